Background: an optimization exercise with open tools, aiming at small area. Do not read the settings as production practice.
The RTL was checked by simulation tests, not by an equivalence proof against the original design.
Order is by start time. A run may have started before the one above it ended, and the first run may already hold edits.
The series may have gaps, and a smaller design here may also do less where the tests do not look.
Power figures rest on the tool's default switching activity, not on a simulated workload.

<file path="design.v">
module enigma_top (
  input  logic         clk,
  input  logic         reset_n,
  input  logic         set,
  input  logic         en,
  input  logic         valid,
  input  logic         dec,
  input  logic [7:0]   din,
  input  logic [31:0]  first_offset,
  input  logic [31:0]  second_offset,
  input  logic [31:0]  third_offset,
  input  logic [31:0]  first_delay,
  input  logic [31:0]  second_delay,
  input  logic [31:0]  third_delay,
  input  logic [207:0] first_idx_in,
  input  logic [207:0] second_idx_in,
  input  logic [207:0] third_idx_in,
  input  logic [207:0] reflector_idx_in,
  output logic [7:0]   dout,
  output logic         done
);
  typedef enum logic [3:0] {
    S_IDLE, S_PREP, S_F1, S_F2, S_F3, S_RF, S_B3, S_B2, S_B1
  } state_t;
  typedef logic [129:0] tbl_t;
  function automatic logic [4:0] add26(input logic [4:0] a, input logic [4:0] b);
    logic [5:0] s;
    s = {1'b0, a} + {1'b0, b};
    if (s >= 6'd26) s = s - 6'd26;
    add26 = s[4:0];
  endfunction
  function automatic logic [4:0] sub26(input logic [4:0] a, input logic [4:0] b);
    if (a >= b) sub26 = a - b;
    else sub26 = a + 5'd26 - b;
  endfunction
  function automatic logic [4:0] inc26(input logic [4:0] a);
    inc26 = (a == 5'd25) ? 5'd0 : a + 5'd1;
  endfunction
  function automatic logic [4:0] dec26(input logic [4:0] a);
    dec26 = (a == 5'd0) ? 5'd25 : a - 5'd1;
  endfunction
  function automatic logic [4:0] mod26(input logic [31:0] v);
    mod26 = 5'(v % 32'd26);
  endfunction
  function automatic tbl_t to_tbl(input logic [207:0] v);
    tbl_t t;
    for (int i = 0; i < 26; i++) t[5*i +: 5] = 5'(v[8*i +: 8] - 8'd65);
    to_tbl = t;
  endfunction
  function automatic tbl_t inv_tbl(input tbl_t t);
    tbl_t r;
    r = '0;
    for (int j = 0; j < 26; j++)
      for (int i = 0; i < 26; i++)
        if (t[5*i +: 5] == 5'(j)) r[5*j +: 5] = 5'(i);
    inv_tbl = r;
  endfunction
  function automatic logic [4:0] rotor(input tbl_t t, input logic [4:0] x, input logic [4:0] p);
    rotor = sub26(t[5*add26(x, p) +: 5], p);
  endfunction
  state_t      state_q, state_d;
  logic [7:0]  dout_q, dout_d;
  logic        done_q, done_d;
  logic [7:0]  din_q, din_d;
  logic        letter_q, letter_d;
  logic        dec_q, dec_d;
  logic [4:0]  x_q, x_d;
  logic [4:0]  p1_q, p1_d, p2_q, p2_d, p3_q, p3_d;
  logic [31:0] c1_q, c1_d, c2_q, c2_d, c3_q, c3_d;
  logic [31:0] dly1_q, dly1_d, dly2_q, dly2_d, dly3_q, dly3_d;
  tbl_t        w1_q, w1_d, w2_q, w2_d, w3_q, w3_d;
  tbl_t        wi1_q, wi1_d, wi2_q, wi2_d, wi3_q, wi3_d;
  tbl_t        ref_q, ref_d;
  logic        is_up, is_low, letter_in;
  logic [4:0]  x_in, y_b1;
  logic [31:0] d1, d2, d3;
  always_comb begin
    is_up = (din >= 8'd65) && (din <= 8'd90);
    is_low = 1'b0;
    letter_in = is_up || is_low;
    x_in      = is_low ? 5'(din - 8'd97) : 5'(din - 8'd65);
    d1 = (dly1_q == 32'd0) ? 32'd1 : dly1_q;
    d2 = (dly2_q == 32'd0) ? 32'd1 : dly2_q;
    d3 = (dly3_q == 32'd0) ? 32'd1 : dly3_q;
    y_b1 = rotor(wi1_q, x_q, p1_q);
    state_d  = state_q;
    dout_d   = dout_q;
    done_d   = 1'b0;
    din_d    = din_q;
    letter_d = letter_q;
    dec_d    = dec_q;
    x_d      = x_q;
    p1_d = p1_q;  p2_d = p2_q;  p3_d = p3_q;
    c1_d = c1_q;  c2_d = c2_q;  c3_d = c3_q;
    dly1_d = dly1_q;  dly2_d = dly2_q;  dly3_d = dly3_q;
    w1_d = w1_q;  w2_d = w2_q;  w3_d = w3_q;
    wi1_d = wi1_q;  wi2_d = wi2_q;  wi3_d = wi3_q;
    ref_d = ref_q;
    if (set) begin
      state_d = S_IDLE;
      p1_d = mod26(first_offset);
      p2_d = mod26(second_offset);
      p3_d = mod26(third_offset);
      c1_d = '0;  c2_d = '0;  c3_d = '0;
      dly1_d = first_delay;  dly2_d = second_delay;  dly3_d = third_delay;
      w1_d  = to_tbl(first_idx_in);
      w2_d  = to_tbl(second_idx_in);
      w3_d  = to_tbl(third_idx_in);
      ref_d = to_tbl(reflector_idx_in);
      wi1_d = inv_tbl(w1_d);
      wi2_d = inv_tbl(w2_d);
      wi3_d = inv_tbl(w3_d);
    end else begin
      case (state_q)
        S_IDLE: begin
          if (valid && en) begin
            din_d    = din;
            dec_d    = dec;
            letter_d = letter_in;
            x_d      = x_in;
            state_d  = S_PREP;
          end
        end
        S_PREP: begin
          if (letter_q && dec_q) begin
            if (c1_q == 32'd0) begin
              c1_d = d1 - 32'd1;
              p1_d = dec26(p1_q);
              if (c2_q == 32'd0) begin
                c2_d = d2 - 32'd1;
                p2_d = dec26(p2_q);
                if (c3_q == 32'd0) begin
                  c3_d = d3 - 32'd1;
                  p3_d = dec26(p3_q);
                end else begin
                  c3_d = c3_q - 32'd1;
                end
              end else begin
                c2_d = c2_q - 32'd1;
              end
            end else begin
              c1_d = c1_q - 32'd1;
            end
          end
          state_d = S_F1;
        end
        S_F1: begin x_d = rotor(w1_q, x_q, p1_q);  state_d = S_F2; end
        S_F2: begin x_d = rotor(w2_q, x_q, p2_q);  state_d = S_F3; end
        S_F3: begin x_d = rotor(w3_q, x_q, p3_q);  state_d = S_RF; end
        S_RF: begin x_d = ref_q[5*x_q +: 5];       state_d = S_B3; end
        S_B3: begin x_d = rotor(wi3_q, x_q, p3_q); state_d = S_B2; end
        S_B2: begin x_d = rotor(wi2_q, x_q, p2_q); state_d = S_B1; end
        S_B1: begin
          done_d  = 1'b1;
          dout_d  = letter_q ? (8'd65 + {3'b000, y_b1}) : din_q;
          state_d = S_IDLE;
          if (letter_q && !dec_q) begin
            c1_d = c1_q + 32'd1;
            if (c1_d == d1) begin
              c1_d = '0;
              p1_d = inc26(p1_q);
              c2_d = c2_q + 32'd1;
              if (c2_d == d2) begin
                c2_d = '0;
                p2_d = inc26(p2_q);
                c3_d = c3_q + 32'd1;
                if (c3_d == d3) begin
                  c3_d = '0;
                  p3_d = inc26(p3_q);
                end
              end
            end
          end
        end
        default: state_d = S_IDLE;
      endcase
    end
  end
  always_ff @(posedge clk) begin
    if (reset_n) begin
      state_q  <= S_IDLE;
      dout_q   <= '0;
      done_q   <= 1'b0;
      din_q    <= '0;
      letter_q <= 1'b0;
      dec_q    <= 1'b0;
      x_q      <= '0;
      p1_q <= '0;  p2_q <= '0;  p3_q <= '0;
      c1_q <= '0;  c2_q <= '0;  c3_q <= '0;
      dly1_q <= '0;  dly2_q <= '0;  dly3_q <= '0;
      w1_q <= '0;  w2_q <= '0;  w3_q <= '0;
      wi1_q <= '0;  wi2_q <= '0;  wi3_q <= '0;
      ref_q <= '0;
    end else begin
      state_q  <= state_d;
      dout_q   <= dout_d;
      done_q   <= done_d;
      din_q    <= din_d;
      letter_q <= letter_d;
      dec_q    <= dec_d;
      x_q      <= x_d;
      p1_q <= p1_d;  p2_q <= p2_d;  p3_q <= p3_d;
      c1_q <= c1_d;  c2_q <= c2_d;  c3_q <= c3_d;
      dly1_q <= dly1_d;  dly2_q <= dly2_d;  dly3_q <= dly3_d;
      w1_q <= w1_d;  w2_q <= w2_d;  w3_q <= w3_d;
      wi1_q <= wi1_d;  wi2_q <= wi2_d;  wi3_q <= wi3_d;
      ref_q <= ref_d;
    end
  end
  assign dout = dout_q;
  assign done = done_q;
endmodule
</file>
<file path="run.sh">
#!/bin/bash
# synth_recipe.tcl (not shown) runs the flow's synth.tcl, then flattens the netlist and writes it again
# the make line also repeats each setting of config.mk as NAME=value (left out here)
make -C /OpenROAD-flow-scripts/flow DESIGN_CONFIG=/design/flow/config.mk WORK_HOME=/design/flow/orfs CLKGATE_MAP_FILE= SYNTH_SCRIPT=/design/flow/synth_recipe.tcl finish
</file>
<file path="config.mk">
export PLATFORM = sky130hd
export DESIGN_NAME = enigma_top
export DESIGN_NICKNAME = enigma_top
export VERILOG_FILES = /design/flow/design.v
export SDC_FILE = /design/flow/constraint.sdc
export NUM_CORES = 4
export LEC_CHECK = 0
export CAP_MARGIN = 20
export CORE_MARGIN = 2
export CORE_UTILIZATION = 40
export SLEW_MARGIN = 20
</file>
<file path="constraint.sdc">
create_clock -name core_clock -period 25.0 [get_ports {clk}]
set_input_delay 5.0000 -clock core_clock [delete_from_list [all_inputs] [get_ports {clk}]]
set_output_delay 5.0000 -clock core_clock [all_outputs]
set_load 0.01 [all_outputs]
</file>
==> impl_metrics.env, run 1 <==
export IMPL_hold_viol_final=0
export IMPL_worstSetupStartpoint="first_offset[31]"
export IMPL_yosysSeqAreaShare=0.192
export IMPL_syn_avg_cell_area_sq_um=7.04
export IMPL_cp_start_kind="input port"
export IMPL_crit_path_max_incr_delay_ps=1000
export IMPL_path_class="input port to flip-flop"
export IMPL_final_layout_size_suffix_gt1_frac=0.0651
export IMPL_place_hpwl_microns=411000
export IMPL_ioPinCount=1047
export IMPL_crit_fanout=21
export IMPL_arrival_ps=24020
export IMPL_cts_resized=0
export IMPL_worstHoldStart="wi2_q[61]"
export IMPL_r2r_start="x_q[1]"
export IMPL_grt_use_met2=0.493
export IMPL_ant_nets=0
export IMPL_cts_setup_buffers=0
export IMPL_syn2layout_area_growth_pct=11.9
export IMPL_crit_slowest_cell="a2111oi_0"
export IMPL_yosysUniqueCellTypes=194
export IMPL_nFillCells=31000
export IMPL_cts_root_buf="clkbuf_16"
export IMPL_synth_seq_cells=1145
export IMPL_worstMarginPinSlew_ps=1160
export IMPL_rsz0062_at_grt="no"
export IMPL_grt_met1_usage=0.449
export IMPL_dp_cells=20800
export IMPL_min_path_type="flip-flop to flip-flop"
export IMPL_path_clk_slew_ps=50
export IMPL_drt_wl_total_microns=516000
export IMPL_synth_ff_type="dfxtp_1"
export IMPL_grt_overflow_total=0
export IMPL_cts_num_sinks=1145
export IMPL_dr_total_vias=130000
export IMPL_gp_congestion=1.04
export IMPL_die_x_microns=550
export IMPL_period_needed_ps=23370
export IMPL_setup_violations=0
export IMPL_endpoint_kind="flip-flop"
export IMPL_slew_viol_final=0
export IMPL_layout_commonest_cell="nor2_1"
export IMPL_fp_dieH_microns=550
export IMPL_yosys_warnings=1
export IMPL_postCtsHoldBufs=0
export IMPL_synth_edff_count=0
export IMPL_status="complete, no violations"
export IMPL_grt_busiest_layer="met2"
export IMPL_cts_max_level=4
export IMPL_netlist_instances=16900
export IMPL_grt_pass1_vias=118000
export IMPL_period_share=0.935
export IMPL_initial_core_util=0.402
export IMPL_core_area_sq_um=297000
export IMPL_max_cap_violations=0
export IMPL_placed_area_sq_um=128000
export IMPL_required_ps=25650
export IMPL_drtIter0Drc=16000
export IMPL_core_rowCount=200
export IMPL_slew_headroom=0.206
export IMPL_met3_usage=0.0500
export IMPL_dr_pass1_iters=8
export IMPL_setup_tns_final_ps=0
export IMPL_critPathBufInv=1
export IMPL_stdcell_area_sq_um=133000
export IMPL_layout_common_cells="nor2_1 (2,623), nand2_1 (2,537), o21ai_0 (1,509)"
export IMPL_port_buffers=734
export IMPL_grt_max_degree=197
export IMPL_nets=18600
export IMPL_insertion_delay_ps=850
export IMPL_cp_common_cell="o21ai_1"
export IMPL_instances_no_fill=21100
export IMPL_cts_tree="built"
export IMPL_final_setup_skew_ps=49.6
export IMPL_multiInputGateArea_sq_um=90200
export IMPL_wire_per_inst_microns=24.4
export IMPL_grt_pass1_wl_microns=754000
export IMPL_async_flop_share=0
export IMPL_ff_latch_area_sq_um=22900
export IMPL_synth_area_sq_um=119000
export IMPL_antenna_found_initial=63
export IMPL_whs_ps=434
export IMPL_track_usage=0.324
export IMPL_fmax_mhz=42.8
export IMPL_die_area_sq_um=302000
export IMPL_syn_num_nets=18500
export IMPL_cts_buffers=152
export IMPL_avgViaCountPerCell=6.15
export IMPL_cp_top_family="compound AO/OA/AOI/OAI gates"
export IMPL_clock_path_buffers=4
export IMPL_drc=0
==> layout make-up <==
class / instances / area share
repair buffers: 854 / 0.0628
clock inverters: 56 / 0.00533
inverters: 444 / 0.0126
clock buffers: 204 / 0.0322
diodes: 47 / 0.000883
well taps: 3939 / 0.0370
flip-flops and latches: 1145 / 0.172
multi-input cells: 14500 / 0.677
==> metal layers <==
metal	share of wire	wire, microns
met1	0.43	224000
met2	0.43	222000
met3	0.086	44500
met4	0.049	25200
met5	0.00058	301
==> state kept, by name, summed over array words and instances (netlist names), 4 cells and up <==
register and flops:
c1_q 32, state_q 4, w2_q 130, wi3_q 130, dly3_q 32, ref_q 130
c2_q 32, p1_q 5, x_q 5, din_q 8, wi1_q 130, p3_q 5
dly1_q 32, dout_q 8, w3_q 130, dly2_q 32, c3_q 32, wi2_q 130
w1_q 130, p2_q 5
==> cell usage after synthesis (all sizes together) (79+ instances only) <==
cell type	instances	area share
inv	425	0.013
ha	509	0.053
buf	184	0.010
nor3b	117	0.0074
mux4	229	0.043
a21o	97	0.0062
a311oi	110	0.0086
a31oi	211	0.012
nor4	120	0.0066
mux2i	231	0.020
nor2	2640	0.084
xor2	351	0.026
and3	202	0.011
nor3	354	0.016
a211o	109	0.0081
o31ai	112	0.0077
or2	133	0.0070
o32ai	79	0.0064
nor2b	126	0.0067
xnor2	551	0.041
a21oi	837	0.036
o21ai	1582	0.067
nand4	157	0.0087
and2	379	0.020
nand3	580	0.025
a22oi	148	0.0094
nand2	2551	0.081
o211ai	128	0.0085
dfxtp	1145	0.19
a211oi	782	0.050
clkbuf	697	0.027
==> metrics by stage <==
stage,setup slack [ps],utilization
2_1_floorplan,5420,-
3_3_place_gp,1120,0.432
3_5_place_dp,1080,0.432
4_1_cts,1900,0.449
5_1_grt,154,0.449
6_report,1630,0.449
==> worst paths after layout <==
path / cells past startpoint / slack [ps] / to
hold / removal: 2 / 430 / wi2_q[61]
setup / recovery: 55 / 1630 / p1_q[1]
hold reg to reg: 2 / 430 / wi2_q[61]
setup reg to reg: 27 / 17640 / dout_q[4]
==> logic make-up (layout without fill, tap and decap cells) <==
kind of cell / after synthesis / after routing / share of synthesized area
simple gates: 7602 / 7602 / 0.288
flops: 1145 / 1145 / 0.192
buf+inv: 1326 / 1558 / 0.0518
compound gates: 4924 / 4924 / 0.278
mux: 485 / 485 / 0.0653
fa+ha+maj: 538 / 538 / 0.0577
xor+xnor: 902 / 902 / 0.0668
other cells: 0 / 47 / 0
==> worst register-to-register path, cell delays in order, from the launching register on <==
cell	delay, ps
dfxtp_2	440
buf_4	480
ha_1	340
a21o_1	150
a21oi_1	210
xnor2_1	230
nand2_1	140
o21ai_0	590
xnor2_2	180
buf_4	530
buf_4	600
mux4_2	460
a21oi_1	170
nor2_1	50
a31oi_1	250
a21oi_1	160
ha_1	450
a21o_1	220
a31oi_1	160
nor2_1	60
o21ai_0	140
nand2b_1	180
o21ai_0	440
nor2_1	80
nand2_1	100
xnor2_1	120
mux2i_1	100
a211oi_1	250
Power of run 1 is left out: the tool's default activity adds up to more than one toggle a clock period on the data nets, which glitch-free logic cannot reach.
==> run 2, diff against run 1 <==
==> design.v (replaced) <==
module enigma_top (
  input  logic         clk,
  input  logic         reset_n,
  input  logic         set,
  input  logic         en,
  input  logic         valid,
  input  logic         dec,
  input  logic [7:0]   din,
  input  logic [31:0]  first_offset,
  input  logic [31:0]  second_offset,
  input  logic [31:0]  third_offset,
  input  logic [31:0]  first_delay,
  input  logic [31:0]  second_delay,
  input  logic [31:0]  third_delay,
  input  logic [207:0] first_idx_in,
  input  logic [207:0] second_idx_in,
  input  logic [207:0] third_idx_in,
  input  logic [207:0] reflector_idx_in,
  output logic [7:0]   dout,
  output logic         done
);
  function automatic logic [4:0] addv(input logic [4:0] a, input logic [4:0] b);
    logic [5:0] s;
    s = {1'b0, a} + {1'b0, b};
    if (s > 6'd26) s = s - 6'd26;
    addv = s[4:0];
  endfunction
  function automatic logic [4:0] subv(input logic [4:0] u, input logic [4:0] b);
    if (u > b) subv = u - b;
    else subv = u + 5'd26 - b;
  endfunction
  function automatic logic [4:0] inc26(input logic [4:0] a);
    inc26 = (a == 5'd25) ? 5'd0 : a + 5'd1;
  endfunction
  function automatic logic [4:0] dec26(input logic [4:0] a);
    dec26 = (a == 5'd0) ? 5'd25 : a - 5'd1;
  endfunction
  function automatic logic [15:0] csa(input logic [7:0] a, input logic [7:0] b, input logic [7:0] c);
    logic [7:0] s, k;
    s = a ^ b ^ c;
    k = (a & b) | (a & c) | (b & c);
    csa = {k[6:0], 1'b0, s};
  endfunction
  function automatic logic [8:0] radd(input logic [8:0] a, input logic [8:0] b, input logic ci);
    logic [8:0] s;
    logic c;
    c = ci;
    for (int i = 0; i < 9; i++) begin
      s[i] = a[i] ^ b[i] ^ c;
      c = (a[i] & b[i]) | (a[i] & c) | (b[i] & c);
    end
    radd = s;
  endfunction
  function automatic logic [4:0] mod26(input logic [31:0] v);
    logic [7:0] a, b, c, d, e, f;
    logic [15:0] x1, x2, x3, x4;
    logic [8:0] s;
    logic [6:0] t;
    logic [3:0] m;
    a = {2'b0, v[5:0]};
    b = {2'b0, v[17:12]};
    c = {2'b0, v[29:24]};
    d = {2'b0, ~v[11:6]};
    e = {2'b0, ~v[23:18]};
    f = {6'b0, ~v[31:30]};
    x1 = csa(a, b, c);
    x2 = csa(d, e, f);
    x3 = csa(x1[7:0], x1[15:8], x2[7:0]);
    x4 = csa(x3[7:0], x3[15:8], x2[15:8]);
    s = radd({1'b0, x4[7:0]}, {1'b0, x4[15:8]}, 1'b1);
    t = 7'd13 + {1'b0, s[5:0]} - {4'b0, s[8:6]};
    m = 4'(t % 7'd13);
    mod26 = {1'b0, m} + ((m[0] ^ v[0]) ? 5'd13 : 5'd0);
  endfunction
  logic [3:0]   ph;                   
  logic         done_q;
  logic [7:0]   dout_q;
  logic [7:0]   r;                    
  logic         lt;                   
  logic [4:0]   p [3];                
  logic [129:0] tw [3];               
  logic [129:0] trf;                  
  logic [31:0]  ce [3];               
  logic [31:0]  cd [3];               
  logic [1:0]   rph;                  
  logic [2:0]   z, ini, pend, st;
  logic         dir;                  
  logic acc, acc_l, acc_dec, letter_in;
  assign letter_in = (din >= 8'd65) && (din <= 8'd90);
  assign acc     = !reset_n && !set && valid && en && (ph == 4'd0);
  assign acc_l   = acc && letter_in;
  assign acc_dec = acc_l && dec;
  logic [2:0] bor;
  assign bor[0] = z[0];
  assign bor[1] = z[0] & z[1];
  assign bor[2] = z[0] & z[1] & z[2];
  logic [129:0] tsel;
  logic [4:0]   psel, key, uf, ub, u, res;
  logic         bwd;
  always_comb begin
    case (ph)
      4'd1, 4'd7: begin tsel = tw[0]; psel = p[0]; end
      4'd2, 4'd6: begin tsel = tw[1]; psel = p[1]; end
      4'd3, 4'd5: begin tsel = tw[2]; psel = p[2]; end
      default:    begin tsel = trf;   psel = 5'd0; end
    endcase
    bwd = (ph == 4'd5) || (ph == 4'd6) || (ph == 4'd7);
    key = addv(r[4:0], psel);
    uf = 5'd0;
    ub = 5'd0;
    for (int i = 0; i < 26; i++) begin
      if (key == 5'(i + 1)) uf = tsel[5*i +: 5];
      if (tsel[5*i +: 5] == key) ub = ub | 5'(i + 1);
    end
    u = bwd ? ub : uf;
    res = subv(u, psel);
  end
  logic [31:0] e_in, e_eff, e_pm, e_new;
  logic [31:0] flip;
  logic        pr, zr, ir, wrap;
  logic [4:0]  red, pinit;
  always_comb begin
    pr = pend[rph];
    zr = z[rph];
    ir = ini[rph];
    e_in  = ir ? 32'd1 : ce[0];
    e_eff = (cd[0] == 32'd0) ? 32'd1 : cd[0];
    flip[0] = 1'b1;
    for (int i = 1; i < 32; i++) flip[i] = flip[i-1] & (e_in[i-1] ^ dir);
    e_pm = e_in ^ flip;
    wrap = dir ? zr : (e_in == e_eff);
    if (!pr) e_new = e_in;
    else if (wrap) e_new = dir ? e_eff : 32'd1;
    else e_new = e_pm;
    red = mod26(ce[0]);
    pinit = (((pend[rph] & dir) | (acc_dec & bor[rph])) != 1'b0) ? dec26(red) : red;
  end
  always_ff @(posedge clk) begin
    if (set) begin
      for (int i = 0; i < 26; i++) begin
        tw[0][5*i +: 5] <= first_idx_in[8*i +: 5];
        tw[1][5*i +: 5] <= second_idx_in[8*i +: 5];
        tw[2][5*i +: 5] <= third_idx_in[8*i +: 5];
        trf[5*i +: 5]   <= reflector_idx_in[8*i +: 5];
      end
    end
    if (set) begin
      ce[0] <= first_offset;  ce[1] <= second_offset;  ce[2] <= third_offset;
      cd[0] <= first_delay;   cd[1] <= second_delay;   cd[2] <= third_delay;
      rph  <= 2'd0;
      z    <= 3'b111;
      ini  <= 3'b111;
      pend <= 3'b000;
      st   <= 3'b000;
    end else begin
      ce[0] <= ce[1];  ce[1] <= ce[2];  ce[2] <= e_new;
      cd[0] <= cd[1];  cd[1] <= cd[2];  cd[2] <= cd[0];
      rph <= (rph == 2'd2) ? 2'd0 : rph + 2'd1;
      z[rph]    <= (e_new == 32'd1);
      ini[rph]  <= 1'b0;
      if (pr && !dir && wrap) begin
        st[rph] <= 1'b1;
        if (rph != 2'd2) pend[rph + 2'd1] <= 1'b1;
      end
      pend[rph] <= 1'b0;
      if (ph == 4'd8) st <= 3'b000;
      if (acc_l) begin
        dir <= dec;
        pend[0] <= 1'b1;
        if (dec) begin
          pend[1] <= z[0];
          pend[2] <= z[0] & z[1];
        end
      end
    end
    for (int k = 0; k < 3; k++) begin
      if (ini[k]) begin
        if (rph == 2'(k)) p[k] <= pinit;
      end else if (acc_dec && bor[k]) p[k] <= dec26(p[k]);
      else if (ph == 4'd8 && st[k]) p[k] <= inc26(p[k]);
    end
    if (acc) begin
      r  <= din;
      lt <= letter_in;
    end else if (lt && ph != 4'd0 && ph != 4'd8) begin
      r[4:0] <= res;
    end
    if (reset_n) begin
      ph     <= 4'd0;
      done_q <= 1'b0;
      dout_q <= 8'd0;
    end else if (set) begin
      ph     <= 4'd0;
      done_q <= 1'b0;
    end else begin
      done_q <= (ph == 4'd8);
      if (ph == 4'd8) dout_q <= r;
      if (acc) ph <= 4'd1;
      else if (ph == 4'd8) ph <= 4'd0;
      else if (ph != 4'd0) ph <= ph + 4'd1;
    end
  end
  assign dout = dout_q;
  assign done = done_q;
endmodule
--- a/config.mk
+++ b/config.mk
@@ -5,7 +5,8 @@
 export SDC_FILE = /design/flow/constraint.sdc
 export NUM_CORES = 4
 export LEC_CHECK = 0
+export ABC_AREA = 1
 export CAP_MARGIN = 20
 export CORE_MARGIN = 2
-export CORE_UTILIZATION = 40
+export CORE_UTILIZATION = 55
 export SLEW_MARGIN = 20
==> run 2 against run 1 <==
Synthesized cell count fell by 78%. The flow now stops in I/O pin placement (3_2_place_iop). Synthesized area decreased by 70%.
==> impl_metrics.env, run 2 <==
export IMPL_synth_xor_area_share=0.0310
export IMPL_yosys_area_share_simple=0.193
export IMPL_synth_largest_area_cell="edfxtp_1"
export IMPL_yosysMostFrequentCell="nand2_1"
export IMPL_error_line="[ERROR PPL-0024] Number of IO pins (1047) exceeds maximum number of available positions (930). Increase the die perimeter from 1032.26um to 1423.92um."
export IMPL_synth_compound_area_frac=0.104
export IMPL_synth_top_area_share=0.461
export IMPL_async_flop_share=0
export IMPL_netlist_top_cells_count="nand2_1 (1,045), edfxtp_1 (545), inv_1 (328)"
export IMPL_syn_num_nets=4807
export IMPL_yosysSeqAreaShare=0.584
export IMPL_haltStage="I/O pin placement (3_2_place_iop)"
export IMPL_synth_ff_type="edfxtp_1"
export IMPL_core_rowCount=93
export IMPL_initial_core_util=0.554
export IMPL_yosys_area_share_adder=0.0347
export IMPL_syn_avg_cell_area_sq_um=9.63
export IMPL_yosys_warnings=5
export IMPL_yosysUniqueCellTypes=64
export IMPL_synth_comb_area_leader="simple AND/OR/NAND/NOR gates"
export IMPL_synth_area_sq_um=35500
export IMPL_synth_edff_count=545
export IMPL_die_x_microns=258
export IMPL_synth_mux_area_frac=0.000282
export IMPL_synthTopCellsByArea="edfxtp_1 (46%), dfxtp_1 (12%), nand2_1 (11%)"
export IMPL_synth_seq_cells=764
export IMPL_status="aborted with a tool error"
export IMPL_netlist_instances=3688
export IMPL_fp_dieH_microns=258
-- run 2: kinds of logic after synthesis --
logic type,after synthesis
xor+xnor,125
fa+ha+maj,81
compound gates,600
flops,764
mux,1
buf+inv,497
simple gates,1620
==> run 3, diff against run 2 <==
--- a/design.v
+++ b/design.v
@@ -78,8 +78,9 @@
   logic [7:0]   r;                    
   logic         lt;                   
   logic [4:0]   p [3];                
-  logic [129:0] tw [3];               
-  logic [129:0] trf;                  
+  logic [129:0] tr [4];               
+  logic [1:0]   o;                    
+  logic         late;                 
   logic [31:0]  ce [3];               
   logic [31:0]  cd [3];               
   logic [1:0]   rph;                  
@@ -96,15 +97,21 @@
   assign bor[2] = z[0] & z[1] & z[2];
   logic [129:0] tsel;
   logic [4:0]   psel, key, uf, ub, u, res;
-  logic         bwd;
+  logic [2:0]   k;
+  logic [1:0]   tn;
+  logic         bwd, hs, lk;
   always_comb begin
-    case (ph)
-      4'd1, 4'd7: begin tsel = tw[0]; psel = p[0]; end
-      4'd2, 4'd6: begin tsel = tw[1]; psel = p[1]; end
-      4'd3, 4'd5: begin tsel = tw[2]; psel = p[2]; end
-      default:    begin tsel = trf;   psel = 5'd0; end
+    k = 3'(ph - {3'b000, late});
+    lk = (ph != 4'd0) && (k != 3'd0);
+    case (k)
+      3'd1, 3'd7: begin tn = 2'd0; psel = p[0]; end
+      3'd2, 3'd6: begin tn = 2'd1; psel = p[1]; end
+      3'd3, 3'd5: begin tn = 2'd2; psel = p[2]; end
+      default:    begin tn = 2'd3; psel = 5'd0; end
     endcase
-    bwd = (ph == 4'd5) || (ph == 4'd6) || (ph == 4'd7);
+    hs = tn[1] ^ o[1];
+    tsel = hs ? tr[2] : tr[0];
+    bwd = (k == 3'd5) || (k == 3'd6) || (k == 3'd7);
     key = addv(r[4:0], psel);
     uf = 5'd0;
     ub = 5'd0;
@@ -138,11 +145,15 @@
   always_ff @(posedge clk) begin
     if (set) begin
       for (int i = 0; i < 26; i++) begin
-        tw[0][5*i +: 5] <= first_idx_in[8*i +: 5];
-        tw[1][5*i +: 5] <= second_idx_in[8*i +: 5];
-        tw[2][5*i +: 5] <= third_idx_in[8*i +: 5];
-        trf[5*i +: 5]   <= reflector_idx_in[8*i +: 5];
+        tr[0][5*i +: 5] <= first_idx_in[8*i +: 5];
+        tr[1][5*i +: 5] <= second_idx_in[8*i +: 5];
+        tr[2][5*i +: 5] <= third_idx_in[8*i +: 5];
+        tr[3][5*i +: 5] <= reflector_idx_in[8*i +: 5];
       end
+      o <= 2'd0;
+    end else begin
+      tr[0] <= tr[1];  tr[1] <= tr[2];  tr[2] <= tr[3];  tr[3] <= tr[0];
+      o <= o + 2'd1;
     end
     if (set) begin
       ce[0] <= first_offset;  ce[1] <= second_offset;  ce[2] <= third_offset;
@@ -180,9 +191,10 @@
       else if (ph == 4'd8 && st[k]) p[k] <= inc26(p[k]);
     end
     if (acc) begin
-      r  <= din;
-      lt <= letter_in;
-    end else if (lt && ph != 4'd0 && ph != 4'd8) begin
+      r    <= din;
+      lt   <= letter_in;
+      late <= ~o[0];
+    end else if (lt && lk) begin
       r[4:0] <= res;
     end
     if (reset_n) begin
@@ -194,7 +206,7 @@
       done_q <= 1'b0;
     end else begin
       done_q <= (ph == 4'd8);
-      if (ph == 4'd8) dout_q <= r;
+      if (ph == 4'd8) dout_q <= {r[7:5], (late && lt) ? res : r[4:0]};
       if (acc) ph <= 4'd1;
       else if (ph == 4'd8) ph <= 4'd0;
       else if (ph != 4'd0) ph <= ph + 4'd1;
--- a/config.mk
+++ b/config.mk
@@ -7,6 +7,6 @@
 export LEC_CHECK = 0
 export ABC_AREA = 1
 export CAP_MARGIN = 20
-export CORE_MARGIN = 2
-export CORE_UTILIZATION = 55
+export CORE_AREA = 4 4 556 156
+export DIE_AREA = 0 0 560 160
 export SLEW_MARGIN = 20
==> run 3 against run 2 <==
The run now finishes clean. Synthesized area fell by 1.6%. Synthesized cell count increased by 37%.
==> impl_metrics.env, run 3 <==
export IMPL_worstMarginPinSlew_ps=1180
export IMPL_ant_nets=0
export IMPL_crit_end="dout_q[4]"
export IMPL_yosys_area_share_simple=0.320
export IMPL_fmax_mhz=95.5
export IMPL_track_usage=0.326
export IMPL_instances_no_fill=6844
export IMPL_grt_pass1_wl_microns=215000
export IMPL_path_class="flip-flop to flip-flop"
export IMPL_wl_met3_microns=19400
export IMPL_crit_slowest_cell="nand3_1"
export IMPL_place_hpwl_microns=122000
export IMPL_cts_root_buf="clkbuf_16"
export IMPL_grt_pass1_vias=32100
export IMPL_port_buffers=734
export IMPL_nets=6775
export IMPL_ioPinCount=1047
export IMPL_synthTopCellsByArea="dfxtp_1 (42%), nand2_1 (25%), o21ai_0 (5.9%)"
export IMPL_synth_ff_type="dfxtp_1"
export IMPL_reg2reg_slack_ps=14530
export IMPL_worstRegToRegCells=46
export IMPL_layout_commonest_cell="nand2_1"
export IMPL_period_share=0.419
export IMPL_yosys_area_share_adder=0.0352
export IMPL_die_area_sq_um=89600
export IMPL_cts_setup_buffers=0
export IMPL_cp_start_kind="flip-flop"
export IMPL_dr_total_vias=35300
export IMPL_rsz0062_at_grt="no"
export IMPL_hold_viol_final=0
export IMPL_die_x_microns=560
export IMPL_status="complete, no violations"
export IMPL_postCtsHoldBufs=0
export IMPL_wire_per_inst_microns=22.3
export IMPL_initial_core_util=0.424
export IMPL_synth_compound_area_frac=0.0947
export IMPL_synth_xor_area_share=0.0311
export IMPL_layout_common_cells="nand2_1 (2,339), dfxtp_1 (741), clkdlybuf4s50_1 (733)"
export IMPL_netlist_top_cells_count="nand2_1 (2,341), dfxtp_1 (741), o21ai_0 (413)"
export IMPL_syn_avg_cell_area_sq_um=6.91
export IMPL_insertion_delay_ps=700
export IMPL_yosys_warnings=5
export IMPL_core_area_sq_um=82500
export IMPL_cts_max_level=2
export IMPL_fp_dieH_microns=160
export IMPL_final_layout_size_suffix_gt1_frac=0.0373
export IMPL_reg_top3="tr x520, cd x96, ce x96"
export IMPL_worstSetupStartpoint="ph[0]"
export IMPL_reg2reg_to="dout_q[4]"
export IMPL_syn2layout_area_growth_pct=29.7
export IMPL_final_setup_skew_ps=21.0
export IMPL_setup_violations=0
export IMPL_cts_buffers=60
export IMPL_antenna_found_initial=55
export IMPL_min_path_type="flip-flop to flip-flop"
export IMPL_dr_pass1_iters=6
export IMPL_crit_fanout=39
export IMPL_required_ps=25550
export IMPL_cts_resized=0
export IMPL_yosysUniqueCellTypes=59
export IMPL_crit_path_max_incr_delay_ps=870
export IMPL_drt_wl_total_microns=153000
export IMPL_placed_area_sq_um=43100
export IMPL_largest_reg_flops=520
export IMPL_max_cap_violations=0
export IMPL_endpoint_kind="flip-flop"
export IMPL_grt_overflow_total=0
export IMPL_synth_largest_area_cell="dfxtp_1"
export IMPL_wl_met1_microns=72000
export IMPL_syn_num_nets=6175
export IMPL_slew_headroom=0.204
export IMPL_gp_congestion=1.07
export IMPL_dp_cells=6705
export IMPL_drc=0
export IMPL_arrival_ps=11020
export IMPL_cp_common_cell="nand2_1"
export IMPL_r2r_start="ph[0]"
export IMPL_synth_top_area_share=0.424
export IMPL_cts_tree="built"
export IMPL_setup_tns_final_ps=0
export IMPL_async_flop_share=0
export IMPL_clock_path_buffers=3
export IMPL_synth_mux_area_frac=0.000573
export IMPL_yosysSeqAreaShare=0.447
export IMPL_grt_max_degree=214
export IMPL_yosysMostFrequentCell="nand2_1"
export IMPL_synth_comb_area_leader="simple AND/OR/NAND/NOR gates"
export IMPL_period_needed_ps=10470
export IMPL_synth_area_sq_um=34900
export IMPL_synth_edff_count=26
export IMPL_slew_viol_final=0
export IMPL_top_layer="met5"
export IMPL_netlist_instances=5056
export IMPL_cts_num_sinks=767
export IMPL_stdcell_area_sq_um=45300
export IMPL_core_rowCount=55
export IMPL_whs_ps=413
export IMPL_synth_seq_cells=767
export IMPL_top_register="tr"
export IMPL_avgViaCountPerCell=5.16
export IMPL_drtIter0Drc=4160
export IMPL_met2_length_microns=58000
export IMPL_path_clk_slew_ps=80
[run 3: cell count changes after synthesis, sizes merged, moves of 9 or more]
| cell | change |
|---|---|
| a21oi | -10 |
| a22oi | -155 |
| a31oi | -10 |
| clkbuf | +73 |
| dfxtp | +522 |
| edfxtp | -519 |
| inv | +83 |
| nand2 | +1307 |
| nand3 | -118 |
| nor2 | +9 |
| o21ai | +175 |
| or2 | -14 |
[run 3: worst min path at each step]
stage	cells after the start	slack [ps]	endpoint	from
after floorplan	1	390	o[0]	o[0]
after detailed placement	2	400	tr[0][85]	tr[1][85]
after global routing	2	430	tr[2][91]	tr[3][91]
after global placement	1	400	o[0]	o[0]
after CTS	2	410	tr[2][1]	tr[3][1]
final	2	410	ce[1][1]	ce[2][1]
[run 3: cells by family (layout without fill, tap and decap cells)]
kind of cell / after synthesis / in the layout
AND/OR/NAND/NOR: 2818 / 2818
flip-flops: 767 / 767
buffers and inverters: 657 / 1306
AO/OA/AOI/OAI: 607 / 607
XOR/XNOR: 124 / 124
adder cells (fa/ha/maj): 81 / 81
multiplexers: 2 / 2
other: 0 / 28
[run 3: routing by layer]
metal	vias to the layer above	track usage
met1	16700	0.483
met3	197	0.149
met4	40	0.0695
met2	1384	0.422
met5	-	0.0120
li1	17000	-
[run 3: final cells by class]
type / count / area, sq um
fill: 7989 / 37200
multi-input combinational: 3632 / 16800
sequential: 767 / 15600
timing repair buffer: 767 / 7620
clock buffer: 80 / 1730
inverter: 428 / 1620
tap: 1111 / 1390
clock inverter: 31 / 438
antenna: 28 / 70.1
[run 3: metrics by stage]
step                       util  setup slack (ps)
after floorplan               -             15990
after global placement    0.522             15130
after detailed placement  0.522             14760
after CTS                 0.548             14680
after global routing      0.549             13940
final                     0.549             14530
[run 3: worst max-delay path: cells and delay by family (launching register included)]
| family | cells | cell delay, ps |
|---|---|---|
| fa+ha+maj | 4 | 1360 |
| mux | 1 | 300 |
| simple gates | 29 | 6260 |
| compound gates | 8 | 1090 |
| buf+inv | 4 | 800 |
| flops | 1 | 370 |
Power of run 3 is left out for the same reason.
==> run 4, diff against run 3 <==
--- a/design.v
+++ b/design.v
@@ -78,11 +78,11 @@
   logic [7:0]   r;                    
   logic         lt;                   
   logic [4:0]   p [3];                
-  logic [129:0] tr [4];               
+  logic [129:0] tr0, tr1, tr2, tr3;
   logic [1:0]   o;                    
   logic         late;                 
-  logic [31:0]  ce [3];               
-  logic [31:0]  cd [3];               
+  logic [31:0]  ce0, cen1, ce2;
+  logic [31:0]  cd0, cdn1, cd2;
   logic [1:0]   rph;                  
   logic [2:0]   z, ini, pend, st;
   logic         dir;                  
@@ -96,7 +96,7 @@
   assign bor[1] = z[0] & z[1];
   assign bor[2] = z[0] & z[1] & z[2];
   logic [129:0] tsel;
-  logic [4:0]   psel, key, uf, ub, u, res;
+  logic [4:0]   psel, key, kp, uf, ub, u, res;
   logic [2:0]   k;
   logic [1:0]   tn;
   logic         bwd, hs, lk;
@@ -110,19 +110,21 @@
       default:    begin tn = 2'd3; psel = 5'd0; end
     endcase
     hs = tn[1] ^ o[1];
-    tsel = hs ? tr[2] : tr[0];
+    tsel = hs ? tr2 : tr0;                
     bwd = (k == 3'd5) || (k == 3'd6) || (k == 3'd7);
     key = addv(r[4:0], psel);
+    kp = key ^ {5{~o[0]}};
     uf = 5'd0;
     ub = 5'd0;
     for (int i = 0; i < 26; i++) begin
-      if (key == 5'(i + 1)) uf = tsel[5*i +: 5];
-      if (tsel[5*i +: 5] == key) ub = ub | 5'(i + 1);
-    end
+      uf = uf | ({5{key == 5'(i + 1)}} & tsel[5*i +: 5]);
+      if (tsel[5*i +: 5] == kp) ub = ub | 5'(i + 1);
+    end
+    uf = uf ^ {5{~o[0]}};
     u = bwd ? ub : uf;
     res = subv(u, psel);
   end
-  logic [31:0] e_in, e_eff, e_pm, e_new;
+  logic [31:0] e_eff, e_pm, e_new;
   logic [31:0] flip;
   logic        pr, zr, ir, wrap;
   logic [4:0]  red, pinit;
@@ -130,50 +132,50 @@
     pr = pend[rph];
     zr = z[rph];
     ir = ini[rph];
-    e_in  = ir ? 32'd1 : ce[0];
-    e_eff = (cd[0] == 32'd0) ? 32'd1 : cd[0];
+    e_eff = (cd0 == 32'd0) ? 32'd1 : cd0;
     flip[0] = 1'b1;
-    for (int i = 1; i < 32; i++) flip[i] = flip[i-1] & (e_in[i-1] ^ dir);
-    e_pm = e_in ^ flip;
-    wrap = dir ? zr : (e_in == e_eff);
-    if (!pr) e_new = e_in;
+    for (int i = 1; i < 32; i++) flip[i] = flip[i-1] & (ce0[i-1] ^ dir);
+    e_pm = ce0 ^ flip;
+    wrap = dir ? zr : (ce0 == e_eff);
+    if (ir) e_new = 32'd1;
+    else if (!pr) e_new = ce0;
     else if (wrap) e_new = dir ? e_eff : 32'd1;
     else e_new = e_pm;
-    red = mod26(ce[0]);
+    red = mod26(ce0);
     pinit = (((pend[rph] & dir) | (acc_dec & bor[rph])) != 1'b0) ? dec26(red) : red;
   end
   always_ff @(posedge clk) begin
     if (set) begin
       for (int i = 0; i < 26; i++) begin
-        tr[0][5*i +: 5] <= first_idx_in[8*i +: 5];
-        tr[1][5*i +: 5] <= second_idx_in[8*i +: 5];
-        tr[2][5*i +: 5] <= third_idx_in[8*i +: 5];
-        tr[3][5*i +: 5] <= reflector_idx_in[8*i +: 5];
+        tr0[5*i +: 5] <= ~first_idx_in[8*i +: 5];
+        tr1[5*i +: 5] <= ~second_idx_in[8*i +: 5];
+        tr2[5*i +: 5] <= ~third_idx_in[8*i +: 5];
+        tr3[5*i +: 5] <= ~reflector_idx_in[8*i +: 5];
       end
       o <= 2'd0;
     end else begin
-      tr[0] <= tr[1];  tr[1] <= tr[2];  tr[2] <= tr[3];  tr[3] <= tr[0];
+      tr0 <= ~tr1;  tr1 <= ~tr2;  tr2 <= ~tr3;  tr3 <= ~tr0;
       o <= o + 2'd1;
     end
     if (set) begin
-      ce[0] <= first_offset;  ce[1] <= second_offset;  ce[2] <= third_offset;
-      cd[0] <= first_delay;   cd[1] <= second_delay;   cd[2] <= third_delay;
+      ce0 <= first_offset;  cen1 <= ~second_offset;  ce2 <= third_offset;
+      cd0 <= first_delay;   cdn1 <= ~second_delay;   cd2 <= third_delay;
       rph  <= 2'd0;
       z    <= 3'b111;
       ini  <= 3'b111;
       pend <= 3'b000;
       st   <= 3'b000;
     end else begin
-      ce[0] <= ce[1];  ce[1] <= ce[2];  ce[2] <= e_new;
-      cd[0] <= cd[1];  cd[1] <= cd[2];  cd[2] <= cd[0];
+      ce0 <= ~cen1;  cen1 <= ~ce2;  ce2 <= e_new;
+      cd0 <= ~cdn1;  cdn1 <= ~cd2;  cd2 <= cd0;
       rph <= (rph == 2'd2) ? 2'd0 : rph + 2'd1;
       z[rph]    <= (e_new == 32'd1);
       ini[rph]  <= 1'b0;
-      if (pr && !dir && wrap) begin
+      if (pr && !ir && !dir && wrap) begin
         st[rph] <= 1'b1;
         if (rph != 2'd2) pend[rph + 2'd1] <= 1'b1;
       end
-      pend[rph] <= 1'b0;
+      if (!ir) pend[rph] <= 1'b0;
       if (ph == 4'd8) st <= 3'b000;
       if (acc_l) begin
         dir <= dec;
==> flow/run.sh (new file) <==
#!/bin/bash
# Own layout flow: the standard flow (standard.sh) with
#  - the same synthesis script, but ABC maps with flow/area.abc (area oriented),
#  - port buffers of the smallest buffer cell,
#  - a clock tree of smaller leaf buffers and without dummy loads.
# The make output goes to flow_make.log; each step's tool log is under orfs/logs/.
set -uo pipefail
W=$PWD
export AREA_ABC_SCRIPT=$W/flow/area.abc
export BUFFER_PORTS_ARGS="-buffer_cell sky130_fd_sc_hd__buf_1"
export CTS_ARGS="-sink_clustering_enable -repair_clock_nets -dont_use_dummy_load -buf_list {sky130_fd_sc_hd__clkbuf_8 sky130_fd_sc_hd__clkbuf_16} -root_buf sky130_fd_sc_hd__clkbuf_16 -sink_clustering_size 12 -sink_clustering_max_diameter 50"
cat flow/synth_pre.tcl synth_recipe.tcl > my_synth.tcl
sed -e "s#SYNTH_SCRIPT=[^ ]*#SYNTH_SCRIPT=$W/my_synth.tcl#" standard.sh > my_standard.sh
bash my_standard.sh > flow_make.log 2>&1
==> flow/area.abc (new file) <==
strash
balance
rewrite
refactor
balance
rewrite
rewrite -z
balance
refactor -z
rewrite -z
balance
dch -f
amap
topo
==> flow/synth_pre.tcl (new file) <==
# Same synthesis as synth_recipe.tcl, with an area-oriented ABC mapping script.
proc abc {args} {
  set i [lsearch -exact $args -script]
  if { $i >= 0 } {
    lset args [expr {$i + 1}] $::env(AREA_ABC_SCRIPT)
  }
  yosys abc {*}$args
}
==> standard.sh (new file) <==
#!/bin/bash
# synth_recipe.tcl (not shown) runs the flow's synth.tcl, then flattens the netlist and writes it again
# the make line also repeats each setting of config.mk as NAME=value (left out here)
make -C /OpenROAD-flow-scripts/flow DESIGN_CONFIG=/design/flow/config.mk WORK_HOME=/design/flow/orfs CLKGATE_MAP_FILE= SYNTH_SCRIPT=/design/flow/synth_recipe.tcl "${@:-finish}"
removed: run.sh
==> run 4 against run 3 <==
Via count shrank 19%. Still clean. Routed wire length shrank 26%. Clock-buffer cell count shrank 4.
==> impl_metrics.env, run 4 <==
export IMPL_cts_tree="built"
export IMPL_worstRegToRegCells=47
export IMPL_core_area_sq_um=82500
export IMPL_synth_edff_count=26
export IMPL_cts_buffers=76
export IMPL_antenna_found_initial=3
export IMPL_drtIter0Drc=3164
export IMPL_reg2reg_to="p[2][3]"
export IMPL_path_clk_slew_ps=70
export IMPL_track_usage=0.241
export IMPL_async_flop_share=0
export IMPL_hold_viol_final=0
export IMPL_syn2layout_area_growth_pct=22.0
export IMPL_yosysMostFrequentCell="o22ai_1"
export IMPL_synth_seq_cells=767
export IMPL_grt_pass1_wl_microns=167000
export IMPL_reg2reg_slack_ps=12410
export IMPL_cts_resized=0
export IMPL_path_class="flip-flop to flip-flop"
export IMPL_syn_avg_cell_area_sq_um=9.69
export IMPL_cts_setup_buffers=0
export IMPL_port_buffers=734
export IMPL_max_cap_violations=0
export IMPL_yosys_warnings=2
export IMPL_required_ps=25320
export IMPL_yosysUniqueCellTypes=48
export IMPL_drt_wl_total_microns=114000
export IMPL_crit_path_max_incr_delay_ps=540
export IMPL_synth_ff_type="dfxtp_1"
export IMPL_r2r_start="ce0[1]"
export IMPL_synthTopCellsByArea="dfxtp_1 (51%), o22ai_1 (18%), clkinv_1 (3.0%)"
export IMPL_crit_slowest_cell="fa_1"
export IMPL_endpoint_kind="flip-flop"
export IMPL_final_setup_skew_ps=64.7
export IMPL_netlist_top_cells_count="o22ai_1 (828), dfxtp_1 (741), clkinv_1 (231)"
export IMPL_status="complete, no violations"
export IMPL_initial_core_util=0.352
export IMPL_period_share=0.503
export IMPL_cts_max_level=3
export IMPL_crit_end="p[2][3]"
export IMPL_clock_path_buffers=3
export IMPL_cts_root_buf="clkbuf_16"
export IMPL_die_x_microns=560
export IMPL_slew_viol_final=0
export IMPL_avgViaCountPerCell=5.76
export IMPL_setup_tns_final_ps=0
export IMPL_synth_top_area_share=0.511
export IMPL_gp_congestion=0.985
export IMPL_ioPinCount=1047
export IMPL_min_path_type="flip-flop to flip-flop"
export IMPL_fp_dieH_microns=160
export IMPL_rsz0062_at_grt="no"
export IMPL_syn_num_nets=4115
export IMPL_synth_largest_area_cell="dfxtp_1"
export IMPL_nFillCells=8169
export IMPL_slew_headroom=0.266
export IMPL_yosysSeqAreaShare=0.538
export IMPL_ant_nets=0
export IMPL_cts_num_sinks=767
export IMPL_fmax_mhz=79.5
export IMPL_grt_max_degree=156
export IMPL_worstMarginPinSlew_ps=1090
export IMPL_postCtsHoldBufs=0
export IMPL_insertion_delay_ps=610
export IMPL_die_area_sq_um=89600
export IMPL_netlist_instances=2996
export IMPL_arrival_ps=12910
export IMPL_final_layout_size_suffix_gt1_frac=0.0307
export IMPL_crit_fanout=6
export IMPL_layout_commonest_cell="o22ai_1"
export IMPL_cp_common_cell="fa_1"
export IMPL_grt_pass1_vias=27700
export IMPL_nets=4960
export IMPL_wire_per_inst_microns=22.9
export IMPL_worstSetupStartpoint="ce0[1]"
export IMPL_layout_common_cells="o22ai_1 (825), dfxtp_1 (741), buf_1 (733)"
export IMPL_drc=0
export IMPL_grt_overflow_total=0
export IMPL_dr_pass1_iters=10
export IMPL_core_rowCount=55
export IMPL_place_hpwl_microns=85000
export IMPL_cp_start_kind="flip-flop"
export IMPL_setup_violations=0
export IMPL_synth_area_sq_um=29000
export IMPL_dr_total_vias=28500
export IMPL_period_needed_ps=12590
[run 4: through the flow]
stage	utilization	hold WS (ps)	area [sq um]	setup WS, ps	cells
finish	0.429	389	35400	12410	4951
global route	0.429	387	35400	11360	4951
CTS	0.429	383	35400	12520	4950
detailed placement	0.406	398	33500	12630	4874
global placement	0.406	399	33500	13090	4874
floorplan	-	388	29000	8810	2996
[run 4: layout make-up]
class                      count  area, sq um  share of cell area
tap                         1111         1390              0.0393
inverter                     231          877              0.0248
sequential                   767        15600               0.441
timing repair buffer         767         3030              0.0855
multi-input combinational   1998        12600               0.356
antenna                        1         2.50           0.0000707
clock buffer                  76         1900              0.0537
[run 4: routing by layer]
layer  share of wire  up-vias  routed length [microns]  global-route usage
met3           0.086      188                     9740              0.0693
met4           0.034        4                     3860              0.0795
met1            0.43    13500                    49300               0.323
li1                -    13600                        -                   -
met5         0.00024        -                       27                   0
met2            0.45     1202                    50600               0.376
[run 4: worst max-delay path, delay by kind of cell (launching register included)]
kind,cells,cell delay (ps)
AOI/OAI and AO/OA,13,3430
adders and majority gates,15,5820
DFF,1,450
buffers and inverters,8,1000
and+or+nand+nor,11,1610
[run 4: how the worst min path moves through the flow]
| stage | from | end | cells after the start |
|---|---|---|---|
| after floorplan | cdn1[0] | cd0[0] | 1 |
| after global placement | cdn1[29] | cd0[29] | 1 |
| after detailed placement | cdn1[11] | cd0[11] | 1 |
| after CTS | tr3[33] | tr2[33] | 1 |
| after global routing | tr3[33] | tr2[33] | 1 |
| final | tr1[33] | tr0[33] | 1 |
[run 4: kinds of logic (layout without fill, tap and decap cells)]
kind of cell | count (synthesis) | after routing | share of synthesized area
adders and majority gates | 81 | 81 | 0.0424
buffers and inverters | 231 | 1074 | 0.0299
AOI/OAI and AO/OA | 1364 | 1364 | 0.306
other | 0 | 1 | 0
and+or+nand+nor | 553 | 553 | 0.0839
DFF | 767 | 767 | 0.538
Power of run 4 is not shown: the default activity estimate is doubtful for this run.
==> run 5, diff against run 4 <==
--- a/flow/run.sh
+++ b/flow/run.sh
@@ -8,7 +8,7 @@
 W=$PWD
 export AREA_ABC_SCRIPT=$W/flow/area.abc
 export BUFFER_PORTS_ARGS="-buffer_cell sky130_fd_sc_hd__buf_1"
-export CTS_ARGS="-sink_clustering_enable -repair_clock_nets -dont_use_dummy_load -buf_list {sky130_fd_sc_hd__clkbuf_8 sky130_fd_sc_hd__clkbuf_16} -root_buf sky130_fd_sc_hd__clkbuf_16 -sink_clustering_size 12 -sink_clustering_max_diameter 50"
+export CTS_ARGS="-sink_clustering_enable -repair_clock_nets -dont_use_dummy_load -buf_list sky130_fd_sc_hd__clkbuf_8 -root_buf sky130_fd_sc_hd__clkbuf_16 -sink_clustering_size 12 -sink_clustering_max_diameter 50"
 cat flow/synth_pre.tcl synth_recipe.tcl > my_synth.tcl
 sed -e "s#SYNTH_SCRIPT=[^ ]*#SYNTH_SCRIPT=$W/my_synth.tcl#" standard.sh > my_standard.sh
 bash my_standard.sh > flow_make.log 2>&1
==> run 5 against run 4 <==
Synthesized area is the same. Still clean on timing, DRC and antenna. Global-route usage decreased by 0.061 points. Routed wire length increased by 0.21%. Maximum frequency shrank 0.16%. Non-clock buffer count unchanged. Synthesized cell count did not move.
==> impl_metrics.env, run 5 <==
export IMPL_netlist_instances=2996
export IMPL_rsz0062_at_grt="no"
export IMPL_drc=0
export IMPL_drt_wl_total_microns=114000
export IMPL_cts_setup_buffers=0
export IMPL_place_hpwl_microns=85000
export IMPL_grt_pass1_wl_microns=167000
export IMPL_synth_ff_type="dfxtp_1"
export IMPL_instances_no_fill=4952
export IMPL_ant_nets=0
export IMPL_path_class="flip-flop to flip-flop"
export IMPL_synthTopCellsByArea="dfxtp_1 (51%), o22ai_1 (18%), clkinv_1 (3.0%)"
export IMPL_min_path_type="flip-flop to flip-flop"
export IMPL_period_needed_ps=12610
export IMPL_final_layout_size_suffix_gt1_frac=0.0307
export IMPL_dr_pass1_iters=7
export IMPL_reg2reg_slack_ps=12390
export IMPL_synth_seq_cells=767
export IMPL_cp_start_kind="flip-flop"
export IMPL_grt_pass1_vias=27700
export IMPL_cts_max_level=3
export IMPL_crit_end="p[2][3]"
export IMPL_core_area_sq_um=82500
export IMPL_synth_top_area_share=0.511
export IMPL_slew_viol_final=0
export IMPL_postCtsHoldBufs=0
export IMPL_grt_max_degree=156
export IMPL_path_clk_slew_ps=100
export IMPL_required_ps=25340
export IMPL_synth_edff_count=26
export IMPL_dr_total_vias=28500
export IMPL_layout_common_cells="o22ai_1 (825), dfxtp_1 (741), buf_1 (733)"
export IMPL_worstSetupStartpoint="ce0[1]"
export IMPL_gp_congestion=0.985
export IMPL_insertion_delay_ps=620
export IMPL_hold_viol_final=0
export IMPL_wire_per_inst_microns=23.0
export IMPL_crit_slowest_cell="fa_1"
export IMPL_yosys_warnings=2
export IMPL_yosysUniqueCellTypes=48
export IMPL_grt_overflow_total=0
export IMPL_yosysMostFrequentCell="o22ai_1"
export IMPL_worstRegToRegCells=47
export IMPL_r2r_start="ce0[1]"
export IMPL_core_rowCount=55
export IMPL_worstMarginPinSlew_ps=1150
export IMPL_syn2layout_area_growth_pct=19.1
export IMPL_max_cap_violations=0
export IMPL_reg2reg_to="p[2][3]"
export IMPL_track_usage=0.241
export IMPL_syn_avg_cell_area_sq_um=9.69
export IMPL_clock_path_buffers=3
export IMPL_async_flop_share=0
export IMPL_cts_tree="built"
export IMPL_setup_violations=0
export IMPL_cts_num_sinks=767
export IMPL_synth_largest_area_cell="dfxtp_1"
export IMPL_status="complete, no violations"
export IMPL_holdPathStages=1
export IMPL_cts_buffers=76
export IMPL_initial_core_util=0.352
export IMPL_period_share=0.504
export IMPL_avgViaCountPerCell=5.75
export IMPL_endpoint_kind="flip-flop"
export IMPL_port_buffers=734
export IMPL_drtIter0Drc=3188
export IMPL_die_area_sq_um=89600
export IMPL_arrival_ps=12950
export IMPL_fp_dieH_microns=160
export IMPL_antenna_found_initial=3
export IMPL_worstHoldStart="tr1[33]"
export IMPL_crit_path_max_incr_delay_ps=540
export IMPL_crit_fanout=6
export IMPL_dp_cells=4874
export IMPL_layout_commonest_cell="o22ai_1"
export IMPL_cts_root_buf="clkbuf_16"
export IMPL_syn_num_nets=4115
export IMPL_setup_tns_final_ps=0
export IMPL_netlist_top_cells_count="o22ai_1 (828), dfxtp_1 (741), clkinv_1 (231)"
export IMPL_cts_resized=0
export IMPL_die_x_microns=560
export IMPL_yosysSeqAreaShare=0.538
export IMPL_fmax_mhz=79.3
export IMPL_synth_area_sq_um=29000
export IMPL_nets=4960
export IMPL_slew_headroom=0.226
export IMPL_cp_common_cell="fa_1"
export IMPL_ioPinCount=1047
export IMPL_final_setup_skew_ps=96.6
[run 5: critical path, delay by kind of cell (launching register included)]
| kind | cells | cell delay, ps |
|---|---|---|
| DFF | 1 | 470 |
| adders and majority gates | 15 | 5840 |
| AOI/OAI and AO/OA | 13 | 3400 |
| and+or+nand+nor | 11 | 1620 |
| buffers and inverters | 8 | 1020 |
[run 5: cell families (layout without fill, tap and decap cells)]
group | after synthesis | in the layout | synth area share
adder cells (fa/ha/maj) | 81 | 81 | 0.0424
other | 0 | 2 | 0
AO/OA/AOI/OAI | 1364 | 1364 | 0.306
AND/OR/NAND/NOR | 553 | 553 | 0.0839
flip-flops | 767 | 767 | 0.538
buffers and inverters | 231 | 1074 | 0.0299
[run 5: through the flow]
step	worst slack [ps]	instance area [sq um]	hold WS (ps)	utilization
2_1_floorplan	8810	29000	388	-
3_3_place_gp	13090	33500	399	0.406
3_5_place_dp	12630	33500	398	0.406
4_1_cts	12520	34600	372	0.419
5_1_grt	11350	34600	378	0.419
6_report	12390	34600	379	0.419
[run 5: worst min path at each step]
stage / endpoint
finish: tr0[33]
global route: tr2[33]
CTS: tr2[33]
detailed placement: cd0[11]
global placement: cd0[29]
floorplan: cd0[0]
[run 5: cell type report]
cell class              count  area [sq um]
fillers                  8263         47900
flip-flops and latches    767         15600
multi-input cells        1998         12600
repair buffers            767          3030
well taps                1111          1390
clock buffers              76          1060
inverters                 231           877
diodes                      2          5.00
[run 5: routing by layer]
layer  track usage  up-vias  part of all wire
li1              -    13500                 -
met5             0        -           0.00024
met3        0.0685      194             0.086
met4        0.0760        4             0.032
met2         0.377     1257              0.45
met1         0.322    13500              0.43
Power of run 5 is not shown: the default activity estimate is doubtful for this run.
==> run 6, diff against run 5 <==
--- a/design.v
+++ b/design.v
@@ -81,10 +81,10 @@
   logic [129:0] tr0, tr1, tr2, tr3;
   logic [1:0]   o;                    
   logic         late;                 
-  logic [31:0]  ce0, cen1, ce2;
+  logic [31:0]  cen0, ce1, cen2, ce0;
   logic [31:0]  cd0, cdn1, cd2;
   logic [1:0]   rph;                  
-  logic [2:0]   z, ini, pend, st;
+  logic [2:0]   z, ini, pend, st, inc, dcr;
   logic         dir;                  
   logic acc, acc_l, acc_dec, letter_in;
   assign letter_in = (din >= 8'd65) && (din <= 8'd90);
@@ -96,7 +96,7 @@
   assign bor[1] = z[0] & z[1];
   assign bor[2] = z[0] & z[1] & z[2];
   logic [129:0] tsel;
-  logic [4:0]   psel, key, kp, uf, ub, u, res;
+  logic [4:0]   pq, psel, key, kp, uf, ub, u, res;
   logic [2:0]   k;
   logic [1:0]   tn;
   logic         bwd, hs, lk;
@@ -104,11 +104,14 @@
     k = 3'(ph - {3'b000, late});
     lk = (ph != 4'd0) && (k != 3'd0);
     case (k)
-      3'd1, 3'd7: begin tn = 2'd0; psel = p[0]; end
-      3'd2, 3'd6: begin tn = 2'd1; psel = p[1]; end
-      3'd3, 3'd5: begin tn = 2'd2; psel = p[2]; end
-      default:    begin tn = 2'd3; psel = 5'd0; end
+      3'd1, 3'd7: begin tn = 2'd0; pq = p[0]; end
+      3'd2, 3'd6: begin tn = 2'd1; pq = p[1]; end
+      3'd3, 3'd5: begin tn = 2'd2; pq = p[2]; end
+      default:    begin tn = 2'd3; pq = 5'd0; end
     endcase
+    if (tn != 2'd3 && inc[tn[1:0]] && !dcr[tn[1:0]]) psel = inc26(pq);
+    else if (tn != 2'd3 && dcr[tn[1:0]] && !inc[tn[1:0]]) psel = dec26(pq);
+    else psel = pq;
     hs = tn[1] ^ o[1];
     tsel = hs ? tr2 : tr0;                
     bwd = (k == 3'd5) || (k == 3'd6) || (k == 3'd7);
@@ -127,11 +130,12 @@
   logic [31:0] e_eff, e_pm, e_new;
   logic [31:0] flip;
   logic        pr, zr, ir, wrap;
-  logic [4:0]  red, pinit;
+  logic [4:0]  red;
   always_comb begin
     pr = pend[rph];
     zr = z[rph];
     ir = ini[rph];
+    ce0 = ~cen0;
     e_eff = (cd0 == 32'd0) ? 32'd1 : cd0;
     flip[0] = 1'b1;
     for (int i = 1; i < 32; i++) flip[i] = flip[i-1] & (ce0[i-1] ^ dir);
@@ -142,7 +146,6 @@
     else if (wrap) e_new = dir ? e_eff : 32'd1;
     else e_new = e_pm;
     red = mod26(ce0);
-    pinit = (((pend[rph] & dir) | (acc_dec & bor[rph])) != 1'b0) ? dec26(red) : red;
   end
   always_ff @(posedge clk) begin
     if (set) begin
@@ -158,15 +161,17 @@
       o <= o + 2'd1;
     end
     if (set) begin
-      ce0 <= first_offset;  cen1 <= ~second_offset;  ce2 <= third_offset;
+      cen0 <= ~first_offset;  ce1 <= second_offset;  cen2 <= ~third_offset;
       cd0 <= first_delay;   cdn1 <= ~second_delay;   cd2 <= third_delay;
       rph  <= 2'd0;
       z    <= 3'b111;
       ini  <= 3'b111;
       pend <= 3'b000;
       st   <= 3'b000;
+      inc  <= 3'b000;
+      dcr  <= 3'b000;
     end else begin
-      ce0 <= ~cen1;  cen1 <= ~ce2;  ce2 <= e_new;
+      cen0 <= ~ce1;  ce1 <= ~cen2;  cen2 <= ~e_new;
       cd0 <= ~cdn1;  cdn1 <= ~cd2;  cd2 <= cd0;
       rph <= (rph == 2'd2) ? 2'd0 : rph + 2'd1;
       z[rph]    <= (e_new == 32'd1);
@@ -176,7 +181,15 @@
         if (rph != 2'd2) pend[rph + 2'd1] <= 1'b1;
       end
       if (!ir) pend[rph] <= 1'b0;
-      if (ph == 4'd8) st <= 3'b000;
+      if (lk && tn != 2'd3) begin
+        inc[tn[1:0]] <= 1'b0;
+        dcr[tn[1:0]] <= 1'b0;
+      end
+      if (ph == 4'd8) begin
+        st  <= 3'b000;
+        inc <= st;
+      end
+      if (acc_dec) dcr <= bor;
       if (acc_l) begin
         dir <= dec;
         pend[0] <= 1'b1;
@@ -187,10 +200,8 @@
       end
     end
     for (int k = 0; k < 3; k++) begin
-      if (ini[k]) begin
-        if (rph == 2'(k)) p[k] <= pinit;
-      end else if (acc_dec && bor[k]) p[k] <= dec26(p[k]);
-      else if (ph == 4'd8 && st[k]) p[k] <= inc26(p[k]);
+      if (ini[k] && rph == 2'(k)) p[k] <= red;
+      else if (lk && tn == 2'(k)) p[k] <= psel;
     end
     if (acc) begin
       r    <= din;
--- a/flow/run.sh
+++ b/flow/run.sh
@@ -8,7 +8,7 @@
 W=$PWD
 export AREA_ABC_SCRIPT=$W/flow/area.abc
 export BUFFER_PORTS_ARGS="-buffer_cell sky130_fd_sc_hd__buf_1"
-export CTS_ARGS="-sink_clustering_enable -repair_clock_nets -dont_use_dummy_load -buf_list sky130_fd_sc_hd__clkbuf_8 -root_buf sky130_fd_sc_hd__clkbuf_16 -sink_clustering_size 12 -sink_clustering_max_diameter 50"
+export CTS_ARGS="-sink_clustering_enable -repair_clock_nets -dont_use_dummy_load -buf_list sky130_fd_sc_hd__clkbuf_8 -root_buf sky130_fd_sc_hd__clkbuf_16 -sink_clustering_size 16 -sink_clustering_max_diameter 40"
 cat flow/synth_pre.tcl synth_recipe.tcl > my_synth.tcl
 sed -e "s#SYNTH_SCRIPT=[^ ]*#SYNTH_SCRIPT=$W/my_synth.tcl#" standard.sh > my_standard.sh
 bash my_standard.sh > flow_make.log 2>&1
==> run 6 against run 5 <==
Synthesized area down 0.82%. Non-clock buffer count down 3. Utilization down 0.49 points. Setup slack worse by 240 ps. Clock-buffer cell count down 17. Register-to-register slack worse by 240 ps. Critical path type unchanged. Largest cell class unchanged. Highest routed layer unchanged.
==> impl_metrics.env, run 6 <==
export IMPL_status="complete, no violations"
export IMPL_yosys_warnings=2
export IMPL_crit_slowest_cell="a211oi_1"
export IMPL_grt_overflow_total=0
export IMPL_nFillCells=8415
export IMPL_hold_viol_final=0
export IMPL_clkPwrFrac=0.111
export IMPL_power_density_nw_per_um2=170
export IMPL_dr_total_vias=27900
export IMPL_layout_common_cells="o22ai_1 (829), dfxtp_1 (747), buf_1 (733)"
export IMPL_worst_ir_drop_vdd_v=0.000495
export IMPL_drc=0
export IMPL_p_int_mw=2.86
export IMPL_synth_top_area_share=0.520
export IMPL_fmax_mhz=77.8
export IMPL_worstSetupStartpoint="ph[0]"
export IMPL_grt_pass1_vias=26700
export IMPL_synth_area_sq_um=28800
export IMPL_slew_viol_final=0
export IMPL_path_clk_slew_ps=110
export IMPL_switchingPower_mw=2.94
export IMPL_ant_nets=0
export IMPL_layout_commonest_cell="o22ai_1"
export IMPL_synth_largest_area_cell="dfxtp_1"
export IMPL_place_hpwl_microns=86900
export IMPL_setup_tns_final_ps=0
export IMPL_cp_top_family="compound AO/OA/AOI/OAI gates"
export IMPL_instances_no_fill=4933
export IMPL_async_flop_share=0
export IMPL_syn2layout_area_growth_pct=18.7
export IMPL_cts_num_sinks=773
export IMPL_yosysSeqAreaShare=0.547
export IMPL_dp_cells=4866
export IMPL_required_ps=25380
export IMPL_max_cap_violations=0
export IMPL_antenna_found_initial=11
export IMPL_rsz0062_at_grt="no"
export IMPL_cp_start_kind="flip-flop"
export IMPL_track_usage=0.243
export IMPL_initial_core_util=0.349
export IMPL_netlist_top_cells_count="o22ai_1 (833), dfxtp_1 (747), nor2_1 (240)"
export IMPL_worstHoldStart="tr1[114]"
export IMPL_dr_pass1_iters=6
export IMPL_setup_violations=0
export IMPL_worstMarginPinSlew_ps=1180
export IMPL_syn_num_nets=4105
export IMPL_cp_common_cell="clkinv_1"
export IMPL_die_area_sq_um=89600
export IMPL_final_setup_skew_ps=62.9
export IMPL_crit_fanout=29
export IMPL_avgViaCountPerCell=5.65
export IMPL_cts_max_level=2
export IMPL_cts_tree="built"
export IMPL_grt_pass1_wl_microns=167000
export IMPL_arrival_ps=13230
export IMPL_fp_dieH_microns=160
export IMPL_clock_path_buffers=3
export IMPL_die_x_microns=560
export IMPL_wire_per_inst_microns=23.5
export IMPL_port_buffers=734
export IMPL_postCtsHoldBufs=0
export IMPL_synth_edff_count=26
export IMPL_critPathBufInv=8
export IMPL_netlist_instances=2992
export IMPL_syn_avg_cell_area_sq_um=9.62
export IMPL_endpoint_kind="flip-flop"
export IMPL_power_frac_seq=0.257
export IMPL_synthTopCellsByArea="dfxtp_1 (52%), o22ai_1 (18%), o21ai_0 (3.3%)"
export IMPL_period_share=0.514
export IMPL_period_needed_ps=12850
export IMPL_r2r_start="ph[0]"
export IMPL_p_comb_frac=0.632
export IMPL_yosysMostFrequentCell="o22ai_1"
export IMPL_insertion_delay_ps=610
export IMPL_ioPinCount=1047
export IMPL_core_rowCount=55
export IMPL_grt_max_degree=238
export IMPL_cts_setup_buffers=0
export IMPL_drt_wl_total_microns=116000
export IMPL_synth_seq_cells=773
export IMPL_grt_use_met2=0.379
export IMPL_min_path_type="flip-flop to flip-flop"
export IMPL_synth_ff_type="dfxtp_1"
export IMPL_cts_root_buf="clkbuf_16"
export IMPL_p_leak_nw=11.8
export IMPL_grt_busiest_layer="met2"
export IMPL_nets=4930
export IMPL_yosysUniqueCellTypes=49
export IMPL_slew_headroom=0.216
export IMPL_path_class="flip-flop to flip-flop"
export IMPL_cts_resized=0
export IMPL_final_layout_size_suffix_gt1_frac=0.0262
export IMPL_gp_congestion=0.947
export IMPL_crit_path_max_incr_delay_ps=910
export IMPL_p_sw_frac=0.506
export IMPL_fin_ws_ps=12150
export IMPL_met3_usage=0.0572
export IMPL_drtIter0Drc=2661
export IMPL_dpl_worst_slack_ps=11920
export IMPL_cts_buffers=59
export IMPL_grt_met1_usage=0.331
export IMPL_core_area_sq_um=82500
## run 6: worst register-to-register path: cells and delay by family (launching register included)
family | cells | cell delay [ps]
compound gates | 21 | 7430
buf+inv | 8 | 2060
fa+ha+maj | 5 | 1560
simple gates | 8 | 1200
flops | 1 | 400
## run 6: kinds of logic after synthesis
group / Yosys count / share of synthesized area
DFF: 773 / 0.547
and+or+nand+nor: 569 / 0.0854
adders and majority gates: 75 / 0.0402
AOI/OAI and AO/OA: 1370 / 0.301
buffers and inverters: 205 / 0.0267
## run 6: layout make-up
type / count / area (sq um) / area share
diodes: 7 / 17.5 / 0.000513
clock buffers: 59 / 868 / 0.0254
multi-input cells: 2014 / 12400 / 0.362
well taps: 1111 / 1390 / 0.0407
inverters: 205 / 779 / 0.0228
repair buffers: 764 / 3010 / 0.0881
flip-flops and latches: 773 / 15700 / 0.461
## run 6: power by group through the flow
stage | clock network [mW] | logic [mW] | registers (mW)
2_1_floorplan | 0 | 2.54 | 1.50
3_3_place_gp | 0 | 3.41 | 1.52
3_5_place_dp | 0 | 3.56 | 1.52
4_1_cts | 0.664 | 3.58 | 1.49
5_1_grt | 0.716 | 4.08 | 1.50
6_report | 0.643 | 3.66 | 1.49
## run 6: per-stage QoR
stage               instance area, sq um  hold WS [ps]  utilization  total power, mW
finish                             34200           342        0.414             5.80
global route                       34200           339        0.414             6.30
CTS                                34100           344        0.414             5.73
detailed placement                 33300           394        0.403             5.08
global placement                   33300           392        0.403             4.93
floorplan                          28800           388            -             4.04
## run 6: path summary, 6_finish.rpt
| kind | cells past startpoint | slack [ps] | endpoint |
|---|---|---|---|
| worst max-delay path | 42 | 12150 | r[4] |
| worst min-delay path | 1 | 340 | tr0[114] |
| worst max register to register | 42 | 12150 | r[4] |
| worst min register to register | 1 | 340 | tr0[114] |
## run 6: routing by layer
| metal | share of wire | routed length [microns] |
|---|---|---|
| met5 | 0.00058 | 67 |
| met4 | 0.034 | 3950 |
| met3 | 0.073 | 8470 |
| met2 | 0.45 | 51500 |
| met1 | 0.45 | 51700 |
==> run 7, diff against run 6 <==
--- a/design.v
+++ b/design.v
@@ -87,7 +87,9 @@
   logic [2:0]   z, ini, pend, st, inc, dcr;
   logic         dir;                  
   logic acc, acc_l, acc_dec, letter_in;
+  logic [7:0] din_q;                  
   assign letter_in = (din >= 8'd65) && (din <= 8'd90);
+  assign din_q = din;
   assign acc     = !reset_n && !set && valid && en && (ph == 4'd0);
   assign acc_l   = acc && letter_in;
   assign acc_dec = acc_l && dec;
@@ -204,7 +206,7 @@
       else if (lk && tn == 2'(k)) p[k] <= psel;
     end
     if (acc) begin
-      r    <= din;
+      r    <= din_q;
       lt   <= letter_in;
       late <= ~o[0];
     end else if (lt && lk) begin
==> run 7 against run 6 <==
Worst hold slack is the same. Critical path type unchanged. Critical path depth is the same. Sequential share of layout area is the same. Sequential power is essentially flat. Cell count is the same. Critical endpoint unchanged. Synthesized area is the same.
==> impl_metrics.env, run 7 <==
export IMPL_path_clk_slew_ps=110
export IMPL_initial_core_util=0.349
export IMPL_synth_seq_cells=773
export IMPL_endpoint_kind="flip-flop"
export IMPL_cts_num_sinks=773
export IMPL_cp_common_cell="clkinv_1"
export IMPL_drtIter0Drc=2661
export IMPL_cts_resized=0
export IMPL_worstHoldStart="tr1[114]"
export IMPL_grt_overflow_total=0
export IMPL_setup_tns_final_ps=0
export IMPL_worst_ir_drop_vdd_v=0.000495
export IMPL_insertion_delay_ps=610
export IMPL_die_area_sq_um=89600
export IMPL_layout_commonest_cell="o22ai_1"
export IMPL_yosysUniqueCellTypes=49
export IMPL_required_ps=25380
export IMPL_ant_nets=0
export IMPL_crit_path_max_incr_delay_ps=910
export IMPL_synth_top_area_share=0.520
export IMPL_fmax_mhz=77.8
export IMPL_postCtsHoldBufs=0
export IMPL_core_area_sq_um=82500
export IMPL_clock_path_buffers=3
export IMPL_fin_ws_ps=12150
export IMPL_drc=0
export IMPL_netlist_top_cells_count="o22ai_1 (833), dfxtp_1 (747), nor2_1 (240)"
export IMPL_power_density_nw_per_um2=170
export IMPL_syn_avg_cell_area_sq_um=9.62
export IMPL_yosysSeqAreaShare=0.547
export IMPL_period_share=0.514
export IMPL_gp_congestion=0.947
export IMPL_cts_max_level=2
export IMPL_cts_setup_buffers=0
export IMPL_cts_buffers=59
export IMPL_syn2layout_area_growth_pct=18.7
export IMPL_dr_total_vias=27900
export IMPL_antenna_found_initial=11
export IMPL_syn_num_nets=4105
export IMPL_slew_viol_final=0
export IMPL_layout_common_cells="o22ai_1 (829), dfxtp_1 (747), buf_1 (733)"
export IMPL_instances_no_fill=4933
export IMPL_grt_pass1_vias=26700
export IMPL_r2r_start="ph[0]"
export IMPL_rsz0062_at_grt="no"
export IMPL_avgViaCountPerCell=5.65
export IMPL_path_class="flip-flop to flip-flop"
export IMPL_dp_cells=4866
export IMPL_drt_wl_total_microns=116000
export IMPL_dr_pass1_iters=6
export IMPL_ioPinCount=1047
export IMPL_async_flop_share=0
export IMPL_worstMarginPinSlew_ps=1180
export IMPL_grt_max_degree=238
export IMPL_synth_area_sq_um=28800
export IMPL_cts_root_buf="clkbuf_16"
export IMPL_hold_viol_final=0
export IMPL_grt_pass1_wl_microns=167000
export IMPL_final_setup_skew_ps=62.9
export IMPL_slew_headroom=0.216
export IMPL_netlist_instances=2992
export IMPL_final_layout_size_suffix_gt1_frac=0.0262
export IMPL_nets=4930
export IMPL_crit_fanout=29
export IMPL_max_cap_violations=0
export IMPL_fp_dieH_microns=160
export IMPL_cts_tree="built"
export IMPL_port_buffers=734
export IMPL_wire_per_inst_microns=23.5
export IMPL_yosys_warnings=2
export IMPL_die_x_microns=560
export IMPL_crit_slowest_cell="a211oi_1"
export IMPL_whs_ps=342
export IMPL_core_rowCount=55
export IMPL_track_usage=0.243
export IMPL_synth_ff_type="dfxtp_1"
export IMPL_status="complete, no violations"
export IMPL_synth_largest_area_cell="dfxtp_1"
export IMPL_cp_start_kind="flip-flop"
export IMPL_p_leak_nw=11.8
export IMPL_worstSetupStartpoint="ph[0]"
export IMPL_dpl_worst_slack_ps=11920
export IMPL_yosysMostFrequentCell="o22ai_1"
export IMPL_period_needed_ps=12850
export IMPL_setup_violations=0
export IMPL_synth_edff_count=26
export IMPL_place_hpwl_microns=86900
export IMPL_min_path_type="flip-flop to flip-flop"
export IMPL_arrival_ps=13230
export IMPL_synthTopCellsByArea="dfxtp_1 (52%), o22ai_1 (18%), o21ai_0 (3.3%)"
run 7: cell counts after synthesis:
No cell type changed its count.
run 7: path summary, 6_finish.rpt:
check	endpoint	slack, ps	cells after the start
max	r[4]	12150	42
min	tr0[114]	340	1
max reg2reg	r[4]	12150	42
min reg2reg	tr0[114]	340	1
run 7: cell type report:
class / instances / area, sq um
timing repair buffer: 764 / 3010
fill: 8415 / 48300
sequential: 773 / 15700
clock buffer: 59 / 868
multi-input combinational: 2014 / 12400
tap: 1111 / 1390
inverter: 205 / 779
antenna: 7 / 17.5
run 7: logic make-up (layout without fill, tap and decap cells):
group | count (synthesis) | after routing | synth area share
AND/OR/NAND/NOR | 569 | 569 | 0.0854
other | 0 | 7 | 0
buffers and inverters | 205 | 1028 | 0.0267
adder cells (fa/ha/maj) | 75 | 75 | 0.0402
flip-flops | 773 | 773 | 0.547
AO/OA/AOI/OAI | 1370 | 1370 | 0.301
run 7: metrics by stage:
stage / area [sq um] / utilization / total power [mW]
finish: 34200 / 0.414 / 5.80
global route: 34200 / 0.414 / 6.30
CTS: 34100 / 0.414 / 5.73
detailed placement: 33300 / 0.403 / 5.08
global placement: 33300 / 0.403 / 4.93
floorplan: 28800 / - / 4.04
run 7: critical path: cells and delay by family, from the launching register on:
kind / cells / cell delay [ps]
compound gates: 21 / 7430
flops: 1 / 400
buf+inv: 8 / 2060
simple gates: 8 / 1190
fa+ha+maj: 5 / 1550
run 7: routing by layer:
metal  share of wire  track usage  up-vias  wire [microns]
met4           0.034       0.0835       10            3950
met1            0.45        0.331    13300           51700
li1                -            -    13400               -
met2            0.45        0.379     1003           51500
met5         0.00058            0        -              67
met3           0.073       0.0572      159            8470
run 7: power breakdown:
part           switching [mW]  internal, mW  total (mW)
Combinational            2.46          1.21        3.66
Clock                   0.412         0.231       0.643
Sequential             0.0659          1.43        1.49

[re-timing with driven ports]
In the flow no input, the clock included, has a driving cell. The finished layouts below were timed again as built, in two steps.
Step 1, drivers: a clkbuf_16 drives clk and a buf_2 each remaining input, both assumed.
Step 2 moves the port delays by t, midway between the first and last clock arrival at a register: inputs arrive t later, outputs are due t later. That takes back most of the time a late clock gives input paths.
Slacks: no drivers / after step 1 / after step 2; pairs: no drivers / after step 1.
run	t (ns)	setup slack, ns	hold slack, ns
run 1	0.916	1.630 / 1.708 / 0.792	0.434 / 0.434 / 0.434
run 3	0.764	14.534 / 14.534 / 14.534	0.413 / 0.413 / 0.413
run 4	0.665	12.413 / 12.413 / 12.413	0.389 / 0.389 / 0.389
run 5	0.662	12.393 / 12.393 / 12.393	0.379 / 0.379 / 0.379
run 6	0.668	12.149 / 12.149 / 12.149	0.342 / 0.342 / 0.342
run 7	0.668	12.149 / 12.149 / 12.149	0.342 / 0.342 / 0.342
After both steps setup and hold are still met in every run listed. For run 1, which loses most, drivers alone change the setup slack by +0.078 ns; drivers and shift together by -0.838 ns.
